Source: an optimization exercise on an open RTL-to-GDS flow (aim: small area and a short achievable clock period). Production flows keep margins and buffers that such runs may drop. In this exercise RTL edits were held to simulation tests only and were not proved equivalent to the original. The runs stand in the order in which they began. Some may have run side by side, so a run need not build on the results above it, and the first need not be the original design. Some runs may be left out. An edit can pass the tests and still lose a function that they never use. Power and IR drop assume default switching activity.

File: config.mk
export PLATFORM = sky130hd
export DESIGN_NAME = singleInstruction
export DESIGN_NICKNAME = singleInstruction
export VERILOG_FILES = /design/flow/design.v
export SDC_FILE = /design/flow/constraint.sdc
export NUM_CORES = 4
export LEC_CHECK = 0
export CAP_MARGIN = 20
export CORE_MARGIN = 2
export CORE_UTILIZATION = 30
export PLACE_DENSITY = 0.4
export SLEW_MARGIN = 20
File: constraint.sdc
create_clock -name core_clock -period 13.0 [get_ports {clk}]
set_input_delay 2.6000 -clock core_clock [delete_from_list [all_inputs] [get_ports {clk}]]
set_output_delay 2.6000 -clock core_clock [all_outputs]
set_load 0.01 [all_outputs]
File: design.v
package rvPkg;
    typedef logic [31:0] word_t;
    typedef logic [4:0] regAddr_t;
    typedef logic [7:0] memByte_t;
    localparam int REG_COUNT = 32;
    localparam int MEM_BYTES = 64;
    localparam int MEM_ADDR_BITS = $clog2(MEM_BYTES);
    typedef logic [MEM_ADDR_BITS-1:0] memAddr_t;
    localparam logic [6:0] OPCODE_LUI = 7'b0110111;
    localparam logic [6:0] OPCODE_JAL = 7'b1101111;
    localparam logic [6:0] OPCODE_LOAD = 7'b0000011;
    localparam logic [6:0] OPCODE_STORE = 7'b0100011;
    localparam logic [6:0] OPCODE_IMM = 7'b0010011;
    localparam logic [6:0] OPCODE_REG = 7'b0110011;
    localparam logic [6:0] OPCODE_BRANCH = 7'b1100011;
    typedef logic [3:0] aluOp_t;
    localparam aluOp_t ALU_ADD = 4'b0000;
    localparam aluOp_t ALU_SLL = 4'b0001;
    localparam aluOp_t ALU_SLT = 4'b0010;
    localparam aluOp_t ALU_SLTU = 4'b0011;
    localparam aluOp_t ALU_XOR = 4'b0100;
    localparam aluOp_t ALU_SRL = 4'b0101;
    localparam aluOp_t ALU_OR = 4'b0110;
    localparam aluOp_t ALU_AND = 4'b0111;
    localparam aluOp_t ALU_SUB = 4'b1000;
    localparam aluOp_t ALU_EQ = 4'b1001;
    localparam aluOp_t ALU_SRA = 4'b1101;
    typedef logic [0:0] aluSrc_t;
    localparam aluSrc_t REGISTER = 1'b0;
    localparam aluSrc_t IMMEDIATE = 1'b1;
    typedef logic [1:0] wbSrc_t;
    localparam wbSrc_t ALU_RESULT = 2'b00;
    localparam wbSrc_t UPPER_IMMEDIATE = 2'b01;
    localparam wbSrc_t PC_NEXT = 2'b10;
    localparam wbSrc_t MAIN_MEMORY = 2'b11;
    typedef logic [1:0] writePattern_t;
    localparam writePattern_t WORD = 2'b00;
    localparam writePattern_t BYTE_SIGNED = 2'b01;
    localparam writePattern_t BYTE_UNSIGNED = 2'b10;
    localparam writePattern_t NONE = 2'b11;
    typedef logic [2:0] memWidth_t;
    localparam memWidth_t WIDTH_BYTE = 3'b000;
    localparam memWidth_t WIDTH_HALF = 3'b001;
    localparam memWidth_t WIDTH_WORD = 3'b010;
endpackage
`timescale 1ns/1ps
module controlUnit (
    input rvPkg::word_t instruction,
    output rvPkg::aluOp_t aluOp,
    output rvPkg::aluSrc_t aluSrc,
    output rvPkg::wbSrc_t wbSrc,
    output rvPkg::writePattern_t writePattern,
    output logic regWriteEnable,
    output logic memWrite,
    output rvPkg::memWidth_t memWidth,
    output rvPkg::word_t imm
);
    logic [6:0] opcode;
    logic [2:0] funct3;
    logic [6:0] funct7;
    logic isSrai;
    assign opcode = instruction[6:0];
    assign funct3 = instruction[14:12];
    assign funct7 = instruction[31:25];
    assign isSrai = (opcode == rvPkg::OPCODE_IMM) && (funct3 == 3'b101) && funct7[5];
    always_comb begin
        aluOp = rvPkg::ALU_ADD;
        aluSrc = rvPkg::IMMEDIATE;
        wbSrc = rvPkg::ALU_RESULT;
        writePattern = rvPkg::NONE;
        regWriteEnable = 1'b0;
        memWrite = 1'b0;
        memWidth = funct3;
        case (opcode)
            rvPkg::OPCODE_LUI: begin
                wbSrc = rvPkg::UPPER_IMMEDIATE;
                writePattern = rvPkg::WORD;
                regWriteEnable = 1'b1;
            end
            rvPkg::OPCODE_JAL: begin
                wbSrc = rvPkg::PC_NEXT;
                writePattern = rvPkg::WORD;
                regWriteEnable = 1'b1;
            end
            rvPkg::OPCODE_LOAD: begin
                wbSrc = rvPkg::MAIN_MEMORY;
                regWriteEnable = 1'b1;
                case (funct3)
                    3'b000: writePattern = rvPkg::BYTE_SIGNED;
                    3'b100: writePattern = rvPkg::BYTE_UNSIGNED;
                    default: writePattern = rvPkg::WORD;
                endcase
            end
            rvPkg::OPCODE_STORE: begin
                memWrite = 1'b1;
            end
            rvPkg::OPCODE_IMM: begin
                aluOp = {isSrai, funct3};
                writePattern = rvPkg::WORD;
                regWriteEnable = 1'b1;
            end
            rvPkg::OPCODE_REG: begin
                aluOp = {funct7[5], funct3};
                aluSrc = rvPkg::REGISTER;
                writePattern = rvPkg::WORD;
                regWriteEnable = 1'b1;
            end
            rvPkg::OPCODE_BRANCH: begin
                aluSrc = rvPkg::REGISTER;
                case (funct3[2:1])
                    2'b10: aluOp = rvPkg::ALU_SLT;
                    2'b11: aluOp = rvPkg::ALU_SLTU;
                    default: aluOp = rvPkg::ALU_EQ;
                endcase
            end
            default: ;
        endcase
    end
    always_comb begin
        case (opcode)
            rvPkg::OPCODE_IMM: imm = isSrai ? {27'b0, instruction[24:20]}
                                          : {{20{instruction[31]}}, instruction[31:20]};
            rvPkg::OPCODE_LOAD: imm = {{20{instruction[31]}}, instruction[31:20]};
            rvPkg::OPCODE_STORE: imm = {{20{instruction[31]}}, funct7, instruction[11:7]};
            default: imm = '0;
        endcase
    end
endmodule
`timescale 1ns/1ps
module registerFile (
    input logic clk,
    input logic reset,
    input rvPkg::regAddr_t readAddrA,
    input rvPkg::regAddr_t readAddrB,
    input logic writeEnable,
    input rvPkg::regAddr_t writeAddr,
    input rvPkg::word_t writeData,
    input rvPkg::writePattern_t writePattern,
    output rvPkg::word_t readDataA,
    output rvPkg::word_t readDataB
);
    rvPkg::word_t regs [0:rvPkg::REG_COUNT-1];
    rvPkg::word_t shapedData;
    logic doWrite;
    assign readDataA = (readAddrA == '0) ? '0 : regs[readAddrA];
    assign readDataB = (readAddrB == '0) ? '0 : regs[readAddrB];
    always_comb begin
        case (writePattern)
            rvPkg::BYTE_SIGNED: shapedData = {{24{writeData[7]}}, writeData[7:0]};
            rvPkg::BYTE_UNSIGNED: shapedData = {24'b0, writeData[7:0]};
            default: shapedData = writeData;
        endcase
    end
    assign doWrite = writeEnable && (writeAddr != '0) && (writePattern != rvPkg::NONE);
    always_ff @(posedge clk) begin
        if (reset) begin
            for (int i = 0; i < rvPkg::REG_COUNT; i++) begin
                regs[i] <= '0;
            end
        end else if (doWrite) begin
            regs[writeAddr] <= shapedData;
        end
    end
endmodule
`timescale 1ns/1ps
module alu (
    input rvPkg::aluOp_t op,
    input rvPkg::word_t left,
    input rvPkg::word_t right,
    output rvPkg::word_t result
);
    logic [4:0] shamt;
    logic signedLess;
    logic unsignedLess;
    assign shamt = right[4:0];
    assign signedLess = $signed(left) < $signed(right);
    assign unsignedLess = left < right;
    always_comb begin
        case (op)
            rvPkg::ALU_ADD: result = left + right;
            rvPkg::ALU_SUB: result = left - right;
            rvPkg::ALU_SLL: result = left << shamt;
            rvPkg::ALU_SRL: result = left >> shamt;
            rvPkg::ALU_SRA: result = $unsigned($signed(left) >>> shamt);
            rvPkg::ALU_SLT: result = {31'b0, signedLess};
            rvPkg::ALU_SLTU: result = {31'b0, unsignedLess};
            rvPkg::ALU_EQ: result = {31'b0, left == right};
            rvPkg::ALU_XOR: result = left ^ right;
            rvPkg::ALU_OR: result = left | right;
            rvPkg::ALU_AND: result = left & right;
            default: result = '0;
        endcase
    end
endmodule
`timescale 1ns/1ps
module dataMemory (
    input logic clk,
    input logic reset,
    input rvPkg::word_t address,
    input rvPkg::word_t writeData,
    input logic writeEnable,
    input rvPkg::memWidth_t width,
    output rvPkg::word_t readData
);
    rvPkg::memByte_t mem [0:rvPkg::MEM_BYTES-1];
    rvPkg::memAddr_t base;
    rvPkg::memAddr_t byteAddr [0:3];
    assign base = address[rvPkg::MEM_ADDR_BITS-1:0];
    always_comb begin
        for (int i = 0; i < 4; i++) begin
            byteAddr[i] = base + i[rvPkg::MEM_ADDR_BITS-1:0];
        end
    end
    assign readData = {mem[byteAddr[3]], mem[byteAddr[2]], mem[byteAddr[1]], mem[byteAddr[0]]};
    always_ff @(posedge clk) begin
        if (writeEnable && !reset) begin
            case (width)
                rvPkg::WIDTH_HALF: begin
                    mem[byteAddr[0]] <= writeData[7:0];
                    mem[byteAddr[1]] <= writeData[15:8];
                end
                rvPkg::WIDTH_WORD: begin
                    mem[byteAddr[0]] <= writeData[7:0];
                    mem[byteAddr[1]] <= writeData[15:8];
                    mem[byteAddr[2]] <= writeData[23:16];
                    mem[byteAddr[3]] <= writeData[31:24];
                end
                default: begin
                    mem[byteAddr[0]] <= writeData[7:0];
                end
            endcase
        end
    end
endmodule
`timescale 1ns/1ps
module singleInstruction (
    input logic clk,
    input logic reset,
    input rvPkg::word_t instruction,
    input rvPkg::word_t pcNext,
    output rvPkg::word_t aluResult
);
    rvPkg::regAddr_t rs1;
    rvPkg::regAddr_t rs2;
    rvPkg::regAddr_t rd;
    rvPkg::word_t rs1Data;
    rvPkg::word_t rs2Data;
    rvPkg::word_t aluRight;
    rvPkg::word_t upperImm;
    rvPkg::word_t memReadData;
    rvPkg::word_t regWriteData;
    rvPkg::aluOp_t ctrlAluOp;
    rvPkg::aluSrc_t ctrlAluSrc;
    rvPkg::wbSrc_t ctrlWbSrc;
    rvPkg::writePattern_t ctrlWritePattern;
    logic ctrlRegWriteEnable;
    logic ctrlMemWrite;
    rvPkg::memWidth_t ctrlMemWidth;
    rvPkg::word_t ctrlImm;
    assign rd = instruction[11:7];
    assign rs1 = instruction[19:15];
    assign rs2 = instruction[24:20];
    assign upperImm = {instruction[31:12], 12'b0};
    controlUnit decode (
        .instruction(instruction),
        .aluOp(ctrlAluOp), .aluSrc(ctrlAluSrc), .wbSrc(ctrlWbSrc),
        .writePattern(ctrlWritePattern), .regWriteEnable(ctrlRegWriteEnable),
        .memWrite(ctrlMemWrite), .memWidth(ctrlMemWidth), .imm(ctrlImm)
    );
    registerFile regFile (
        .clk(clk), .reset(reset),
        .readAddrA(rs1), .readAddrB(rs2),
        .writeEnable(ctrlRegWriteEnable), .writeAddr(rd),
        .writeData(regWriteData), .writePattern(ctrlWritePattern),
        .readDataA(rs1Data), .readDataB(rs2Data)
    );
    assign aluRight = (ctrlAluSrc == rvPkg::IMMEDIATE) ? ctrlImm : rs2Data;
    alu aluUnit (.op(ctrlAluOp), .left(rs1Data), .right(aluRight), .result(aluResult));
    dataMemory mainMemory (
        .clk(clk), .reset(reset),
        .address(aluResult), .writeData(rs2Data),
        .writeEnable(ctrlMemWrite), .width(ctrlMemWidth),
        .readData(memReadData)
    );
    always_comb begin
        case (ctrlWbSrc)
            rvPkg::UPPER_IMMEDIATE: regWriteData = upperImm;
            rvPkg::PC_NEXT: regWriteData = pcNext;
            rvPkg::MAIN_MEMORY: regWriteData = memReadData;
            default: regWriteData = aluResult;
        endcase
    end
endmodule
File: run.sh
#!/bin/bash
# synth_recipe.tcl (not shown) runs the flow's synth.tcl, then flattens the netlist and writes it again
# the make line also repeats each setting of config.mk as NAME=value (left out here)
make -C /OpenROAD-flow-scripts/flow DESIGN_CONFIG=/design/flow/config.mk WORK_HOME=/design/flow/orfs CLKGATE_MAP_FILE= SYNTH_SCRIPT=/design/flow/synth_recipe.tcl finish
==> metrics list, run 1 <==
- The flow ran to the end and the layout has no timing, DRC or antenna violations.
* IR Drop Worst-Case VDD: approximately 0.12 mV
* Share of layout cells above drive strength 1: 21.6%
* Vias after detailed routing: 119,000
* Full die area: roughly 400,000 um^2
- Final clock period utilization by the worst path: 97.5%
- The congestion estimate from routability-driven global placement came to 1.06.
- Summed over all failing endpoints, the final setup total negative slack is 0 ps.
- The via count of the first global-routing pass was 111,000.
- Of the total power, the clock network draws slightly below 30%.
* Reg2Reg Launch Point: regFile.regs[19][27]$_SDFFCE_PN0P_
* Boundary Pins: 98
- Endpoint of the most critical register-to-register path: regFile.regs[24][24]$_SDFFCE_PN0P_
- TritonCTS built the clock tree.
- Crit path required time: between 10,000 and 15,000 ps
* Finished Cell Area: 141,000 um^2
- For this design the ratio of total power to cell area is between 100 and 150 nW/um^2.
* Netlist area before placement: ~120,000 um^2
* Layout net count: between 10,000 and 15,000
- The worst setup path is captured at a primary output.
* RSZ-0062 raised after global routing: false
* Clock Skew: 147 ps
* FP Rows: 230
- Synthesized area per cell: 9.49 um^2
- Static timing analysis puts the maximum clock frequency at 0.0789 GHz.
* Final hold violation count: 0
- In the synthesized netlist the dominant register cell turns out to be edfxtp_1.
- Number of distinct library cell variants in the gate-level netlist after synthesis: 136
* Cell depth of the worst min-delay path: 6
- Drc violations: 0
- Clock-pin slew was measured on the worst setup and hold paths at 60 ps.
* Area added between synthesis and finish: 20.0%
- The pre-antenna-repair detailed-routing pass consisted of 9 iterations.
* Largest net degree at the start of global routing: about 140
- For the pin with the worst max-slew slack, the measured transition is between 1000 and 1500 ps.
* Class of the tightest hold or removal check: reg2reg
- By count the netlist is led by 2,314 x nand2_1, 1,536 x edfxtp_1, 1,144 x nor2_1, 1,035 x o21ai_0, 848 x mux2i_1.
- In this run the tightest slew margin relative to its limit is 8.73%.
* Die boundary height: 631 um
- Total congestion overflow: 0
- After layout, the minimum clock period comes to 12,670 ps.
* Starting Density: 30.1%
* Footprint of the multi-input gates: ~66,000 um^2
- Fraction of power spent switching nets: 41.2%
* Number of clock sinks: 1,536
- CP arrival: 10,070 ps
* Number of instances in the synthesized netlist: 12,400
- Clock Tree Root: clkbuf_16
- Max-cap violations in this run came to 0.
- After filler insertion, the fill cell instance count of the layout stands at 39,500.
* DR WL/cell: 45.5 um
- Counting cells, the worst reg-to-reg path comes to 30.
* Inserted Clock Buffers: 195
* Sequential cell area: 46,100 um^2
* Flip-flop and latch count after synthesis: 1,536
* Post-synth ARST share: 0%
- Portion of total power attributed to combinational logic: 40.8%
* Power Internal: 11.2 mW
- Cell type contributing the most total cell area after synthesis: edfxtp_1
- Number of enable-type register cells in the synthesized netlist: 1,536
* Startpoint-to-endpoint class of the critical path: in2out
* Share of the synthesized area in the top cell type: 39.1%
* Tot Pwr: roughly 19 mW
- STA classifies the critical path startpoint as an input port.
- At the end of the flow the core is filled with cells to 36.1%.
- The number of setup buffers added after CTS is 0.
- Sw power: 7.83 mW
- The H-tree was split into 4 levels.
- Global-route wire length before repair: 1,090,000 um
* Most frequent cell after synthesis: nand2_1
- Leakage Power: approximately 52 nW
* Via-to-Cell Ratio: between 6 and 7
* Antenna violations before repair: 91
- Global routing consumed, over all layers together, 40.8% of the routing resources.
- From left edge to right edge, the die measures 631 um.
* Clock network latency to the later pin of the worst-skew pair: slightly above 1000 ps
* End point of the worst hold path: regFile.regs[21][22]$_SDFFCE_PN0P_
- Number of routed nets with antenna violations: 0
- Post-Place Cell Area: 135,000 um^2
* Start point of the critical path: instruction[16]
- For this block, the routed nets add up to 837,000 um of wire.
- Detailed placement ended at an HPWL of 604,000 um.
* Number of DRC violations after detailed-routing iteration 0: between 15,000 and 20,000
- In this run the worst path has a maximum fanout of 57.
* Pins over their slew limit: 0
* Core region area: 392,000 um^2
* Clock Path Buffers: 4
- Setup violations remaining at the end of the flow were counted as 0.
* Count of port buffers added during placement: 97
* Hold wc startpoint: mainMemory.mem[57][6]$_DFFE_PP_
* Sequential group share of total power: ~30%
- Of the synthesized area, sequential elements account for 39.1%.
* Cell types with the largest area share after synthesis: edfxtp_1 39%, mux4_2 11%, nand2_1 7.4%
- Number of warnings reported in the yosys synthesis log: 6
- For flop-to-flop paths, the worst setup slack is 2530 ps.
flip-flops by register name, summed over array words and instances (netlist names):
signal / count
regFile.regs: 1024
mainMemory.mem: 512
worst max-delay path, stage by stage:
cell	delay (ps)
buf_8	540
mux4_2	700
a32oi_1	450
nand4_1	770
and2_1	690
ha_1	540
nor4_1	580
buf_4	230
and4_1	330
o21ai_0	410
o211ai_1	300
and3_1	190
a31oi_1	40
buf_4	160
or2_2	330
and4_4	200
buf_4	240
inv_8	100
clkdlybuf4s50_1	530
routing by layer:
layer | track usage [%] | part of all wire [%] | routed length (um)
met4 | 31.6 | 9.3 | 77500
met2 | 62.1 | 44 | 366000
met1 | 50.3 | 38 | 316000
met3 | 8.91 | 9.2 | 77000
met5 | 0 | 0.042 | 348
cells by family (layout without fill, tap and decap cells):
group / after synthesis / count (layout) / share of synthesized area [%]
fa+ha+maj: 111 / 111 / 1.19
mux: 1508 / 1508 / 19.4
flops: 1536 / 1536 / 39.1
compound gates: 2998 / 2998 / 16.3
other cells: 1 / 87 / 0.00318
simple gates: 4764 / 4764 / 17.5
xor+xnor: 40 / 40 / 0.345
buf+inv: 1464 / 2130 / 6.19
per-stage QoR:
| stage | worst slack (ps) | cells | hold slack [ps] |
|---|---|---|---|
| 5_1_grt | 124 | 18400 | 1480 |
| 3_3_place_gp | 60.7 | 18000 | 1480 |
| 4_1_cts | 348 | 18300 | 1460 |
| 3_5_place_dp | 141 | 18000 | 1470 |
| 2_1_floorplan | 72.1 | 12500 | 932 |
| 6_report | 327 | 18400 | 1490 |
power by group through the flow:
| stage | combinational [mW] | clock, mW | sequential, mW |
|---|---|---|---|
| 2_1_floorplan | 3.41 | 0 | 5.74 |
| 3_5_place_dp | 7.40 | 0 | 5.77 |
| 5_1_grt | 7.75 | 5.79 | 5.68 |
| 4_1_cts | 7.43 | 5.63 | 5.67 |
| 3_3_place_gp | 7.40 | 0 | 5.77 |
| 6_report | 7.75 | 5.57 | 5.67 |
cells in the final DEF (no fill, tap or decap), types with 53 or more instances in the layout:
| cell | netlist | routed |
|---|---|---|
| a211oi_1 | 80 | 75 |
| a21oi_1 | 546 | 536 |
| a22oi_1 | 137 | 136 |
| a31oi_1 | 110 | 108 |
| and2_1 | 163 | 162 |
| and3_1 | 73 | 71 |
| buf_12 | 9 | 289 |
| buf_4 | 129 | 1240 |
| clkbuf_16 | 0 | 196 |
| clkdlybuf4s50_1 | 0 | 86 |
| diode_2 | 0 | 55 |
| edfxtp_1 | 1536 | 1536 |
| ha_1 | 109 | 107 |
| inv_1 | 135 | 132 |
| mux2i_1 | 848 | 848 |
| mux4_2 | 593 | 593 |
| nand2_1 | 2314 | 2255 |
| nand3_1 | 508 | 507 |
| nand4_1 | 68 | 68 |
| nor2_1 | 1144 | 1131 |
| nor2b_1 | 56 | 53 |
| nor3_1 | 184 | 159 |
| o211ai_1 | 425 | 425 |
| o21ai_0 | 1035 | 1028 |
| o22ai_1 | 63 | 63 |
what timing repair did:
action | 4_1_cts | 5_1_grt
endpoints found under the hold margin | 0 | 0
gates resized for setup | 0 | 1
endpoints found under the setup margin | 0 | 1
hold buffers | 0 | 0
worst max path at each step:
stage / end / cells past startpoint
2_1_floorplan: regFile.regs[11][24]$_SDFFCE_PN0P_ / 50
3_3_place_gp: regFile.regs[25][24]$_SDFFCE_PN0P_ / 31
3_5_place_dp: regFile.regs[23][24]$_SDFFCE_PN0P_ / 31
4_1_cts: aluResult[20] / 22
5_1_grt: aluResult[31] / 26
6_report: aluResult[0] / 19
area by class of cell:
type / count / area share (%)
multi-input cells: 9453 / 46.5
flip-flops and latches: 1536 / 32.6
repair buffers: 1623 / 11.3
well taps: 5220 / 4.62
clock buffers: 225 / 3.55
clock inverters: 128 / 0.861
inverters: 154 / 0.423
diodes: 55 / 0.0973
==> run 2: changes to the inputs <==
==> design.v (replaced) <==
package rvPkg;
    typedef logic [31:0] word_t;
    typedef logic [4:0] regAddr_t;
    typedef logic [7:0] memByte_t;
    localparam int REG_COUNT = 32;
    localparam int MEM_BYTES = 64;
    localparam int MEM_ADDR_BITS = $clog2(MEM_BYTES);
    localparam int MEM_ROWS = MEM_BYTES / 4;
    localparam int MEM_ROW_BITS = MEM_ADDR_BITS - 2;
    typedef logic [MEM_ADDR_BITS-1:0] memAddr_t;
    typedef logic [MEM_ROW_BITS-1:0] memRow_t;
    localparam logic [6:0] OPCODE_LUI = 7'b0110111;
    localparam logic [6:0] OPCODE_JAL = 7'b1101111;
    localparam logic [6:0] OPCODE_LOAD = 7'b0000011;
    localparam logic [6:0] OPCODE_STORE = 7'b0100011;
    localparam logic [6:0] OPCODE_IMM = 7'b0010011;
    localparam logic [6:0] OPCODE_REG = 7'b0110011;
    localparam logic [6:0] OPCODE_BRANCH = 7'b1100011;
    typedef logic [3:0] aluOp_t;
    localparam aluOp_t ALU_ADD = 4'b0000;
    localparam aluOp_t ALU_SLL = 4'b0001;
    localparam aluOp_t ALU_SLT = 4'b0010;
    localparam aluOp_t ALU_SLTU = 4'b0011;
    localparam aluOp_t ALU_XOR = 4'b0100;
    localparam aluOp_t ALU_SRL = 4'b0101;
    localparam aluOp_t ALU_OR = 4'b0110;
    localparam aluOp_t ALU_AND = 4'b0111;
    localparam aluOp_t ALU_SUB = 4'b1000;
    localparam aluOp_t ALU_EQ = 4'b1001;
    localparam aluOp_t ALU_SRA = 4'b1101;
    typedef logic [2:0] memWidth_t;
    localparam memWidth_t WIDTH_BYTE = 3'b000;
    localparam memWidth_t WIDTH_HALF = 3'b001;
    localparam memWidth_t WIDTH_WORD = 3'b010;
endpackage
`timescale 1ns/1ps
module controlUnit (
    input rvPkg::word_t instruction,
    output logic isLoad,
    output logic isStore,
    output logic regWrite,
    output logic useRegB,
    output rvPkg::word_t imm,
    output logic doSub,
    output logic selSum,
    output logic selShift,
    output logic shiftLeft,
    output logic shiftArith,
    output logic selSlt,
    output logic selSltu,
    output logic selEq,
    output logic selXor,
    output logic selOr,
    output logic selAnd,
    output logic wbAlu,
    output logic wbLui,
    output logic wbJal
);
    logic [6:0] opcode;
    logic [2:0] funct3;
    logic isLui, isJal, isOpImm, isOp, isBranch;
    logic isSrai;
    rvPkg::aluOp_t op;
    assign opcode = instruction[6:0];
    assign funct3 = instruction[14:12];
    assign isLui = opcode == rvPkg::OPCODE_LUI;
    assign isJal = opcode == rvPkg::OPCODE_JAL;
    assign isLoad = opcode == rvPkg::OPCODE_LOAD;
    assign isStore = opcode == rvPkg::OPCODE_STORE;
    assign isOpImm = opcode == rvPkg::OPCODE_IMM;
    assign isOp = opcode == rvPkg::OPCODE_REG;
    assign isBranch = opcode == rvPkg::OPCODE_BRANCH;
    assign isSrai = (funct3 == 3'b101) && instruction[30];
    always_comb begin
        op = rvPkg::ALU_ADD;
        if (isOpImm) op = {isSrai, funct3};
        if (isOp) op = {instruction[30], funct3};
        if (isBranch) begin
            case (funct3[2:1])
                2'b10: op = rvPkg::ALU_SLT;
                2'b11: op = rvPkg::ALU_SLTU;
                default: op = rvPkg::ALU_EQ;
            endcase
        end
    end
    assign selSum = (op == rvPkg::ALU_ADD) || (op == rvPkg::ALU_SUB);
    assign doSub = (op == rvPkg::ALU_SUB) || (op == rvPkg::ALU_SLT) || (op == rvPkg::ALU_SLTU);
    assign selShift = (op == rvPkg::ALU_SLL) || (op == rvPkg::ALU_SRL) || (op == rvPkg::ALU_SRA);
    assign shiftLeft = !funct3[2];
    assign shiftArith = instruction[30];
    assign selSlt = op == rvPkg::ALU_SLT;
    assign selSltu = op == rvPkg::ALU_SLTU;
    assign selEq = op == rvPkg::ALU_EQ;
    assign selXor = op == rvPkg::ALU_XOR;
    assign selOr = op == rvPkg::ALU_OR;
    assign selAnd = op == rvPkg::ALU_AND;
    assign useRegB = isOp || isBranch;
    always_comb begin
        if (isOpImm || isLoad) imm = {{20{instruction[31]}}, instruction[31:20]};
        else if (isStore) imm = {{20{instruction[31]}}, instruction[31:25], instruction[11:7]};
        else imm = '0;
    end
    assign wbAlu = isOpImm || isOp;
    assign wbLui = isLui;
    assign wbJal = isJal;
    assign regWrite = isLui || isJal || isOpImm || isOp || isLoad;
endmodule
`timescale 1ns/1ps
module registerFile (
    input logic clk,
    input logic reset,
    input rvPkg::regAddr_t readAddrA,
    input rvPkg::regAddr_t readAddrB,
    input logic writeEnable,
    input rvPkg::regAddr_t writeAddr,
    input rvPkg::word_t writeData,
    output rvPkg::word_t readDataA,
    output rvPkg::word_t readDataB
);
    rvPkg::word_t regs [0:rvPkg::REG_COUNT-2];
    rvPkg::word_t loadData;
    always_comb begin
        readDataA = '0;
        readDataB = '0;
        for (int i = 1; i < rvPkg::REG_COUNT; i++) begin
            readDataA = readDataA | (regs[31 - i] & {32{readAddrA == i[4:0]}});
            readDataB = readDataB | (regs[31 - i] & {32{readAddrB == i[4:0]}});
        end
    end
    assign loadData = writeData & {32{!reset}};
    always_ff @(posedge clk) begin
        if (writeEnable && writeAddr != '0) regs[~writeAddr] <= loadData;
        if (reset) begin
            for (int i = 0; i < rvPkg::REG_COUNT - 1; i++) begin
                regs[i] <= loadData;
            end
        end
    end
endmodule
`timescale 1ns/1ps
module alu (
    input logic doSub,
    input logic selSum,
    input logic selShift,
    input logic shiftLeft,
    input logic shiftArith,
    input logic selSlt,
    input logic selSltu,
    input logic selEq,
    input logic selXor,
    input logic selOr,
    input logic selAnd,
    input rvPkg::word_t left,
    input rvPkg::word_t right,
    output rvPkg::word_t result
);
    logic [32:0] sum;
    rvPkg::word_t diffXor;
    logic signedLess, unsignedLess, equal;
    rvPkg::word_t shiftIn, shifted, shiftOut;
    logic [63:0] shiftWide;
    logic fill;
    assign sum = {1'b0, left} + {1'b0, right ^ {32{doSub}}} + {32'b0, doSub};
    assign unsignedLess = !sum[32];
    assign signedLess = (left[31] ^ right[31]) ? left[31] : sum[31];
    assign diffXor = left ^ right;
    assign equal = diffXor == '0;
    always_comb begin
        for (int i = 0; i < 32; i++) shiftIn[i] = shiftLeft ? left[31 - i] : left[i];
    end
    assign fill = shiftArith && !shiftLeft && left[31];
    assign shiftWide = {{32{fill}}, shiftIn} >> right[4:0];
    assign shifted = shiftWide[31:0];
    always_comb begin
        for (int i = 0; i < 32; i++) shiftOut[i] = shiftLeft ? shifted[31 - i] : shifted[i];
    end
    assign result = ({32{selSum}} & sum[31:0])
                  | ({32{selShift}} & shiftOut)
                  | {31'b0, (selSlt & signedLess) | (selSltu & unsignedLess) | (selEq & equal)}
                  | ({32{selXor}} & diffXor)
                  | ({32{selOr}} & (left | right))
                  | ({32{selAnd}} & (left & right));
endmodule
`timescale 1ns/1ps
module dataMemory (
    input logic clk,
    input logic reset,
    input rvPkg::memAddr_t baseA,
    input rvPkg::memAddr_t baseB,
    input rvPkg::word_t writeData,
    input logic writeEnable,
    input rvPkg::memWidth_t width,
    output rvPkg::word_t readData
);
    rvPkg::memAddr_t base;
    logic [1:0] offset;
    rvPkg::word_t bankOut;
    logic [63:0] readPair;
    logic [63:0] writePair;
    rvPkg::word_t bankIn;
    assign base = baseA + baseB;
    assign offset = base[1:0];
    assign writePair = {writeData, writeData} << {offset, 3'b000};
    assign bankIn = writePair[63:32];
    for (genvar j = 0; j < 4; j++) begin : g_bank
        rvPkg::memByte_t cells [0:rvPkg::MEM_ROWS-1];
        logic [5:0] rowAddr;
        logic [3:0] row;
        logic [1:0] lane;
        logic laneWrite;
        logic bankWrite;
        assign rowAddr = baseA + baseB + 6'(3 - j);
        assign row = rowAddr[5:2];
        always_comb begin
            bankOut[8*j +: 8] = '0;
            for (int r = 0; r < rvPkg::MEM_ROWS; r++) begin
                bankOut[8*j +: 8] = bankOut[8*j +: 8] | (cells[r] & {8{row == r[3:0]}});
            end
        end
        assign lane = 2'(j) - offset;
        always_comb begin
            case (width)
                rvPkg::WIDTH_HALF: laneWrite = lane[1] == 1'b0;
                rvPkg::WIDTH_WORD: laneWrite = 1'b1;
                default: laneWrite = lane == 2'b00;
            endcase
        end
        assign bankWrite = laneWrite && writeEnable && !reset;
        always_ff @(posedge clk) begin
            if (bankWrite) cells[row] <= bankIn[8*j +: 8];
        end
    end
    assign readPair = {bankOut, bankOut} >> {offset, 3'b000};
    assign readData = readPair[31:0];
endmodule
`timescale 1ns/1ps
module singleInstruction (
    input logic clk,
    input logic reset,
    input rvPkg::word_t instruction,
    input rvPkg::word_t pcNext,
    output rvPkg::word_t aluResult
);
    rvPkg::word_t rs1Data;
    rvPkg::word_t rs2Data;
    rvPkg::word_t aluRight;
    rvPkg::word_t memReadData;
    rvPkg::word_t loadValue;
    rvPkg::word_t regWriteData;
    rvPkg::memAddr_t memOffset;
    logic isLoad, isStore, regWrite, useRegB;
    rvPkg::word_t imm;
    logic doSub, selSum, selShift, shiftLeft, shiftArith;
    logic selSlt, selSltu, selEq, selXor, selOr, selAnd;
    logic wbAlu, wbLui, wbJal;
    logic [2:0] funct3;
    assign funct3 = instruction[14:12];
    controlUnit decode (
        .instruction(instruction),
        .isLoad(isLoad), .isStore(isStore), .regWrite(regWrite), .useRegB(useRegB),
        .imm(imm), .doSub(doSub), .selSum(selSum), .selShift(selShift),
        .shiftLeft(shiftLeft), .shiftArith(shiftArith), .selSlt(selSlt),
        .selSltu(selSltu), .selEq(selEq), .selXor(selXor), .selOr(selOr),
        .selAnd(selAnd), .wbAlu(wbAlu), .wbLui(wbLui), .wbJal(wbJal)
    );
    registerFile regFile (
        .clk(clk), .reset(reset),
        .readAddrA(instruction[19:15]), .readAddrB(instruction[24:20]),
        .writeEnable(regWrite), .writeAddr(instruction[11:7]),
        .writeData(regWriteData),
        .readDataA(rs1Data), .readDataB(rs2Data)
    );
    assign aluRight = useRegB ? rs2Data : imm;
    alu aluUnit (
        .doSub(doSub), .selSum(selSum), .selShift(selShift), .shiftLeft(shiftLeft),
        .shiftArith(shiftArith), .selSlt(selSlt), .selSltu(selSltu), .selEq(selEq),
        .selXor(selXor), .selOr(selOr), .selAnd(selAnd),
        .left(rs1Data), .right(aluRight), .result(aluResult)
    );
    assign memOffset = isStore ? {instruction[25], instruction[11:7]} : instruction[25:20];
    dataMemory mainMemory (
        .clk(clk), .reset(reset),
        .baseA(rs1Data[rvPkg::MEM_ADDR_BITS-1:0]), .baseB(memOffset),
        .writeData(rs2Data), .writeEnable(isStore), .width(funct3),
        .readData(memReadData)
    );
    always_comb begin
        case (funct3)
            3'b000: loadValue = {{24{memReadData[7]}}, memReadData[7:0]};
            3'b100: loadValue = {24'b0, memReadData[7:0]};
            default: loadValue = memReadData;
        endcase
    end
    always_comb begin
        if (wbLui) regWriteData = {instruction[31:12], 12'b0};
        else if (wbJal) regWriteData = pcNext;
        else if (wbAlu) regWriteData = aluResult;
        else regWriteData = loadValue;
    end
endmodule
==> run 2 against run 1 <==
  * Worst setup slack worse by 85 ps
  * Non-clock buffer count is 1114 lower
  * First-iteration DRC count is 30% lower
  * Cell area is 37% lower
  * Critical path type unchanged
  * Maximum frequency is 0.67% lower
  * Worst hold slack better by 110 ps
  * Synthesized area is 36% lower
  * Global-route usage is 7.9 points lower
  * Count of clock-buffer cells in the layout is 23 lower
  * Final cell count is 46% lower
==> metrics list, run 2 <==
* Share of layout cells above drive strength 1: 15.9% (-5.6 points)
* Global-route total usage across every layer: 32.9% (-7.9 points)
- The relative contribution of sequential cells to total power came to 36.5% (+6.6 points).
- Number of gates resized after CTS: 0 (unchanged)
* Sw power: 12.8 mW (+64%)
- The clock-pin slew of the registers on the worst-case setup and hold paths came to 60 ps (about the same).
- Measured slew at the worst slew-check pin: 1280 ps (-84.2 ps)
- The number of rows created at floorplan came to 184 (-20%).
- Full die area: 257,000 um^2 (-35%)
* Clock Tree Root: clkbuf_16
* Vias in the first global route: 60,700 (-45%)
- Final min period: 12,760 ps (+84.9 ps)
- The area of the mapped netlist is 75,900 um^2 (-36%).
- Startpoint class of the critical path: input port
* CP arrival: 10,160 ps (+90 ps)
- The fraction of synthesized cell area taken by the top area cell type is 59.5% (+20 points).
* Vias after detailed routing: 65,500 (-45%)
- Most frequent standard cell in the layout excluding fill and tap cells: edfxtp_1
* Count of port buffers added during placement: 97 (unchanged)
* Max FFs per register: 992 (-3.1%)
- The power density over the cells came to 314 nW/um^2 (+130%).
- Ranked by flip-flop count, first place goes to regFile.regs.
- The number of detailed-routing iterations run before antenna repair came to 10 (+1).
- The net switching share of the total power is 45.9% (+4.7 points).
- The worst IR drop on VDD was 0.211 mV (+81%).
- Number of instances in the synthesized netlist: 6,144 (-51%)
* Post-synthesis compound-gate area fraction: 16.8% (+0.50 points)
* Multiplexer share of the synthesized area: 4.86% (-14 points)
- The number of hold violations in the final report was 0 (unchanged).
- The footprint of the flip-flops and latches came to 45,200 um^2 (-2.1%).
- The count of fill cells added during filler insertion came to 24,600 (-38%).
* Fin Hold WS: 1600 ps (+106 ps)
- In the layout the commonest cells are 1,504 x edfxtp_1, 663 x a22oi_1, 524 x nand2_1, 410 x buf_4, 289 x and3_1.
- Compared with the post-synthesis result, the final layout area differs by 17.1%.
- The share of power burned in combinational logic was 46.2% (+5.4 points).
- Starting Density: 30.2% (+0.10 points)
- The post-route worst setup slack was 242 ps (-84.9 ps).
* Antenna violations before repair: 36 (-60%)
* Layout net count: 6,533 (-50%)
* Headroom to the max-slew limit: 14.8% (+6.0 points)
* DR WL/cell: 44.4 um (-2.4%)
- Tot Pwr: 27.9 mW (+47%)
- Among all cell types in the netlist, the one instantiated most often is edfxtp_1.
* Number of warnings reported in the yosys synthesis log: 5 (-1)
* Number of enable-type register cells in the synthesized netlist: 1,504 (-2.1%)
* Inserted Clock Buffers: 167 (-14%)
* Number of DRC violations after detailed-routing iteration 0: 12,400 (-30%)
- The post-route DRC violation count came to 0 (unchanged).
- The sequential element share of the synthesized area came to 59.5% (+20 points).
- Upper clock frequency limit: 0.0784 GHz (-0.67%)
- The maximum number of pins on one net before global-route repair is 49 (-64%).
- Cell types with the largest area share after synthesis: edfxtp_1 59%, a22oi_1 6.6%, nand2_1 2.7%
- The adder and majority gate portion of the synthesized area came to 1.82% (+0.63 points).
- Highest fanout seen on the critical path: 21 (-63%)
- Cell type contributing the most total cell area after synthesis: edfxtp_1
- The worst clock skew on the final layout is 74.3 ps (-72.3 ps).
* Share of synthesized cell area in and, or, nand and nor gates: 12.8% (-4.7 points)
* Setup crit end kind: primary output
- Synthesized area per cell: 12.4 um^2 (+30%)
- Ranked by instance count, the synthesized netlist is headed by 1,504 x edfxtp_1, 664 x a22oi_1, 556 x nand2_1, 309 x nor2_1, 290 x and3_1.
* Final clock period utilization by the worst path: 98.1% (+0.65 points)
- Number of routed nets with antenna violations: 0 (unchanged)
* CTS tree: done
- In the synthesized netlist the dominant register cell turns out to be edfxtp_1.
- The combined area of the multi-input logic cells came to 29,500 um^2 (-55%).
- Reported max-cap violation count: 0 (unchanged)
* Outcome: no timing/DRC/antenna violations
* Die boundary height: 507 um (-20%)
- Routability congestion estimate from global placement: 1.00 (-5.3%)
* Total detailed-routing wirelength: 438,000 um (-48%)
* Crit path required time: 10,400 ps (about the same)
- H-tree lvl count: 4 (unchanged)
* Total negative slack for setup checks: 0 ps (unchanged)
- The maximum clock insertion buffer count was 3 (-1).
- Number of distinct library cell variants in the gate-level netlist after synthesis: 112 (-18%)
- Power Internal: 15.1 mW (+35%)
* Class of the tightest hold or removal check: reg2reg
- Area share of xor/xnor cells in the synthesized design: 1.15% (+0.80 points)
- Clock network latency to the later pin of the worst-skew pair: 880 ps (-130 ps)
- RSZ-0062 raised after global routing: false
- Number of endpoints failing setup at the final stage: 0 (unchanged)
- The via count normalized by instance count was 6.64 (+2.9%).
- The area inside the core boundary came to 251,000 um^2 (-36%).
* Leakage Power: 31.7 nW (-39%)
- The pre-CTS worst setup slack is 527 ps (+386 ps).
* Main combinational cell family by area after synthesis: compound AO/OA/AOI/OAI gates
- The total overflow reported by the global router is 0 (unchanged).
* Overall die width: 507 um (-20%)
* Pins over their slew limit: 0 (unchanged)
- Total half-perimeter wirelength after legalization and detailed placement: 292,000 um (-52%)
* Number of buffers added to fix hold violations after cts: 0 (unchanged)
- Startpoint-to-endpoint class of the critical path: in2out
* Post-CTS setup-driven buffer insertion count: 0 (unchanged)
- Number of clock sinks: 1,504 (-2.1%)
- Global-route wire length before repair: 574,000 um (-47%)
* Flip-flop and latch count after synthesis: 1,504 (-2.1%)
- Register-to-register setup slack: 4720 ps (+2190 ps)
- Post-layout util: 35.4% (-0.75 points)
- Proportion of power drawn by the clock network: 17.2% (-12 points)
- The I/O pin count came to 98 (unchanged).
- Post-synth ARST share: 0% (unchanged)
## run 2: per-layer routing
metal / vias up / routed length, um / share of wire [%] / global-route usage, %
li1: 25300 / - / - / -
met1: 33500 / 174000 / 40 / 43.7
met2: 5420 / 188000 / 43 / 49.1
met3: 1331 / 49300 / 11 / 8.97
met4: 14 / 27200 / 6.2 / 16.7
met5: - / 100 / 0.023 / 0
## run 2: power groups by stage
stage               Combinational [mW]  Clock, mW  Sequential [mW]
finish                            12.9       4.82             10.2
global route                      13.4       5.05             10.2
CTS                               12.7       4.87             10.1
detailed placement                12.7          0             10.1
global placement                  12.7          0             10.3
floorplan                         6.19          0             9.42
## run 2: area by class of cell
type	instances	area share (%)
Tap cell	3348	4.71
Multi-Input combinational cell	4077	33.2
Clock inverter	107	1.35
Inverter	99	0.425
Timing Repair Buffer	509	4.60
Clock buffer	202	4.85
Antenna cell	22	0.0619
Sequential cell	1504	50.8
## run 2: cells by family (layout without fill, tap and decap cells)
kind of cell	Yosys count	in the layout
compound gates	1722	1722
mux	263	263
simple gates	1897	1897
xor+xnor	86	86
buf+inv	563	917
flops	1504	1504
fa+ha+maj	109	109
other cells	0	22
## run 2: worst paths after layout
path | cells after the start | end | startpoint
hold reg to reg | 4 | mainMemory.g_bank[2].cells[11][3]$_DFFE_PP_ | regFile.regs[7][3]$_DFFE_PP_
hold / removal | 4 | mainMemory.g_bank[2].cells[11][3]$_DFFE_PP_ | regFile.regs[7][3]$_DFFE_PP_
setup reg to reg | 20 | regFile.regs[26][11]$_DFFE_PP_ | regFile.regs[5][1]$_DFFE_PP_
setup / recovery | 24 | aluResult[31] | instruction[21]
## run 2: metrics by stage
stage	cell area, um^2	std cells
global route	88800	9851
CTS	88800	9843
finish	88900	9868
detailed placement	83300	9534
global placement	83300	9534
floorplan	75900	6144
## run 2: critical path: stages
cell and delay [ps]:
clkdlybuf4s50_1 630, nand2_1 260, nor2_4 640, buf_4 700
a22oi_1 190, nand2_1 100, nor4_1 60, nand2_1 390
a22oi_1 240, xor2_1 200, ha_1 390, a21o_1 210
a2111oi_0 450, nor3_1 170, a21o_1 210, a221o_1 330
a31oi_1 460, a21oi_1 320, a31oi_1 260, xnor2_1 90
a21oi_1 140, a21boi_0 510, inv_1 90, clkdlybuf4s50_1 500
==> run 3: changes to the inputs <==
--- a/design.v
+++ b/design.v
@@ -106,6 +106,61 @@
     assign regWrite = isLui || isJal || isOpImm || isOp || isLoad;
 endmodule
 `timescale 1ns/1ps
+module aoi222 (
+    input logic a1, a2, b1, b2, c1, c2,
+    output logic y
+);
+    assign y = !((a1 & a2) | (b1 & b2) | (c1 & c2));
+endmodule
+module nand2g (
+    input logic a, b,
+    output logic y
+);
+    assign y = !(a & b);
+endmodule
+module nand3g (
+    input logic a, b, c,
+    output logic y
+);
+    assign y = !(a & b & c);
+endmodule
+module nand4g (
+    input logic a, b, c, d,
+    output logic y
+);
+    assign y = !(a & b & c & d);
+endmodule
+module or2g (
+    input logic a, b,
+    output logic y
+);
+    assign y = a | b;
+endmodule
+module or3g (
+    input logic a, b, c,
+    output logic y
+);
+    assign y = a | b | c;
+endmodule
+module selectOr31 (
+    input logic [30:0] data,
+    input logic [30:0] sel,
+    output logic y
+);
+    logic [10:0] groupN;
+    logic [2:0] part;
+    for (genvar g = 0; g < 10; g++) begin : g_aoi
+        aoi222 u (
+            .a1(data[3*g]), .a2(sel[3*g]), .b1(data[3*g+1]), .b2(sel[3*g+1]),
+            .c1(data[3*g+2]), .c2(sel[3*g+2]), .y(groupN[g])
+        );
+    end
+    nand2g uLast (.a(data[30]), .b(sel[30]), .y(groupN[10]));
+    nand4g uPart0 (.a(groupN[0]), .b(groupN[1]), .c(groupN[2]), .d(groupN[3]), .y(part[0]));
+    nand4g uPart1 (.a(groupN[4]), .b(groupN[5]), .c(groupN[6]), .d(groupN[7]), .y(part[1]));
+    nand3g uPart2 (.a(groupN[8]), .b(groupN[9]), .c(groupN[10]), .y(part[2]));
+    or3g uOut (.a(part[0]), .b(part[1]), .c(part[2]), .y(y));
+endmodule
 module registerFile (
     input logic clk,
     input logic reset,
@@ -119,13 +174,24 @@
 );
     rvPkg::word_t regs [0:rvPkg::REG_COUNT-2];
     rvPkg::word_t loadData;
+    logic [rvPkg::REG_COUNT-2:0] selA, selB;
     always_comb begin
-        readDataA = '0;
-        readDataB = '0;
         for (int i = 1; i < rvPkg::REG_COUNT; i++) begin
-            readDataA = readDataA | (regs[31 - i] & {32{readAddrA == i[4:0]}});
-            readDataB = readDataB | (regs[31 - i] & {32{readAddrB == i[4:0]}});
+            selA[i - 1] = readAddrA == i[4:0];
+            selB[i - 1] = readAddrB == i[4:0];
+        end
+    end
+    logic [32*(rvPkg::REG_COUNT-1)-1:0] words;
+    always_comb begin
+        for (int i = 0; i < rvPkg::REG_COUNT - 1; i++) words[32*i +: 32] = regs[i];
+    end
+    for (genvar b = 0; b < 32; b++) begin : g_read
+        logic [rvPkg::REG_COUNT-2:0] column;
+        always_comb begin
+            for (int i = 1; i < rvPkg::REG_COUNT; i++) column[i - 1] = words[32 * (31 - i) + b];
         end
+        selectOr31 uA (.data(column), .sel(selA), .y(readDataA[b]));
+        selectOr31 uB (.data(column), .sel(selB), .y(readDataB[b]));
     end
     assign loadData = writeData & {32{!reset}};
     always_ff @(posedge clk) begin
@@ -154,14 +220,35 @@
     input rvPkg::word_t right,
     output rvPkg::word_t result
 );
-    logic [32:0] sum;
+    rvPkg::word_t sum;
+    rvPkg::word_t addend;
+    rvPkg::word_t gen, prop;
+    logic carryOut;
     rvPkg::word_t diffXor;
     logic signedLess, unsignedLess, equal;
     rvPkg::word_t shiftIn, shifted, shiftOut;
     logic [63:0] shiftWide;
     logic fill;
-    assign sum = {1'b0, left} + {1'b0, right ^ {32{doSub}}} + {32'b0, doSub};
-    assign unsignedLess = !sum[32];
+    assign addend = right ^ {32{doSub}};
+    always_comb begin
+        rvPkg::word_t g, p;
+        g = left & addend;
+        p = left ^ addend;
+        g[0] = g[0] | (p[0] & doSub);
+        for (int l = 0; l < 5; l++) begin
+            for (int i = 0; i < 32; i++) begin
+                if (((i >> l) & 1) == 1) begin
+                    g[i] = g[i] | (p[i] & g[((i >> l) << l) - 1]);
+                    p[i] = p[i] & p[((i >> l) << l) - 1];
+                end
+            end
+        end
+        gen = g;
+        prop = p;
+    end
+    assign sum = (left ^ addend) ^ {gen[30:0], doSub};
+    assign carryOut = gen[31];
+    assign unsignedLess = !carryOut;
     assign signedLess = (left[31] ^ right[31]) ? left[31] : sum[31];
     assign diffXor = left ^ right;
     assign equal = diffXor == '0;
@@ -174,7 +261,7 @@
     always_comb begin
         for (int i = 0; i < 32; i++) shiftOut[i] = shiftLeft ? shifted[31 - i] : shifted[i];
     end
-    assign result = ({32{selSum}} & sum[31:0])
+    assign result = ({32{selSum}} & sum)
                   | ({32{selShift}} & shiftOut)
                   | {31'b0, (selSlt & signedLess) | (selSltu & unsignedLess) | (selEq & equal)}
                   | ({32{selXor}} & diffXor)
@@ -182,6 +269,24 @@
                   | ({32{selAnd}} & (left & right));
 endmodule
 `timescale 1ns/1ps
+module selectOr16 (
+    input logic [15:0] data,
+    input logic [15:0] sel,
+    output logic y
+);
+    logic [5:0] groupN;
+    logic [1:0] part;
+    for (genvar g = 0; g < 5; g++) begin : g_aoi
+        aoi222 u (
+            .a1(data[3*g]), .a2(sel[3*g]), .b1(data[3*g+1]), .b2(sel[3*g+1]),
+            .c1(data[3*g+2]), .c2(sel[3*g+2]), .y(groupN[g])
+        );
+    end
+    nand2g uLast (.a(data[15]), .b(sel[15]), .y(groupN[5]));
+    nand3g uPart0 (.a(groupN[0]), .b(groupN[1]), .c(groupN[2]), .y(part[0]));
+    nand3g uPart1 (.a(groupN[3]), .b(groupN[4]), .c(groupN[5]), .y(part[1]));
+    or2g uOut (.a(part[0]), .b(part[1]), .y(y));
+endmodule
 module dataMemory (
     input logic clk,
     input logic reset,
@@ -198,24 +303,56 @@
     logic [63:0] readPair;
     logic [63:0] writePair;
     rvPkg::word_t bankIn;
+    logic [8*rvPkg::MEM_BYTES-1:0] allCells;
     assign base = baseA + baseB;
     assign offset = base[1:0];
     assign writePair = {writeData, writeData} << {offset, 3'b000};
     assign bankIn = writePair[63:32];
     for (genvar j = 0; j < 4; j++) begin : g_bank
         rvPkg::memByte_t cells [0:rvPkg::MEM_ROWS-1];
-        logic [5:0] rowAddr;
-        logic [3:0] row;
+        rvPkg::memAddr_t bias;
+        rvPkg::memAddr_t rowAddr;
+        rvPkg::memAddr_t half;
+        rvPkg::memAddr_t both;
+        logic carryIn;
+        logic [rvPkg::MEM_ROWS-1:0] rowHit;
         logic [1:0] lane;
         logic laneWrite;
         logic bankWrite;
-        assign rowAddr = baseA + baseB + 6'(3 - j);
-        assign row = rowAddr[5:2];
+        assign bias = baseB + rvPkg::MEM_ADDR_BITS'(3 - j);
+        assign rowAddr = baseA + bias;
+        assign half = baseA ^ bias;
+        assign both = baseA & bias;
+        assign carryIn = both[1] | (half[1] & both[0]);
+        logic [rvPkg::MEM_ROW_BITS-1:0] carryIfZero, carryIfOne;
+        logic [rvPkg::MEM_ROW_BITS-1:0] bitOkZero [0:1];
+        assign carryIfZero[0] = carryIn;
+        assign carryIfOne[0] = carryIn;
+        for (genvar i = 1; i < rvPkg::MEM_ROW_BITS; i++) begin : g_carry
+            assign carryIfZero[i] = both[i + 1] | half[i + 1];
+            assign carryIfOne[i] = both[i + 1];
+        end
+        assign bitOkZero[0] = half[rvPkg::MEM_ADDR_BITS-1:2] ~^ carryIfZero;
+        assign bitOkZero[1] = half[rvPkg::MEM_ADDR_BITS-1:2] ~^ carryIfOne;
         always_comb begin
-            bankOut[8*j +: 8] = '0;
             for (int r = 0; r < rvPkg::MEM_ROWS; r++) begin
-                bankOut[8*j +: 8] = bankOut[8*j +: 8] | (cells[r] & {8{row == r[3:0]}});
+                rowHit[r] = 1'b1;
+                for (int i = 0; i < rvPkg::MEM_ROW_BITS; i++) begin
+                    logic prev;
+                    prev = (i == 0) ? 1'b0 : r[(i + 3) % 4];
+                    rowHit[r] = rowHit[r] & (r[i] ? !bitOkZero[prev][i] : bitOkZero[prev][i]);
+                end
+            end
+        end
+        always_comb begin
+            for (int r = 0; r < rvPkg::MEM_ROWS; r++) allCells[(j * rvPkg::MEM_ROWS + r) * 8 +: 8] = cells[r];
+        end
+        for (genvar b = 0; b < 8; b++) begin : g_read
+            logic [rvPkg::MEM_ROWS-1:0] column;
+            always_comb begin
+                for (int r = 0; r < rvPkg::MEM_ROWS; r++) column[r] = allCells[(j * rvPkg::MEM_ROWS + r) * 8 + b];
             end
+            selectOr16 u (.data(column), .sel(rowHit), .y(bankOut[8*j + b]));
         end
         assign lane = 2'(j) - offset;
         always_comb begin
@@ -227,7 +364,7 @@
         end
         assign bankWrite = laneWrite && writeEnable && !reset;
         always_ff @(posedge clk) begin
-            if (bankWrite) cells[row] <= bankIn[8*j +: 8];
+            if (bankWrite) cells[rowAddr[rvPkg::MEM_ADDR_BITS-1:2]] <= bankIn[8*j +: 8];
         end
     end
     assign readPair = {bankOut, bankOut} >> {offset, 3'b000};
--- a/config.mk
+++ b/config.mk
@@ -7,6 +7,7 @@
 export LEC_CHECK = 0
 export CAP_MARGIN = 20
 export CORE_MARGIN = 2
-export CORE_UTILIZATION = 30
-export PLACE_DENSITY = 0.4
+export CORE_UTILIZATION = 45
+export PLACE_DENSITY = 0.55
 export SLEW_MARGIN = 20
+export SYNTH_HIERARCHICAL = 1
==> run 3 against run 2 <==
  * First-iteration DRC count down 8.4%
  * Synthesized area down 9.2%
  * Power is 21% lower
  * Non-clock buffer count fell by 150
  * Final cell count shrank 29%
  * Sequential share of layout area rose by 5.9 points
  * Synthesized cell count is 27% lower
  * Sequential power decreased by 6%
  * Die area down 39%
==> metrics list, run 3 <==
* Outcome: no timing/DRC/antenna violations
* Number of endpoints failing setup at the final stage: 0 (unchanged)
- The logic depth of the worst register-to-register path came to 20 (unchanged).
- Ranked by flip-flop count, first place goes to regFile.regs.
- The final number of max-transition violations was 0 (unchanged).
- GR Layer Usage met2: 51.0% (+1.9 points)
* Footprint of the multi-input gates: 23,400 um^2 (-21%)
- The total overflow reported by the global router was 0 (unchanged).
* Clock Tree Root: clkbuf_16
- Power Internal: 13.5 mW (-11%)
* Clock Path Buffers: 3 (unchanged)
- The die outline width is 395 um (-22%).
* Total half-perimeter wirelength after legalization and detailed placement: 187,000 um (-36%)
- The worst hold path depth was 4 (unchanged).
- Post-CTS setup-driven buffer insertion count: 0 (unchanged)
- The worst-skew pair later-pin latency is 820 ps (-60 ps).
* TritonRoute pass-1 iters: 14 (+4)
- The via count normalized by instance count was 7.26 (+9.3%).
- Number of buffers added to fix hold violations after cts: 0 (unchanged)
- The first-pass GRT wire length is 372,000 um (-35%).
* Share of layout cells above drive strength 1: 16.4% (+0.50 points)
- Vias after detailed routing: 51,100 (-22%)
* Core region area: 152,000 um^2 (-40%)
* Synthesized area per cell: 15.4 um^2 (+25%)
- The final standard cell count with taps included and fillers excluded came to 7,042 (-29%).
* Number of DRC violations after detailed-routing iteration 0: 11,300 (-8.4%)
- The number of hold violations in the final report was 0 (unchanged).
* Total negative slack for setup checks: 0 ps (unchanged)
- H-tree lvl count: 4 (unchanged)
- The net switching share of the total power is 39.0% (-6.9 points).
* Drc violations: 0 (unchanged)
- Commonest non-fill, non-tap cells in the layout: 1,504 x edfxtp_1, 801 x a222oi_1, 278 x nand2_1, 258 x buf_4, 161 x clkbuf_16
- Leaving out fill and tap cells, the most frequent cell in the layout is edfxtp_1.
* Count of port buffers added during placement: 97 (unchanged)
* Number of gates resized after CTS: 0 (unchanged)
* Sequential group share of total power: 43.1% (+6.6 points)
- STA classifies the critical path endpoint as a primary output.
- The leakage power figure was 27.5 nW (-13%).
- The footprint of the flip-flops and latches is 45,200 um^2 (unchanged).
- The final net count was 5,085 (-22%).
- The area growth from synthesis to layout is 15.6%.
- Number of warnings reported in the yosys synthesis log: 15 (+10)
- The minimum setup slack among reg-to-reg paths came to 5160 ps (+440 ps).
- The number of antenna violations at the first check in global routing came to 14 (-61%).
* Fraction of met3 tracks used by global routing: 8.09% (-0.88 points)
- Netlist area before placement: 68,900 um^2 (-9.2%)
- The clock-pin slew of the registers on the worst-case setup and hold paths came to 60 ps (about the same).
- The average wire length per cell after detail routing was 38.5 um (-13%).
- Hold wc startpoint: regFile.regs[0][0]$_DFFE_PP_
- Final min period: 12,720 ps (-35.1 ps)
- Layer carrying the most global-route usage: met2
* Highest fanout seen on the critical path: 20 (-4.8%)
- The critical path starts at instruction[22].
- Max FFs per register: 992 (unchanged)
- The gate count of the mapped netlist was 4,480 (-27%).
- The placed cell count is 6,738 (-29%).
* Endpoint of the most critical register-to-register path: regFile.regs[13][14]$_DFFE_PP_
- CP arrival: 10,120 ps (-40 ps)
* End point of the worst hold path: mainMemory.g_bank[3].cells[11][0]$_DFFE_PP_
- Inserted Clock Buffers: 160 (-4.2%)
* Starting Density: 45.3% (+15 points)
* Vias in the first global route: 47,800 (-21%)
* Crit path required time: 10,400 ps (about the same)
* Count of fill cells added during filler insertion: 12,600 (-49%)
- The number of nets with antenna violations after detailed routing was 0 (unchanged).
* Total detailed-routing wirelength: 271,000 um (-38%)
- The worst slew margin relative to its limit came to 14.5% (-0.22 points).
- Power density of the placed cells: 278 nW/um^2 (-11%)
- CTS tree: done
* Portion of total power attributed to combinational logic: 36.9% (-9.3 points)
- Reported max-cap violation count: 0 (unchanged)
- The worst clock skew on the final layout was 57.4 ps (-16.9 ps).
* Startpoint class of the critical path: input port
- The I/O pin count came to 98 (unchanged).
- The met1 capacity usage during global routing is 43.6% (-0.18 points).
- RSZ-0062 raised after global routing: false
* Full die area: 156,000 um^2 (-39%)
* FP Rows: 143 (-22%)
- The clock net sink count came to 1,504 (unchanged).
- The final clock period utilization by the worst path is 97.9% (-0.27 points).
* Upper clock frequency limit: 0.0786 GHz (+0.28%)
- Die boundary height: 395 um (-22%)
- Largest net degree at the start of global routing: 66 (+35%)
- The worst IR drop on VDD came to 0.220 mV (+4.7%).
* Class of the tightest hold or removal check: reg2reg
- Proportion of power drawn by the clock network: 20.0% (+2.8 points)
- The weighted congestion reported at the end of routability-driven placement came to 1.02 (+1.7%).
- The startpoint identified for the worst register-to-register timing path is regFile.regs[24][3]$_DFFE_PP_.
- Measured slew at the worst slew-check pin: 1270 ps (-4.44 ps)
- Global-route total usage across every layer: 33.7% (+0.83 points)
- By startpoint and endpoint, the worst setup path is classified as in2out.
- Sw power: 8.65 mW (-33%)
==> run 3: layout make-up <==
class                           count  share of cell area, %
Antenna cell                        7                 0.0220
Clock inverter                    104                   1.17
Clock buffer                      191                   5.20
Multi-Input combinational cell   2737                   29.4
Timing Repair Buffer              359                   3.77
Sequential cell                  1504                   56.7
Inverter                          110                  0.518
Tap cell                         2030                   3.19
==> run 3: critical path, stage by stage <==
cell and delay (ps):
clkdlybuf4s50_1 770, nand2b_1 620, nor3_2 230, buf_4 300, a222oi_1 440, nand4_1 400, or3_1 600, mux2_1 370
xor2_1 180, ha_1 330, o211ai_1 140, nor3_1 850, o2111ai_1 350, a21oi_1 450, or2_2 200, a311oi_1 80
o311ai_0 520, clkdlybuf4s50_1 650
==> run 3: worst max path at each step <==
| stage | endpoint | slack [ps] | cells after the start |
|---|---|---|---|
| 5_1_grt | aluResult[31] | 230 | 19 |
| 3_5_place_dp | aluResult[31] | 680 | 18 |
| 3_3_place_gp | aluResult[31] | 720 | 19 |
| 6_report | aluResult[30] | 280 | 18 |
| 4_1_cts | aluResult[31] | 620 | 18 |
| 2_1_floorplan | aluResult[30] | 2080 | 19 |
==> run 3: stage by stage <==
stage | instance area (um^2) | setup slack (ps) | power, mW | utilization [%] | hold slack [ps]
global route | 79600 | 227 | 22.8 | 52.4 | 1470
finish | 79700 | 277 | 22.2 | 52.4 | 1390
global placement | 74500 | 715 | 17.4 | 49.0 | 1370
detailed placement | 74500 | 678 | 17.5 | 49.0 | 1390
CTS | 79600 | 617 | 22.0 | 52.3 | 1380
floorplan | 68900 | 2080 | 13.4 | - | 1050
==> run 3: routing by layer <==
layer / up-vias / wire length [um]
met4: 18 / 20900
li1: 20700 / -
met5: - / 115
met1: 25800 / 98500
met3: 728 / 31700
met2: 3823 / 120000
==> run 3: power by group through the flow <==
stage          Sequential, mW  Combinational (mW)  Clock, mW
6_report                 9.55                8.18       4.44
3_5_place_dp             9.57                7.93          0
4_1_cts                  9.50                7.96       4.50
5_1_grt                  9.70                8.42       4.69
3_3_place_gp             9.56                7.88          0
2_1_floorplan            9.29                4.10          0
==> run 4: changes to the inputs <==
--- a/design.v
+++ b/design.v
@@ -204,6 +204,89 @@
     end
 endmodule
 `timescale 1ns/1ps
+module nor2g (
+    input logic a, b,
+    output logic y
+);
+    assign y = !(a | b);
+endmodule
+module invg (
+    input logic a,
+    output logic y
+);
+    assign y = !a;
+endmodule
+module xor2g (
+    input logic a, b,
+    output logic y
+);
+    assign y = a ^ b;
+endmodule
+module oai21g (
+    input logic a1, a2, b1,
+    output logic y
+);
+    assign y = !((a1 | a2) & b1);
+endmodule
+module aoi21g (
+    input logic a1, a2, b1,
+    output logic y
+);
+    assign y = !((a1 & a2) | b1);
+endmodule
+module carryN (
+    input logic a, b, c,
+    output logic y
+);
+    assign y = !((a & b) | (c & (a | b)));
+endmodule
+module prefixAdder (
+    input rvPkg::word_t a,
+    input rvPkg::word_t b,
+    input logic carryIn,
+    output rvPkg::word_t sum,
+    output logic carryOut
+);
+    rvPkg::word_t gen [0:5];
+    rvPkg::word_t prop [0:5];
+    rvPkg::word_t halfSum;
+    carryN uGen0 (.a(a[0]), .b(b[0]), .c(carryIn), .y(gen[0][0]));
+    assign prop[0][0] = 1'b0;
+    for (genvar i = 1; i < 32; i++) begin : g_bit
+        nand2g uGen (.a(a[i]), .b(b[i]), .y(gen[0][i]));
+        nor2g uProp (.a(a[i]), .b(b[i]), .y(prop[0][i]));
+    end
+    for (genvar l = 1; l <= 5; l++) begin : g_level
+        localparam int D = 1 << (l - 1);
+        for (genvar i = 0; i < 32; i++) begin : g_node
+            if (i < D) begin : g_done
+                invg uPass (.a(gen[l - 1][i]), .y(gen[l][i]));
+            end else if (l % 2 == 1) begin : g_true
+                oai21g uGen (.a1(prop[l - 1][i]), .a2(gen[l - 1][i - D]), .b1(gen[l - 1][i]), .y(gen[l][i]));
+            end else begin : g_inv
+                aoi21g uGen (.a1(prop[l - 1][i]), .a2(gen[l - 1][i - D]), .b1(gen[l - 1][i]), .y(gen[l][i]));
+            end
+            if (i >= 2 * D) begin : g_prop
+                if (l % 2 == 1) begin : g_true
+                    nor2g uProp (.a(prop[l - 1][i]), .b(prop[l - 1][i - D]), .y(prop[l][i]));
+                end else begin : g_inv
+                    nand2g uProp (.a(prop[l - 1][i]), .b(prop[l - 1][i - D]), .y(prop[l][i]));
+                end
+            end else begin : g_noprop
+                assign prop[l][i] = 1'b0;
+            end
+        end
+    end
+    for (genvar i = 0; i < 32; i++) begin : g_sum
+        xor2g uHalf (.a(a[i]), .b(b[i]), .y(halfSum[i]));
+        if (i == 0) begin : g_first
+            xor2g uSum (.a(halfSum[i]), .b(carryIn), .y(sum[i]));
+        end else begin : g_rest
+            xor2g uSum (.a(halfSum[i]), .b(gen[5][i - 1]), .y(sum[i]));
+        end
+    end
+    assign carryOut = gen[5][31];
+endmodule
 module alu (
     input logic doSub,
     input logic selSum,
@@ -218,11 +301,11 @@
     input logic selAnd,
     input rvPkg::word_t left,
     input rvPkg::word_t right,
+    input logic [4:0] shamt,
     output rvPkg::word_t result
 );
     rvPkg::word_t sum;
     rvPkg::word_t addend;
-    rvPkg::word_t gen, prop;
     logic carryOut;
     rvPkg::word_t diffXor;
     logic signedLess, unsignedLess, equal;
@@ -230,24 +313,7 @@
     logic [63:0] shiftWide;
     logic fill;
     assign addend = right ^ {32{doSub}};
-    always_comb begin
-        rvPkg::word_t g, p;
-        g = left & addend;
-        p = left ^ addend;
-        g[0] = g[0] | (p[0] & doSub);
-        for (int l = 0; l < 5; l++) begin
-            for (int i = 0; i < 32; i++) begin
-                if (((i >> l) & 1) == 1) begin
-                    g[i] = g[i] | (p[i] & g[((i >> l) << l) - 1]);
-                    p[i] = p[i] & p[((i >> l) << l) - 1];
-                end
-            end
-        end
-        gen = g;
-        prop = p;
-    end
-    assign sum = (left ^ addend) ^ {gen[30:0], doSub};
-    assign carryOut = gen[31];
+    prefixAdder adder (.a(left), .b(addend), .carryIn(doSub), .sum(sum), .carryOut(carryOut));
     assign unsignedLess = !carryOut;
     assign signedLess = (left[31] ^ right[31]) ? left[31] : sum[31];
     assign diffXor = left ^ right;
@@ -256,7 +322,7 @@
         for (int i = 0; i < 32; i++) shiftIn[i] = shiftLeft ? left[31 - i] : left[i];
     end
     assign fill = shiftArith && !shiftLeft && left[31];
-    assign shiftWide = {{32{fill}}, shiftIn} >> right[4:0];
+    assign shiftWide = {{32{fill}}, shiftIn} >> shamt;
     assign shifted = shiftWide[31:0];
     always_comb begin
         for (int i = 0; i < 32; i++) shiftOut[i] = shiftLeft ? shifted[31 - i] : shifted[i];
@@ -381,6 +447,7 @@
     rvPkg::word_t rs1Data;
     rvPkg::word_t rs2Data;
     rvPkg::word_t aluRight;
+    logic [4:0] shiftAmount;
     rvPkg::word_t memReadData;
     rvPkg::word_t loadValue;
     rvPkg::word_t regWriteData;
@@ -408,11 +475,12 @@
         .readDataA(rs1Data), .readDataB(rs2Data)
     );
     assign aluRight = useRegB ? rs2Data : imm;
+    assign shiftAmount = useRegB ? rs2Data[4:0] : instruction[24:20];
     alu aluUnit (
         .doSub(doSub), .selSum(selSum), .selShift(selShift), .shiftLeft(shiftLeft),
         .shiftArith(shiftArith), .selSlt(selSlt), .selSltu(selSltu), .selEq(selEq),
         .selXor(selXor), .selOr(selOr), .selAnd(selAnd),
-        .left(rs1Data), .right(aluRight), .result(aluResult)
+        .left(rs1Data), .right(aluRight), .shamt(shiftAmount), .result(aluResult)
     );
     assign memOffset = isStore ? {instruction[25], instruction[11:7]} : instruction[25:20];
     dataMemory mainMemory (
--- a/config.mk
+++ b/config.mk
@@ -9,5 +9,7 @@
 export CORE_MARGIN = 2
 export CORE_UTILIZATION = 45
 export PLACE_DENSITY = 0.55
+export SETUP_SLACK_MARGIN = 3
 export SLEW_MARGIN = 20
 export SYNTH_HIERARCHICAL = 1
+export TNS_END_PERCENT = 10
==> run 4 against run 3 <==
  * Via count increased by 12%
  * Sequential power about the same
  * Critical endpoint is now aluResult[0]
  * First-iteration DRC count increased by 12%
  * Highest routed layer unchanged
  * Maximum frequency increased by 22%
  * Combinational power increased by 13%
  * Worst hold slack got worse by 69 ps
==> metrics list, run 4 <==
- Drc violations: 0 (unchanged)
- The count of endpoints failing setup in the final report is 0 (unchanged).
* Core region area: 157,000 um^2 (+2.9%)
- Measured slew at the worst slew-check pin: 1190 ps (-84.0 ps)
- The die outline width came to 402 um (+1.6%).
- CP arrival: 7860 ps (-2260 ps)
* Synthesized area per cell: 14.3 um^2 (-6.9%)
* CTS tree: done
* Count of placed standard cells in the final layout, fillers left out: 7,823 (+11%)
- The via count normalized by instance count came to 7.34 (+1.2%).
- The leakage power figure was 30.3 nW (+10%).
- The post-route total power was 23.2 mW (+4.5%).
- regFile.regs holds more flip-flops than any other register.
* Share of layout cells above drive strength 1: 26.6% (+10 points)
- Final hold violation count: 0 (unchanged)
- Crit-path slowest cell: or3_4
* Highest fanout seen on the critical path: 6 (-70%)
- Worst-path clk slew: 60 ps (about the same)
- Die boundary height: 402 um (+1.6%)
- The total of max-cap violations came to 0 (unchanged).
- The sum of routed wire length over all layers is 311,000 um (+15%).
* Clock Skew: 74.2 ps (+16.9 ps)
* Crit path required time: 10,400 ps (about the same)
- The initial core utilization came to 45.4% (+0.12 points).
- The number of port buffers is 97 (unchanged).
* Inserted Clock Buffers: 159 (-0.63%)
* Total negative slack for setup checks: 0 ps (unchanged)
* Total congestion overflow: 0 (unchanged)
* Final clock period utilization by the worst path: 80.5% (-17 points)
- Leaving out fill and tap cells, the most frequent cell in the layout is edfxtp_1.
- The number of detailed-routing iterations run before antenna repair was 15 (+1).
- Setup repair after global routing could not meet its margin everywhere.
- Count of fill cells added during filler insertion: 12,700 (+1.0%)
- The worst-skew pair later-pin latency is 840 ps (+20 ps).
* Vias in the first global route: 53,800 (+13%)
* Setup slack at placement: 647 ps (-30.9 ps)
- The number of antenna violations at the first check in global routing came to 38 (+24).
- Number of warnings reported in the yosys synthesis log: 19 (+4)
- Number of DRC violations after detailed-routing iteration 0: 12,700 (+12%)
- Stage delay of the slowest cell on the critical path: 600 ps (-250 ps)
* Number of clock sinks: 1,504 (unchanged)
- The post-route worst setup slack is 2540 ps (+2260 ps).
* DR WL/cell: 39.8 um (+3.3%)
- The overall global routing resource usage is 37.4% (+3.7 points).
- The worst IR drop on VDD came to 0.236 mV (+7.0%).
- Cell depth of the worst min-delay path: 4 (unchanged)
- The number of rows created at floorplan is 145 (+1.4%).
- The maximum clock insertion buffer count is 3 (unchanged).
* Startpoint class of the critical path: input port
- Max FFs per register: 992 (unchanged)
* H-tree lvl count: 4 (unchanged)
- Logic depth of the worst register-to-register path: 18 (-10%)
- Cell family contributing the most delay on the critical path: compound AO/OA/AOI/OAI gates
- The area of the mapped netlist came to 71,100 um^2 (+3.2%).
- Number of instances in the synthesized netlist: 4,969 (+11%)
- Crit-path cells: buf_12 > or3b_4 > nor3_4 > buf_12 > buf_4 > a222oi_1 > nand4_1 > or3_4 > mux2_2 > xor2_4 > nand2_1 > o21ai_2 > a21oi_2 > o21ai_2 > a21oi_2 > o21ai_2 > inv_1 > a222oi_1 > o2111ai_2 > a31oi_4 > nand3_2 > a2bb2oi_4 > buf_6
- The run finished with no timing, DRC or antenna violations.
- Class of the tightest hold or removal check: reg2reg
* Area added between synthesis and finish: 22.5%
- Upper clock frequency limit: 0.0956 GHz (+22%)
* Vias after detailed routing: 57,400 (+12%)
* Headroom to the max-slew limit: 20.7% (+6.1 points)
- Power density of the placed cells: 266 nW/um^2 (-4.4%)
- Boundary Pins: 98 (unchanged)
- The first-pass GRT wire length is 423,000 um (+14%).
- Cell mode on critical path: o21ai_2
- The die area is 161,000 um^2 (+3.2%).
- Largest net degree at the start of global routing: 64 (-3.0%)
- Number of routed nets with antenna violations: 0 (unchanged)
- The placed cell count was 7,242 (+7.5%).
- The final number of max-transition violations came to 0 (unchanged).
- Clock Tree Root: clkbuf_16
* Startpoint-to-endpoint class of the critical path: in2out
- The critical path depth was 23 (+5).
- Total half-perimeter wirelength after legalization and detailed placement: 201,000 um (+7.7%)
* Commonest non-fill, non-tap cells in the layout: 1,504 x edfxtp_1, 803 x a222oi_1, 470 x buf_4, 344 x nand2_1, 180 x nor2_1
- The number of buffers and inverters on the critical path came to 5 (+2).
- Routability congestion estimate from global placement: 1.00 (-1.8%)
- The worst setup path is captured at a primary output.
* Final min period: 10,460 ps (-2260 ps)
- The final net count is 5,818 (+14%).
[run 4: cell types whose count changed in the layout (fill, tap and decap cells not counted), sizes merged, moves of 28 or more]
cell           change
a21oi             +34
buf              +301
clkdlybuf4s50     -46
ha                -30
inv               +28
nand2             +89
nor2             +127
o21ai             +74
xor2              +53
[run 4: metal layers]
layer  global-route usage (%)  vias up  wire length (um)
li1                         -    23000                 -
met1                     49.6    29000            114000
met2                     53.7     4569            131000
met3                     12.3      928             44200
met4                     21.9       22             21700
met5                        0        -               399
[run 4: tightest hold or removal path: cells and delay by family, from the launching register on]
family / cells / cell delay (ps)
simple gates: 3 / 310
mux: 1 / 470
flops: 1 / 340
[run 4: path summary, 6_finish.rpt]
kind	startpoint	endpoint	slack (ps)
worst min register to register	regFile.regs[0][29]$_DFFE_PP_	mainMemory.g_bank[3].cells[9][5]$_DFFE_PP_	1320
worst max-delay path	instruction[20]	aluResult[0]	2540
worst min-delay path	regFile.regs[0][29]$_DFFE_PP_	mainMemory.g_bank[3].cells[9][5]$_DFFE_PP_	1320
worst max register to register	regFile.regs[24][3]$_DFFE_PP_	regFile.regs[9][3]$_DFFE_PP_	5720
[run 4: what timing repair did]
| action | CTS | global route |
|---|---|---|
| setup buffers | 209 | 48 |
| resized for setup | 582 | 107 |
| setup endpoints to repair | 1024 | 730 |
| endpoints found under the hold margin | 0 | 0 |
| hold buffers | 0 | 0 |
| cloned | 36 | 0 |
| pin swaps | 229 | 70 |
[run 4: final cells by class]
class	instances	area, um^2	share of cell area, %
flip-flops and latches	1504	45200	51.8
multi-input cells	3182	27800	31.9
repair buffers	647	6050	6.94
clock buffers	197	4160	4.78
well taps	2058	2570	2.95
clock inverters	80	840	0.963
inverters	146	552	0.633
diodes	9	22.5	0.0258
[run 4: through the flow]
stage	instance area [um^2]	util (%)	hold WS [ps]
6_report	87100	55.7	1320
5_1_grt	87100	55.6	1380
4_1_cts	86400	55.2	1310
3_5_place_dp	76900	49.1	1410
3_3_place_gp	76900	49.1	1390
2_1_floorplan	71100	-	1050
[run 4: where the power goes]
| group | leakage, nW | internal (mW) | switching, mW | total, mW |
|---|---|---|---|---|
| logic | 13.1 | 2.73 | 6.55 | 9.28 |
| clock network | 2.42 | 2.44 | 1.93 | 4.37 |
| registers | 14.8 | 8.66 | 0.866 | 9.53 |
| total | 30.3 | 13.8 | 9.35 | 23.2 |
==> run 5: changes to the inputs <==
--- a/design.v
+++ b/design.v
@@ -234,6 +234,18 @@
 );
     assign y = !((a1 & a2) | b1);
 endmodule
+module aoi22 (
+    input logic a1, a2, b1, b2,
+    output logic y
+);
+    assign y = !((a1 & a2) | (b1 & b2));
+endmodule
+module aoi221 (
+    input logic a1, a2, b1, b2, c1,
+    output logic y
+);
+    assign y = !((a1 & a2) | (b1 & b2) | c1);
+endmodule
 module carryN (
     input logic a, b, c,
     output logic y
@@ -309,6 +321,8 @@
     logic carryOut;
     rvPkg::word_t diffXor;
     logic signedLess, unsignedLess, equal;
+    logic compare;
+    rvPkg::word_t orValue, andValue;
     rvPkg::word_t shiftIn, shifted, shiftOut;
     logic [63:0] shiftWide;
     logic fill;
@@ -327,12 +341,27 @@
     always_comb begin
         for (int i = 0; i < 32; i++) shiftOut[i] = shiftLeft ? shifted[31 - i] : shifted[i];
     end
-    assign result = ({32{selSum}} & sum)
-                  | ({32{selShift}} & shiftOut)
-                  | {31'b0, (selSlt & signedLess) | (selSltu & unsignedLess) | (selEq & equal)}
-                  | ({32{selXor}} & diffXor)
-                  | ({32{selOr}} & (left | right))
-                  | ({32{selAnd}} & (left & right));
+    assign compare = (selSlt & signedLess) | (selSltu & unsignedLess) | (selEq & equal);
+    assign orValue = left | right;
+    assign andValue = left & right;
+    for (genvar i = 0; i < 32; i++) begin : g_result
+        logic lowN, highN;
+        aoi222 uLow (
+            .a1(selSum), .a2(sum[i]), .b1(selXor), .b2(diffXor[i]),
+            .c1(selOr), .c2(orValue[i]), .y(lowN)
+        );
+        if (i == 0) begin : g_compare
+            aoi221 uHigh (
+                .a1(selAnd), .a2(andValue[i]), .b1(selShift), .b2(shiftOut[i]),
+                .c1(compare), .y(highN)
+            );
+        end else begin : g_plain
+            aoi22 uHigh (
+                .a1(selAnd), .a2(andValue[i]), .b1(selShift), .b2(shiftOut[i]), .y(highN)
+            );
+        end
+        nand2g uOut (.a(lowN), .b(highN), .y(result[i]));
+    end
 endmodule
 `timescale 1ns/1ps
 module selectOr16 (
--- a/config.mk
+++ b/config.mk
@@ -8,6 +8,9 @@
 export CAP_MARGIN = 20
 export CORE_MARGIN = 2
 export CORE_UTILIZATION = 45
+export CTS_BUF_LIST = sky130_fd_sc_hd__clkbuf_16
+export CTS_CLUSTER_DIAMETER = 60
+export CTS_CLUSTER_SIZE = 24
 export PLACE_DENSITY = 0.55
 export SETUP_SLACK_MARGIN = 3
 export SLEW_MARGIN = 20
==> run 5 against run 4 <==
  * Via count decreased by 0.84%
  * Clock skew increased by 13 ps
  * Critical path depth decreased by 2
  * Utilization fell by 0.97 points
  * Maximum frequency increased by 0.68%
  * Critical path type unchanged
  * Still clean on timing, DRC and antenna
==> metrics list, run 5 <==
- Count of port buffers added during placement: 97 (unchanged)
- The arrival time of data at the critical path endpoint came to 7790 ps (-70 ps).
- The time the worst path needs with I/O delays and setup was 10,390 ps (-70.3 ps).
- Vias after detailed routing: 57,000 (-0.84%)
- Number of instances in the synthesized netlist: 4,898 (-1.4%)
* Netlist area before placement: 70,800 um^2 (-0.48%)
- The weighted congestion reported at the end of routability-driven placement came to 1.06 (+5.2%).
* Via-to-Cell Ratio: 7.40 (+0.82%)
- The power density over the cells was 266 nW/um^2 (about the same).
- Number of endpoints failing setup at the final stage: 0 (unchanged)
* Setup slack at placement: 509 ps (-138 ps)
- The min-delay analysis places its worst path in the category reg2reg.
* Final hold violation count: 0 (unchanged)
- CTS tree: done
- The total number of H-tree levels was 3 (-1).
* Tot Pwr: 22.7 mW (-2.0%)
- The number of rows created at floorplan is 145 (unchanged).
* Setup crit end kind: primary output
* Headroom to the max-slew limit: 22.5% (+1.8 points)
- In this run the most used layer during global routing was met1.
- Number of warnings reported in the yosys synthesis log: 20 (+1)
- Number of clock sinks: 1,504 (unchanged)
* Global-route total usage across every layer: 36.9% (-0.52 points)
- The number of detailed-routing iterations run before antenna repair came to 13 (-2).
* Highest fanout seen on the critical path: 12 (+6)
- Antenna violations before repair: 31 (-18%)
- The worst setup path is launched from an input port.
- The critical path goes through buf_16 > nand3b_1 > buf_6 > nor2_4 > buf_6 > buf_4 > a222oi_1 > nand4_1 > or3_4 > mux2_4 > xor2_4 > nor2_4 > o21ai_2 > a21oi_2 > o21ai_2 > a21oi_2 > inv_1 > xor2_1 > a222oi_1 > nand2_1 > buf_2.
- The sum of routed wire length over all layers is 307,000 um (-1.3%).
* Measured slew at the worst slew-check pin: 1160 ps (-27.7 ps)
- The worst IR drop on VDD came to 0.202 mV (-14%).
- Share of layout cells above drive strength 1: 26.9% (+0.27 points)
- Relative to the synthesized area, the layout overhead comes to 20.6%.
- Crit path required time: 10,400 ps (about the same)
- The run finished with no timing, DRC or antenna violations.
- Inserted Clock Buffers: 107 (-33%)
- Global-route wire length before repair: 417,000 um (-1.5%)
* Boundary Pins: 98 (unchanged)
- Most frequent standard cell in the layout excluding fill and tap cells: edfxtp_1
* Overall die width: 401 um (-0.24%)
- Post-Place Cell Area: 76,800 um^2 (-0.19%)
- The met1 capacity usage during global routing was 53.1% (+3.5 points).
- The maximum number of pins on one net before global-route repair is 70 (+9.4%).
* Final clock period utilization by the worst path: 80.0% (-0.54 points)
- The final net count came to 5,712 (-1.8%).
- The violation count after the first detailed-routing iteration was 13,600 (+7.7%).
- The number of flip-flops under the largest register name is 992 (unchanged).
* Worst-path clk slew: 80 ps (+20 ps)
- The top achievable clock speed was 0.0962 GHz (+0.68%).
- The number of nets with antenna violations after detailed routing came to 0 (unchanged).
- The average wire length per cell after detail routing came to 39.9 um (+0.34%).
- Fraction of met3 tracks used by global routing: 11.9% (-0.43 points)
- The summed negative setup slack over all endpoints came to 0 ps (unchanged).
- The via count of the first global-routing pass is 51,800 (-3.7%).
- The worst setup path is of the in2out kind.
* Fin Hold WS: 1390 ps (+69.7 ps)
* Die boundary height: 401 um (-0.24%)
* Commonest non-fill, non-tap cells in the layout: 1,504 x edfxtp_1, 833 x a222oi_1, 462 x buf_4, 312 x nand2_1, 175 x inv_1
- Full die area: 161,000 um^2 (-0.47%)
* RSZ-0062 raised after global routing: true
* Stage delay of the slowest cell on the critical path: 780 ps (+180 ps)
* Setup WS post-layout: 2610 ps (+70.3 ps)
* Clock network latency to the later pin of the worst-skew pair: 780 ps (-60 ps)
- Total congestion overflow: 0 (unchanged)
* Drc violations: 0 (unchanged)
- Crit-path slowest cell: a222oi_1
- The final number of max-transition violations was 0 (unchanged).
* Clock Tree Root: clkbuf_16
- Total half-perimeter wirelength after legalization and detailed placement: 204,000 um (+1.3%)
* Leakage Power: 29.8 nW (-1.8%)
- The mean area per synthesized cell came to 14.5 um^2 (+0.96%).
- The routing usage on met2 was 51.7% (-2.0 points).
- Clock Path Buffers: 3 (unchanged)
* Finished Cell Area: 85,400 um^2 (-2.0%)
- Most flops, register: regFile.regs
* Clock Skew: 87.7 ps (+13.4 ps)
- The area inside the core boundary is 156,000 um^2 (-0.23%).
* Number of buffers added to fix hold violations after cts: 0 (unchanged)
* Starting Density: 45.3% (-0.11 points)
* Reported max-cap violation count: 0 (unchanged)
-- run 5: stage by stage --
| step | utilization, % | std cells |
|---|---|---|
| 2_1_floorplan | - | 4898 |
| 3_3_place_gp | 49.1 | 7198 |
| 4_1_cts | 54.1 | 7648 |
| 5_1_grt | 54.7 | 7686 |
| 3_5_place_dp | 49.1 | 7199 |
| 6_report | 54.7 | 7694 |
-- run 5: critical path, delay by kind of cell --
family,cells,cell delay [ps]
buffers and inverters,6,900
and+or+nand+nor,6,1820
muxes,1,330
AOI/OAI and AO/OA,6,1750
xor gates and xnor gates,2,340
-- run 5: final cells by class --
cell class / instances / area (um^2)
clock inverter: 93 / 1020
clock buffer: 109 / 2730
inverter: 176 / 667
multi-input combinational: 3100 / 27300
sequential: 1504 / 45200
antenna: 9 / 22.5
timing repair buffer: 645 / 5910
fill: 12800 / 70800
tap: 2058 / 2570
-- run 5: worst paths after layout --
kind	start	to	slack [ps]	depth (start not counted)
worst max-delay path	instruction[24]	aluResult[12]	2610	21
worst min-delay path	regFile.regs[2][8]$_DFFE_PP_	mainMemory.g_bank[2].cells[14][0]$_DFFE_PP_	1390	5
worst max register to register	regFile.regs[15][0]$_DFFE_PP_	regFile.regs[19][28]$_DFFE_PP_	5400	19
worst min register to register	regFile.regs[2][8]$_DFFE_PP_	mainMemory.g_bank[2].cells[14][0]$_DFFE_PP_	1390	5
-- run 5: timing repair --
item,in CTS,in global routing
hold endpoints to repair,0,0
gates resized for setup,560,140
pin swaps,229,89
setup buffers,224,37
endpoints found under the setup margin,1024,615
cloned,23,0
-- run 5: layer usage --
metal	up-vias	wire, um
met5	-	230
met1	28800	119000
met4	20	14600
li1	22600	-
met2	4786	126000
met3	682	47400
-- run 5: power by group --
| part | leakage (nW) | switching (mW) | internal (mW) |
|---|---|---|---|
| clock | 1.82 | 1.87 | 1.74 |
| combinational | 13.1 | 6.86 | 2.76 |
| sequential | 14.8 | 0.847 | 8.64 |
==> run 6: changes to the inputs <==
--- a/design.v
+++ b/design.v
@@ -142,24 +142,40 @@
 );
     assign y = a | b | c;
 endmodule
+module nor2g (
+    input logic a, b,
+    output logic y
+);
+    assign y = !(a | b);
+endmodule
+module selectOr8 (
+    input logic [7:0] d,
+    input logic [7:0] s,
+    output logic y
+);
+    assign y = |(d & s);
+endmodule
+module selectOr7 (
+    input logic [6:0] d,
+    input logic [6:0] s,
+    output logic y
+);
+    assign y = |(d & s);
+endmodule
 module selectOr31 (
     input logic [30:0] data,
     input logic [30:0] sel,
     output logic y
 );
-    logic [10:0] groupN;
-    logic [2:0] part;
-    for (genvar g = 0; g < 10; g++) begin : g_aoi
-        aoi222 u (
-            .a1(data[3*g]), .a2(sel[3*g]), .b1(data[3*g+1]), .b2(sel[3*g+1]),
-            .c1(data[3*g+2]), .c2(sel[3*g+2]), .y(groupN[g])
-        );
-    end
-    nand2g uLast (.a(data[30]), .b(sel[30]), .y(groupN[10]));
-    nand4g uPart0 (.a(groupN[0]), .b(groupN[1]), .c(groupN[2]), .d(groupN[3]), .y(part[0]));
-    nand4g uPart1 (.a(groupN[4]), .b(groupN[5]), .c(groupN[6]), .d(groupN[7]), .y(part[1]));
-    nand3g uPart2 (.a(groupN[8]), .b(groupN[9]), .c(groupN[10]), .y(part[2]));
-    or3g uOut (.a(part[0]), .b(part[1]), .c(part[2]), .y(y));
+    logic [3:0] part;
+    logic [1:0] halfN;
+    for (genvar q = 0; q < 3; q++) begin : g_part
+        selectOr8 u (.d(data[8*q +: 8]), .s(sel[8*q +: 8]), .y(part[q]));
+    end
+    selectOr7 uLast (.d(data[30:24]), .s(sel[30:24]), .y(part[3]));
+    nor2g uHalf0 (.a(part[0]), .b(part[1]), .y(halfN[0]));
+    nor2g uHalf1 (.a(part[2]), .b(part[3]), .y(halfN[1]));
+    nand2g uOut (.a(halfN[0]), .b(halfN[1]), .y(y));
 endmodule
 module registerFile (
     input logic clk,
@@ -204,12 +220,6 @@
     end
 endmodule
 `timescale 1ns/1ps
-module nor2g (
-    input logic a, b,
-    output logic y
-);
-    assign y = !(a | b);
-endmodule
 module invg (
     input logic a,
     output logic y
@@ -234,12 +244,6 @@
 );
     assign y = !((a1 & a2) | b1);
 endmodule
-module aoi22 (
-    input logic a1, a2, b1, b2,
-    output logic y
-);
-    assign y = !((a1 & a2) | (b1 & b2));
-endmodule
 module aoi221 (
     input logic a1, a2, b1, b2, c1,
     output logic y
@@ -257,7 +261,8 @@
     input rvPkg::word_t b,
     input logic carryIn,
     output rvPkg::word_t sum,
-    output logic carryOut
+    output logic carryOut,
+    output logic carryIntoTop
 );
     rvPkg::word_t gen [0:5];
     rvPkg::word_t prop [0:5];
@@ -298,6 +303,14 @@
         end
     end
     assign carryOut = gen[5][31];
+    assign carryIntoTop = gen[5][30];
+endmodule
+module resultSelect (
+    input logic [5:0] d,
+    input logic [5:0] s,
+    output logic y
+);
+    assign y = |(d & s);
 endmodule
 module alu (
     input logic doSub,
@@ -313,54 +326,76 @@
     input logic selAnd,
     input rvPkg::word_t left,
     input rvPkg::word_t right,
+    input rvPkg::word_t addend,
     input logic [4:0] shamt,
     output rvPkg::word_t result
 );
     rvPkg::word_t sum;
-    rvPkg::word_t addend;
-    logic carryOut;
+    logic carryOut, carryIntoTop;
     rvPkg::word_t diffXor;
     logic signedLess, unsignedLess, equal;
     logic compare;
     rvPkg::word_t orValue, andValue;
-    rvPkg::word_t shiftIn, shifted, shiftOut;
-    logic [63:0] shiftWide;
+    rvPkg::word_t shiftIn, shiftFine, shifted;
+    logic [7:0] coarseSel;
+    logic [7:0] fillFrom;
     logic fill;
-    assign addend = right ^ {32{doSub}};
-    prefixAdder adder (.a(left), .b(addend), .carryIn(doSub), .sum(sum), .carryOut(carryOut));
+    logic selShiftRight, selShiftLeft;
+    prefixAdder adder (
+        .a(left), .b(addend), .carryIn(doSub), .sum(sum), .carryOut(carryOut),
+        .carryIntoTop(carryIntoTop)
+    );
     assign unsignedLess = !carryOut;
-    assign signedLess = (left[31] ^ right[31]) ? left[31] : sum[31];
+    assign signedLess = (left[31] ^ right[31]) ? left[31] : !carryIntoTop;
     assign diffXor = left ^ right;
     assign equal = diffXor == '0;
     always_comb begin
         for (int i = 0; i < 32; i++) shiftIn[i] = shiftLeft ? left[31 - i] : left[i];
     end
     assign fill = shiftArith && !shiftLeft && left[31];
-    assign shiftWide = {{32{fill}}, shiftIn} >> shamt;
-    assign shifted = shiftWide[31:0];
     always_comb begin
-        for (int i = 0; i < 32; i++) shiftOut[i] = shiftLeft ? shifted[31 - i] : shifted[i];
+        logic [34:0] padded;
+        padded = {{3{fill}}, shiftIn};
+        for (int i = 0; i < 32; i++) begin
+            case (shamt[1:0])
+                2'd0: shiftFine[i] = padded[i];
+                2'd1: shiftFine[i] = padded[i + 1];
+                2'd2: shiftFine[i] = padded[i + 2];
+                default: shiftFine[i] = padded[i + 3];
+            endcase
+        end
     end
+    always_comb begin
+        for (int k = 0; k < 8; k++) coarseSel[k] = shamt[4:2] == k[2:0];
+    end
+    always_comb begin
+        for (int k = 0; k < 8; k++) fillFrom[k] = fill && (shamt[4:2] >= k[2:0]);
+    end
+    always_comb begin
+        for (int i = 0; i < 32; i++) begin
+            shifted[i] = 1'b0;
+            for (int k = 0; k < 8; k++) begin
+                if (i + 4 * k < 32) shifted[i] = shifted[i] | (shiftFine[i + 4 * k] & coarseSel[k]);
+            end
+            if (i >= 4) shifted[i] = shifted[i] | fillFrom[(35 - i) / 4];
+        end
+    end
+    assign selShiftRight = selShift & !shiftLeft;
+    assign selShiftLeft = selShift & shiftLeft;
     assign compare = (selSlt & signedLess) | (selSltu & unsignedLess) | (selEq & equal);
     assign orValue = left | right;
     assign andValue = left & right;
     for (genvar i = 0; i < 32; i++) begin : g_result
-        logic lowN, highN;
-        aoi222 uLow (
-            .a1(selSum), .a2(sum[i]), .b1(selXor), .b2(diffXor[i]),
-            .c1(selOr), .c2(orValue[i]), .y(lowN)
-        );
         if (i == 0) begin : g_compare
-            aoi221 uHigh (
-                .a1(selAnd), .a2(andValue[i]), .b1(selShift), .b2(shiftOut[i]),
-                .c1(compare), .y(highN)
-            );
+            assign result[i] = compare | (|({sum[i], diffXor[i], orValue[i], andValue[i], shifted[i], shifted[31 - i]}
+                                            & {selSum, selXor, selOr, selAnd, selShiftRight, selShiftLeft}));
         end else begin : g_plain
-            aoi22 uHigh (
-                .a1(selAnd), .a2(andValue[i]), .b1(selShift), .b2(shiftOut[i]), .y(highN)
+            resultSelect uOut (
+                .d({sum[i], diffXor[i], orValue[i], andValue[i], shifted[i], shifted[31 - i]}),
+                .s({selSum, selXor, selOr, selAnd, selShiftRight, selShiftLeft}),
+                .y(result[i])
             );
         end
-        nand2g uOut (.a(lowN), .b(highN), .y(result[i]));
     end
 endmodule
 `timescale 1ns/1ps
@@ -476,6 +511,7 @@
     rvPkg::word_t rs1Data;
     rvPkg::word_t rs2Data;
     rvPkg::word_t aluRight;
+    rvPkg::word_t aluAddend;
     logic [4:0] shiftAmount;
     rvPkg::word_t memReadData;
     rvPkg::word_t loadValue;
@@ -504,12 +540,13 @@
         .readDataA(rs1Data), .readDataB(rs2Data)
     );
     assign aluRight = useRegB ? rs2Data : imm;
+    assign aluAddend = useRegB ? (rs2Data ^ {32{doSub}}) : (imm ^ {32{doSub}});
     assign shiftAmount = useRegB ? rs2Data[4:0] : instruction[24:20];
     alu aluUnit (
         .doSub(doSub), .selSum(selSum), .selShift(selShift), .shiftLeft(shiftLeft),
         .shiftArith(shiftArith), .selSlt(selSlt), .selSltu(selSltu), .selEq(selEq),
         .selXor(selXor), .selOr(selOr), .selAnd(selAnd),
-        .left(rs1Data), .right(aluRight), .shamt(shiftAmount), .result(aluResult)
+        .left(rs1Data), .right(aluRight), .addend(aluAddend), .shamt(shiftAmount), .result(aluResult)
     );
     assign memOffset = isStore ? {instruction[25], instruction[11:7]} : instruction[25:20];
     dataMemory mainMemory (
==> run 6 against run 5 <==
  * Via count decreased by 2.1%
  * Sequential share of layout area increased by 0.24 points
  * First-iteration DRC count decreased by 36%
  * Critical path depth decreased by 1
  * Combinational power decreased by 5.6%
  * Die area increased by 0.65%
  * Still clean on timing, DRC and antenna
  * Largest cell class unchanged
  * Utilization decreased by 0.81 points
  * Final cell count increased by 3.1%
  * Critical endpoint is now aluResult[27]
  * Register-to-register slack improved by 280 ps
==> metrics list, run 6 <==
- The via count normalized by instance count came to 7.03 (-5.0%).
* Final hold violation count: 0 (unchanged)
* Class of the tightest hold or removal check: reg2reg
* Number of buffers added to fix hold violations after cts: 0 (unchanged)
- The arrival time of data at the critical path endpoint is 7640 ps (-150 ps).
* Register-to-register setup slack: 5680 ps (+280 ps)
* CTS tree: done
* Largest net degree at the start of global routing: 65 (-7.1%)
- Number of warnings reported in the yosys synthesis log: 19 (-5.0%)
- Number of DRC violations after detailed-routing iteration 0: 8,688 (-36%)
- The count of fill cells added during filler insertion came to 13,300 (+3.3%).
* Routability congestion estimate from global placement: 1.06 (+0.60%)
- The average wire length per cell after detail routing came to 37.9 um (-5.1%).
- The critical path goes through buf_2 > buf_4 > nand3b_1 > buf_12 > nor2_4 > buf_12 > buf_4 > a22oi_1 > nand4_1 > nor2_4 > nand2_4 > mux4_2 > mux2_2 > mux2i_1 > o22ai_1 > o21ai_0 > o21ai_1 > a22oi_1 > nand3_1 > clkdlybuf4s50_1.
- Total negative slack for setup checks: 0 ps (unchanged)
- The number of buffers and inverters on the critical path was 6 (unchanged).
* # placed instances: 7,525 (+4.5%)
- The time the worst path needs with I/O delays and setup came to 10,240 ps (-152 ps).
* Stage delay of the slowest cell on the critical path: 550 ps (-230 ps)
- Netlist area before placement: 71,300 um^2 (+0.66%)
- The startpoint identified for the worst hold timing path is regFile.regs[0][27]$_DFFE_PP_.
- The worst register-to-register path begins at regFile.regs[6][2]$_DFFE_PP_.
- The mean area per synthesized cell was 13.7 um^2 (-5.3%).
* Cell depth of the worst min-delay path: 5 (unchanged)
* Clock Path Buffers: 3 (unchanged)
- The final net count was 5,934 (+3.9%).
- Sw power: 9.35 mW (-2.4%)
* Proportion of power drawn by the clock network: 16.8% (+0.9 points)
- Number of instances in the synthesized netlist: 5,208 (+6.3%)
- Max FFs per register: 992 (unchanged)
- H-tree lvl count: 3 (unchanged)
- Total half-perimeter wirelength after legalization and detailed placement: 203,000 um (-0.63%)
- The required time reported for the critical path endpoint was 10,400 ps (about the same).
* Number of routed nets with antenna violations: 0 (unchanged)
- STA classifies the critical path startpoint as an input port.
- The count of endpoints failing setup in the final report is 0 (unchanged).
* Startpoint-to-endpoint class of the critical path: in2out
- Final clock period utilization by the worst path: 78.8% (-1.2 points)
- The sum of routed wire length over all layers is 301,000 um (-2.2%).
- Count of port buffers added during placement: 97 (unchanged)
* Clock Tree Root: clkbuf_16
* Number of clock sinks: 1,504 (unchanged)
- The endpoint identified for the worst register-to-register timing path is regFile.regs[4][8]$_DFFE_PP_.
* Global-route wire length before repair: 412,000 um (-1.2%)
- Total congestion overflow: 0 (unchanged)
- Boundary Pins: 98 (unchanged)
* Share of layout cells above drive strength 1: 24.1% (-2.8 points)
- The number of detailed-routing iterations run before antenna repair is 10 (-3).
- The area inside the core boundary came to 158,000 um^2 (+1.0%).
* Most flops, register: regFile.regs
- Fraction of power spent switching nets: 41.9% (-0.24 points)
* RSZ-0062 raised after global routing: true
- IR Drop Worst-Case VDD: 0.277 mV (+37%)
* Outcome: no timing/DRC/antenna violations
* Setup crit end kind: primary output
- Full die area: 162,000 um^2 (+0.65%)
- The internal power consumption was 13.0 mW (-1.4%).
- Antenna violations before repair: 19 (-39%)
- Starting Density: 45.2% (-0.17 points)
- The die boundary height came to 402 um (+0.33%).
* Reported max-cap violation count: 0 (unchanged)
- The final standard cell count with taps included and fillers excluded was 7,929 (+3.1%).
* Most frequent standard cell in the layout excluding fill and tap cells: edfxtp_1
- The logic depth of the worst register-to-register path came to 20 (+1).
- The leakage power figure came to 29.5 nW (-0.90%).
- The top achievable clock speed came to 0.0976 GHz (+1.5%).
* End point of the worst hold path: mainMemory.g_bank[1].cells[4][3]$_DFFE_PP_
- Global-route total usage across every layer: 36.2% (-0.71 points)
* Measured slew at the worst slew-check pin: 1170 ps (+4.98 ps)
* Crit-path slowest cell: clkdlybuf4s50_1
- Power density of the placed cells: 262 nW/um^2 (-1.3%)
- FP Rows: 146 (+0.69%)
* Sequential group share of total power: 42.5% (+0.7 points)
- Headroom to the max-slew limit: 22.2% (-0.33 points)
* Area added between synthesis and finish: 19.3%
- Cell family contributing the most delay on the critical path: buffers and inverters
- Vias after detailed routing: 55,800 (-2.1%)
- Clock network latency to the later pin of the worst-skew pair: 780 ps (about the same)
* Portion of total power attributed to combinational logic: 40.7% (-1.7 points)
- The die outline width came to 402 um (+0.33%).
- Vias in the first global route: 52,100 (+0.50%)
- Worst-path clk slew: 90 ps (about the same)
* Inserted Clock Buffers: 107 (unchanged)
- Clock Skew: 42.4 ps (-45.3 ps)
- Highest fanout seen on the critical path: 8 (-4)
* Drc violations: 0 (unchanged)
- The final number of max-transition violations was 0 (unchanged).
- In the layout the commonest cells are 1,504 x edfxtp_1, 1,003 x a22oi_1, 399 x buf_4, 246 x nand2_1, 225 x a222oi_1.
## run 6: cell types whose count changed in the layout (fill, tap and decap cells not counted), moves of 34 or more
cell and delta:
a222oi_1 -608, a22oi_1 +983, buf_4 -63, nand2_1 -66, nand3_2 +38, nand4_1 +59, nor2_1 +34, nor2_2 +41
nor2_4 +35, or3_4 -62
## run 6: area by class of cell
cell class | instances | area, um^2 | share of cell area [%]
Timing Repair Buffer | 542 | 4740 | 5.58
Tap cell | 2072 | 2590 | 3.05
Multi-Input combinational cell | 3428 | 28000 | 32.9
Clock buffer | 108 | 2700 | 3.18
Sequential cell | 1504 | 45200 | 53.1
Clock inverter | 92 | 1210 | 1.42
Inverter | 173 | 649 | 0.764
Antenna cell | 10 | 25.0 | 0.0294
## run 6: worst max-delay path by stage
stage                    start       endpoint  slack, ps  depth (start not counted)
2_1_floorplan  instruction[23]  aluResult[26]       3070                         20
3_3_place_gp   instruction[21]   aluResult[5]       1000                         20
3_5_place_dp   instruction[21]  aluResult[26]       1060                         20
4_1_cts        instruction[18]  aluResult[26]       2880                         19
5_1_grt        instruction[18]  aluResult[13]       2760                         17
6_report       instruction[19]  aluResult[27]       2760                         20
## run 6: metrics by stage
step | setup slack [ps] | utilization [%] | power [mW] | cell area [um^2] | hold slack [ps]
6_report | 2760 | 53.9 | 22.3 | 85000 | 1500
3_5_place_dp | 1060 | 48.8 | 18.0 | 77000 | 1520
3_3_place_gp | 996 | 48.8 | 17.9 | 77000 | 1480
2_1_floorplan | 3070 | - | 13.5 | 71300 | 1060
4_1_cts | 2880 | 53.5 | 21.9 | 84500 | 1460
5_1_grt | 2760 | 53.9 | 22.8 | 85000 | 1550
## run 6: per-layer routing
metal / global-route usage [%] / wire length, um / up-vias
met2: 53.5 / 130000 / 3917
met5: 0.0297 / 214 / -
met1: 49.1 / 115000 / 28400
li1: - / - / 22700
met3: 9.10 / 36100 / 672
met4: 19.9 / 19600 / 20
## run 6: worst reg2reg max path: stages, from the launching register on
cell	delay (ps)
edfxtp_1	390
a222oi_1	360
nand3_1	140
nor2_2	410
nand2_2	340
buf_4	320
inv_1	320
ha_1	370
xor2_1	450
nand2_1	230
nor2_1	620
a222oi_1	330
nand3_1	160
or2_1	300
mux4_2	330
nor4b_4	470
buf_4	250
a211oi_1	50
o21ai_0	480
nor2b_2	240
buf_4	420
## run 6: power by group through the flow
stage	registers, mW	logic, mW	clock network, mW
finish	9.49	9.08	3.74
global placement	9.47	8.42	0
floorplan	9.31	4.18	0
global route	9.64	9.26	3.95
CTS	9.42	8.73	3.78
detailed placement	9.53	8.44	0
## run 6: repair_timing
item                                    in CTS  in global routing
endpoints found under the setup margin    1024                652
pin swaps                                  153                 72
setup buffers                              166                 14
gates resized for setup                    570                 91
gates cloned                                13                  0
==> run 7: changes to the inputs <==
--- a/config.mk
+++ b/config.mk
@@ -7,11 +7,11 @@
 export LEC_CHECK = 0
 export CAP_MARGIN = 20
 export CORE_MARGIN = 2
-export CORE_UTILIZATION = 45
+export CORE_UTILIZATION = 55
 export CTS_BUF_LIST = sky130_fd_sc_hd__clkbuf_16
-export CTS_CLUSTER_DIAMETER = 60
-export CTS_CLUSTER_SIZE = 24
-export PLACE_DENSITY = 0.55
+export CTS_CLUSTER_DIAMETER = 70
+export CTS_CLUSTER_SIZE = 30
+export PLACE_DENSITY = 0.65
 export SETUP_SLACK_MARGIN = 3
 export SLEW_MARGIN = 20
 export SYNTH_HIERARCHICAL = 1
==> run 7 against run 6 <==
  * Die area fell by 18%
  * Critical endpoint is now aluResult[4]
  * Clock skew rose by 29 ps
  * Global-route usage rose by 3.9 points
  * Final cell count fell by 6.3%
  * Synthesized cell count did not move
  * Power fell by 3.5%
  * Clock power fell by 15%
  * Via count fell by 0.13%
  * Sequential power barely moved
  * Wire length fell by 9.5%
  * Worst setup slack improved by 91 ps
  * Synthesized area did not move
  * Still clean on timing, DRC and antenna
==> metrics list, run 7 <==
- The count of fill cells added during filler insertion was 9,558 (-28%).
* DR WL/cell: 36.6 um (-3.4%)
- The post-route total power was 21.5 mW (-3.5%).
- Largest net degree at the start of global routing: 68 (+4.6%)
* Number of instances in the synthesized netlist: 5,208 (unchanged)
- Core region area: 129,000 um^2 (-18%)
* Max FFs per register: 992 (unchanged)
* Final clock period utilization by the worst path: 78.1% (-0.70 points)
* Total half-perimeter wirelength after legalization and detailed placement: 182,000 um (-10%)
- The sum of routed wire length over all layers is 272,000 um (-9.5%).
- The tree is rooted in a clkbuf_16.
* IR Drop Worst-Case VDD: 0.267 mV (-3.6%)
* Count of placed standard cells in the final layout, fillers left out: 7,429 (-6.3%)
- Layout net count: 5,793 (-2.4%)
- The clock net sink count was 1,504 (unchanged).
* Startpoint-to-endpoint class of the critical path: in2out
* Number of routed nets with antenna violations: 0 (unchanged)
* Netlist area before placement: 71,300 um^2 (unchanged)
- Number of warnings reported in the yosys synthesis log: 19 (unchanged)
- Setup crit end kind: primary output
* Startpoint class of the critical path: input port
- Setup slack at placement: 1270 ps (+218 ps)
- The number of port buffers came to 97 (unchanged).
* Global-route wire length before repair: 376,000 um (-8.8%)
* Power density of the placed cells: 260 nW/um^2 (-0.96%)
* H-tree lvl count: 3 (unchanged)
* Reported max-cap violation count: 0 (unchanged)
* FP Rows: 132 (-9.6%)
- Inserted Clock Buffers: 82 (-23%)
- Cell depth of the worst min-delay path: 5 (unchanged)
- The slew of the pin with the lowest slew margin is 1140 ps (-23.9 ps).
- Die boundary height: 364 um (-9.5%)
- Starting Density: 55.3% (+10 points)
- The final number of max-transition violations was 0 (unchanged).
- Highest fanout seen on the critical path: 17 (+9)
* Finished Cell Area: 82,900 um^2 (-2.5%)
- The library cell used most frequently in the layout, excluding fill and tap cells, is edfxtp_1.
- Total congestion overflow: 0 (unchanged)
- Headroom to the max-slew limit: 23.8% (+1.6 points)
- Final hold violation count: 0 (unchanged)
- The worst slack on hold paths was 1390 ps (-109 ps).
* Antenna violations before repair: 11 (-8)
- The overall global routing resource usage is 40.1% (+3.9 points).
- Clock Skew: 71.3 ps (+28.9 ps)
* Vias after detailed routing: 55,700 (-0.13%)
- Setup WS post-layout: 2850 ps (+90.9 ps)
- The post-route DRC violation count is 0 (unchanged).
- The proportion of layout cells with a drive suffix above 1 came to 22.1% (-2.0 points).
* Number of DRC violations after detailed-routing iteration 0: 10,800 (+24%)
- Logic depth of the worst register-to-register path: 19 (-5.0%)
- The die outline width came to 364 um (-9.5%).
* Full die area: 132,000 um^2 (-18%)
* Commonest non-fill, non-tap cells in the layout: 1,504 x edfxtp_1, 997 x a22oi_1, 276 x buf_4, 234 x nand2_1, 225 x a222oi_1
- Crit path required time: 10,400 ps (about the same)
- TritonCTS built the clock tree.
* Boundary Pins: 98 (unchanged)
* Total negative slack for setup checks: 0 ps (unchanged)
- The top achievable clock speed was 0.0985 GHz (+0.90%).
* RSZ-0062 raised after global routing: true
- Class of the tightest hold or removal check: reg2reg
- Clock Path Buffers: 3 (unchanged)
- The instance area at placement is 76,200 um^2 (-1.1%).
- TritonRoute pass-1 iters: 12 (+2)
* Synthesized area per cell: 13.7 um^2 (unchanged)
- The count of endpoints failing setup in the final report came to 0 (unchanged).
- The weighted congestion reported at the end of routability-driven placement came to 1.07 (+0.45%).
* Leakage Power: 28.4 nW (-3.9%)
- Final min period: 10,150 ps (-90.9 ps)
* Via-to-Cell Ratio: 7.49 (+6.6%)
* Vias in the first global route: 50,800 (-2.5%)
- Post-layout util: 64.3% (+10 points)
- Worst-path clk slew: 110 ps (+20 ps)
- Clock network latency to the later pin of the worst-skew pair: 770 ps (about the same)
* Most flops, register: regFile.regs
- The arrival time of data at the critical path endpoint is 7550 ps (-90 ps).
* # placed instances: 7,150 (-5.0%)
- The run finished with no timing, DRC or antenna violations.
- The area growth from synthesis to layout is 16.3%.
[run 7: final cells by class]
| class | count | area [um^2] | area share [%] |
|---|---|---|---|
| diodes | 4 | 10.0 | 0.0121 |
| clock buffers | 83 | 2080 | 2.51 |
| clock inverters | 69 | 1010 | 1.22 |
| inverters | 173 | 652 | 0.786 |
| multi-input cells | 3423 | 27800 | 33.5 |
| flip-flops and latches | 1504 | 45200 | 54.5 |
| well taps | 1742 | 2180 | 2.63 |
| repair buffers | 431 | 4030 | 4.86 |
[run 7: worst max-delay path, stage by stage]
cell and delay (ps):
buf_4 200, or3b_4 340, nor3_4 90, buf_4 200
buf_4 200, a22oi_1 180, nand4_1 480, nor2_4 370
nand2_2 240, mux4_2 590, mux2_2 310, mux2i_1 220
o22ai_1 160, o21ai_0 230, o21ai_1 170, a22oi_1 190
nand3_1 200, clkdlybuf4s50_1 540
[run 7: timing repair]
item	CTS	global route
setup buffers	78	35
cloned	8	1
pin swaps	104	85
endpoints found under the hold margin	0	0
endpoints found under the setup margin	1024	699
hold buffers	0	0
gates resized for setup	527	160
[run 7: power by group]
part	switching (mW)	internal, mW
clock	1.82	1.37
combinational	6.39	2.46
sequential	0.855	8.64
total	9.07	12.5
[run 7: layer usage]
metal  vias up  routed length (um)  track usage, %
li1      22400                   -               -
met1     27900               97800            54.8
met2      4596              117000            59.1
met3       773               41200            12.4
met4        14               16000            18.3
met5         -                  94               0
[run 7: worst paths after layout]
path / start / end / slack (ps)
worst min-delay path: regFile.regs[5][19]$_DFFE_PP_ / mainMemory.g_bank[3].cells[13][3]$_DFFE_PP_ / 1390
worst min register to register: regFile.regs[5][19]$_DFFE_PP_ / mainMemory.g_bank[3].cells[13][3]$_DFFE_PP_ / 1390
worst max-delay path: instruction[15] / aluResult[4] / 2850
worst max register to register: regFile.regs[9][3]$_DFFE_PP_ / regFile.regs[15][0]$_DFFE_PP_ / 5570
==> run 8: changes to the inputs <==
--- a/config.mk
+++ b/config.mk
@@ -12,7 +12,7 @@
 export CTS_CLUSTER_DIAMETER = 70
 export CTS_CLUSTER_SIZE = 30
 export PLACE_DENSITY = 0.65
-export SETUP_SLACK_MARGIN = 3
+export SETUP_SLACK_MARGIN = 3.5
 export SLEW_MARGIN = 20
 export SYNTH_HIERARCHICAL = 1
-export TNS_END_PERCENT = 10
+export TNS_END_PERCENT = 25
==> run 8 against run 7 <==
  * Still clean
  * Power rose by 1.9%
  * Wire length increased by 1.8%
  * Synthesized area unchanged
  * Final cell count is 2.0% higher
  * Sequential power hardly changed
  * Clock power grew 2%
  * Synthesized cell count unchanged
  * Cell area grew 2.7%
  * Count of clock-buffer cells in the layout rose by 8
  * Maximum frequency up 2.7%
  * Register-to-register slack better by 380 ps
  * Clock skew fell by 2.8 ps
  * Largest cell class unchanged
==> metrics list, run 8 <==
- The footprint of the flip-flops and latches came to 45,200 um^2 (unchanged).
- Post-layout util: 66.0% (+1.7 points)
* Finished Cell Area: 85,100 um^2 (+2.7%)
- Setup crit end kind: primary output
- The worst slew margin relative to its limit was 23.5% (-0.26 points).
- Die boundary height: 364 um (unchanged)
* Highest fanout seen on the critical path: 19 (+2)
* FP Rows: 132 (unchanged)
- The number of detailed-routing iterations run before antenna repair came to 13 (+1).
- Final clock period utilization by the worst path: 76.1% (-2.0 points)
- The number of warnings issued by yosys was 19 (unchanged).
* Final hold violation count: 0 (unchanged)
* Synthesized area per cell: 13.7 um^2 (unchanged)
- Portion of total power attributed to combinational logic: 41.8% (+0.7 points)
- Max FFs per register: 992 (unchanged)
- Upper clock frequency limit: 0.101 GHz (+2.7%)
- Vias in the first global route: 51,200 (+0.83%)
- The weighted congestion reported at the end of routability-driven placement was 1.07 (+0.34%).
- The post-DP HPWL was 183,000 um (+0.30%).
- The slew of the pin with the lowest slew margin was 1140 ps (-3.74 ps).
* Area added between synthesis and finish: 19.4%
- Class of the tightest hold or removal check: reg2reg
* Power density of the placed cells: 258 nW/um^2 (-0.74%)
* Most frequent standard cell in the layout excluding fill and tap cells: edfxtp_1
- Total detailed-routing wirelength: 277,000 um (+1.8%)
* Clock Path Buffers: 3 (unchanged)
- The count of fill cells added during filler insertion was 9,248 (-3.2%).
- Global-route total usage across every layer: 40.7% (+0.62 points)
* Worst-path clk slew: 90 ps (-20 ps)
* Post-Place Cell Area: 76,200 um^2 (+0.12%)
* Clock Tree Root: clkbuf_16
* RSZ-0062 raised after global routing: true
* Drc violations: 0 (unchanged)
* Via-to-Cell Ratio: 7.41 (-1.2%)
* Vias after detailed routing: 56,100 (+0.79%)
- The time the worst path needs with I/O delays and setup came to 9890 ps (-262 ps).
- Leakage Power: 29.5 nW (+4.0%)
- Setup WS post-layout: 3110 ps (+262 ps)
* Number of buffers added to fix hold violations after cts: 0 (unchanged)
* Detailed route wirelength on metal3: 42,500 um (+3.2%)
- Setup slack at placement: 1010 ps (-261 ps)
- TritonCTS built the clock tree.
* Clock Skew: 68.5 ps (-2.79 ps)
- The run finished with no timing, DRC or antenna violations.
- The average wire length per cell after detail routing came to 36.5 um (-0.21%).
* Number of instances in the synthesized netlist: 5,208 (unchanged)
- The worst-skew pair later-pin latency came to 780 ps (about the same).
- The number of port buffers was 97 (unchanged).
- H-tree lvl count: 3 (unchanged)
- The net switching share of the total power came to 42.5% (+0.33 points).
* Most flops, register: regFile.regs
- STA classifies the critical path startpoint as an input port.
- The die area came to 132,000 um^2 (unchanged).
- IR Drop Worst-Case VDD: 0.364 mV (+36%)
- The required time reported for the critical path endpoint came to 10,400 ps (about the same).
- Total congestion overflow: 0 (unchanged)
* Crit-path cells: buf_6 > or3b_4 > nor3_4 > buf_4 > buf_12 > a22oi_1 > nand4_1 > nor2_1 > nand2_4 > mux2_4 > xor2_4 > nor2_4 > o21ai_4 > a21oi_4 > o21ai_2 > a21oi_2 > o21ai_2 > inv_1 > a222oi_1 > nand2_1 > a21oi_2 > nand2_1 > a221o_1 > buf_2
- The portion of total power attributed to the clock network came to 14.9% (about the same).
- The number of antenna violations at the first check in global routing came to 10 (-1).
- Uppermost metal layer occupied by signal nets: met5
- The combined area of the multi-input logic cells came to 28,500 um^2 (+2.7%).
* Sw power: 9.32 mW (+2.7%)
- The first-pass GRT wire length came to 381,000 um (+1.5%).
* Commonest non-fill, non-tap cells in the layout: 1,504 x edfxtp_1, 971 x a22oi_1, 384 x buf_4, 228 x nand2_1, 225 x a222oi_1
* Netlist area before placement: 71,300 um^2 (unchanged)
- The final number of max-transition violations is 0 (unchanged).
- Number of buffer and inverter stages on the critical path: 5 (+1)
- The die outline width was 364 um (unchanged).
* Reported max-cap violation count: 0 (unchanged)
* Crit-path slowest cell: nor2_1
- The summed negative setup slack over all endpoints came to 0 ps (unchanged).
* Stage delay of the slowest cell on the critical path: 480 ps (-110 ps)
- CP arrival: 7290 ps (-260 ps)
- The count of endpoints failing setup in the final report was 0 (unchanged).
- Sequential group share of total power: 43.4% (-0.7 points)
- Starting Density: 55.3% (unchanged)
- Number of DRC violations after detailed-routing iteration 0: 10,800 (-0.019%)
- The number of buffers created by CTS was 90 (+9.8%).
* Largest net degree at the start of global routing: 70 (+2.9%)
* Number of clock sinks: 1,504 (unchanged)
- The internal power consumption came to 12.6 mW (+1.3%).
- The number of nets with antenna violations after detailed routing was 0 (unchanged).
- Routed metal-1 wirelength: 98,400 um (+0.59%)
* Met2 routed WL: 118,000 um (+0.74%)
- The final net count came to 5,934 (+2.4%).
* Core region area: 129,000 um^2 (unchanged)
* Cell family contributing the most delay on the critical path: simple AND/OR/NAND/NOR gates
- The I/O pin count came to 98 (unchanged).
- Startpoint-to-endpoint class of the critical path: in2out
* Share of layout cells above drive strength 1: 25.4% (+3.3 points)
-- run 8: cell types whose count changed in the layout (fill, tap and decap cells not counted), moves of 20 or more --
cell | before | now
a22oi_1 | 997 | 971
nor2_4 | 90 | 110
nand2_4 | 21 | 48
a22oi_2 | 8 | 34
buf_4 | 276 | 384
clkdlybuf4s50_1 | 68 | 46
nand2_2 | 59 | 36
-- run 8: power groups by stage --
stage	Sequential, mW	Clock, mW	Combinational, mW
after detailed placement	9.55	0	8.22
after CTS	9.44	3.28	8.50
after global placement	9.47	0	8.10
final	9.52	3.26	9.17
after global routing	9.66	3.45	9.30
after floorplan	9.31	0	4.18
-- run 8: tightest hold or removal path, delay by kind of cell, from the launching register on --
family	cells	cell delay (ps)
AND/OR/NAND/NOR	3	280
flip-flops	1	360
AO/OA/AOI/OAI	1	70
multiplexers	1	490
-- run 8: worst paths after layout --
kind                                                     from                                         end  slack [ps]  cells after the start
worst min register to register   regFile.regs[5][8]$_DFFE_PP_  mainMemory.g_bank[3].cells[9][0]$_DFFE_PP_        1370                      5
worst max register to register  regFile.regs[25][3]$_DFFE_PP_               regFile.regs[6][29]$_DFFE_PP_        5950                     21
worst min-delay path             regFile.regs[5][8]$_DFFE_PP_  mainMemory.g_bank[3].cells[9][0]$_DFFE_PP_        1370                      5
worst max-delay path                          instruction[20]                                aluResult[0]        3110                     24
-- run 8: per-layer routing --
| layer | vias up | GRT usage (%) |
|---|---|---|
| met3 | 772 | 12.8 |
| li1 | 22700 | - |
| met2 | 4651 | 58.9 |
| met1 | 28000 | 55.5 |
| met4 | 18 | 20.9 |
| met5 | - | 0.0363 |
-- run 8: layout make-up --
cell class | instances | area share, %
Sequential cell | 1504 | 53.1
Multi-Input combinational cell | 3423 | 33.5
Timing Repair Buffer | 564 | 6.27
Clock buffer | 91 | 2.68
Tap cell | 1742 | 2.56
Clock inverter | 74 | 1.15
Inverter | 173 | 0.766
Antenna cell | 6 | 0.0176
-- run 8: repair_timing --
| action | in CTS | in global routing |
|---|---|---|
| setup endpoints to repair | 1120 | 858 |
| pin swaps | 156 | 139 |
| gates resized for setup | 671 | 250 |
| hold endpoints to repair | 0 | 0 |
| setup buffers | 143 | 94 |
| cloned | 13 | 3 |
-- run 8: through the flow --
step	hold WS, ps	instances	power [mW]
2_1_floorplan	1060	5208	13.5
3_3_place_gp	1370	7152	17.6
3_5_place_dp	1400	7153	17.8
4_1_cts	1310	7474	21.2
5_1_grt	1390	7571	22.4
6_report	1370	7577	22.0
==> run 9: changes to the inputs <==
--- a/design.v
+++ b/design.v
@@ -136,46 +136,38 @@
 );
     assign y = a | b;
 endmodule
-module or3g (
-    input logic a, b, c,
-    output logic y
-);
-    assign y = a | b | c;
-endmodule
 module nor2g (
     input logic a, b,
     output logic y
 );
     assign y = !(a | b);
 endmodule
-module selectOr8 (
-    input logic [7:0] d,
-    input logic [7:0] s,
-    output logic y
-);
-    assign y = |(d & s);
-endmodule
-module selectOr7 (
-    input logic [6:0] d,
-    input logic [6:0] s,
+module and3g (
+    input logic a, b, c,
     output logic y
 );
-    assign y = |(d & s);
+    assign y = a & b & c;
 endmodule
 module selectOr31 (
     input logic [30:0] data,
     input logic [30:0] sel,
     output logic y
 );
-    logic [3:0] part;
-    logic [1:0] halfN;
-    for (genvar q = 0; q < 3; q++) begin : g_part
-        selectOr8 u (.d(data[8*q +: 8]), .s(sel[8*q +: 8]), .y(part[q]));
+    logic [10:0] groupN;
+    logic [1:0] part;
+    logic lowN, high;
+    for (genvar g = 0; g < 10; g++) begin : g_aoi
+        aoi222 u (
+            .a1(data[3*g]), .a2(sel[3*g]), .b1(data[3*g+1]), .b2(sel[3*g+1]),
+            .c1(data[3*g+2]), .c2(sel[3*g+2]), .y(groupN[g])
+        );
     end
-    selectOr7 uLast (.d(data[30:24]), .s(sel[30:24]), .y(part[3]));
-    nor2g uHalf0 (.a(part[0]), .b(part[1]), .y(halfN[0]));
-    nor2g uHalf1 (.a(part[2]), .b(part[3]), .y(halfN[1]));
-    nand2g uOut (.a(halfN[0]), .b(halfN[1]), .y(y));
+    nand2g uLast (.a(data[30]), .b(sel[30]), .y(groupN[10]));
+    nand4g uPart0 (.a(groupN[0]), .b(groupN[1]), .c(groupN[2]), .d(groupN[3]), .y(part[0]));
+    nand4g uPart1 (.a(groupN[4]), .b(groupN[5]), .c(groupN[6]), .d(groupN[7]), .y(part[1]));
+    and3g uPart2 (.a(groupN[8]), .b(groupN[9]), .c(groupN[10]), .y(high));
+    nor2g uLow (.a(part[0]), .b(part[1]), .y(lowN));
+    nand2g uOut (.a(lowN), .b(high), .y(y));
 endmodule
 module registerFile (
     input logic clk,
--- a/config.mk
+++ b/config.mk
@@ -12,7 +12,7 @@
 export CTS_CLUSTER_DIAMETER = 70
 export CTS_CLUSTER_SIZE = 30
 export PLACE_DENSITY = 0.65
-export SETUP_SLACK_MARGIN = 3.5
+export SETUP_SLACK_MARGIN = 3
 export SLEW_MARGIN = 20
 export SYNTH_HIERARCHICAL = 1
-export TNS_END_PERCENT = 25
+export TNS_END_PERCENT = 10
==> run 9 against run 8 <==
  * Cell area down 3.2%
  * Clock power about the same
  * Sequential power about the same
  * Synthesized area down 1.8%
  * Die area down 1.8%
  * Largest power group unchanged
  * Register-to-register slack worse by 200 ps
  * Critical path type unchanged
==> metrics list, run 9 <==
- The number of buffers inserted for hold repair after clock tree synthesis was 0 (unchanged).
- The number of buffers created by CTS came to 86 (-4.4%).
- Boundary Pins: 98 (unchanged)
- Count of fill cells added during filler insertion: 9,119 (-1.4%)
* TritonRoute pass-1 iters: 15 (+2)
- The maximum clock insertion buffer count is 3 (unchanged).
* Number of routed nets with antenna violations: 0 (unchanged)
* Clock Tree Root: clkbuf_16
- Number of DRC violations after detailed-routing iteration 0: 14,800 (+37%)
* Synthesized area per cell: 14.5 um^2 (+6.0%)
- Final clock period utilization by the worst path: 80.2% (+4.1 points)
- The clock-pin slew of the registers on the worst-case setup and hold paths came to 110 ps (+20 ps).
* Proportion of power drawn by the clock network: 14.7% (-0.2 points)
- The via count normalized by instance count came to 7.90 (+6.7%).
- The number of antenna violations at the first check in global routing is 18 (+8).
- The die area came to 130,000 um^2 (-1.8%).
* Power Internal: 12.8 mW (+1.1%)
- Measured slew at the worst slew-check pin: 1240 ps (+105 ps)
- Layout net count: 5,519 (-7.0%)
* Core region area: 126,000 um^2 (-2.4%)
- The total overflow reported by the global router was 0 (unchanged).
- Number of warnings reported in the yosys synthesis log: 19 (unchanged)
- The instance area at placement came to 75,300 um^2 (-1.2%).
* Routability congestion estimate from global placement: 1.08 (+0.93%)
- Startpoint-to-endpoint class of the critical path: in2out
- The endpoint identified for the worst register-to-register timing path is regFile.regs[2][18]$_DFFE_PP_.
- The design area is 82,400 um^2 (-3.2%).
* Die boundary height: 361 um (-0.89%)
- Class of the tightest hold or removal check: reg2reg
- The maximum number of pins on one net before global-route repair was 64 (-8.6%).
- CTS tree: done
- The area growth from synthesis to layout is 17.7%.
* Global-route wire length before repair: 398,000 um (+4.4%)
- The final number of max-transition violations is 0 (unchanged).
- The most critical setup path has its startpoint at instruction[20].
* Highest fanout seen on the critical path: 23 (+4)
- The power density over the cells came to 270 nW/um^2 (+4.5%).
* Final hold violation count: 0 (unchanged)
- The relative contribution of sequential cells to total power came to 42.9% (-0.5 points).
- Netlist area before placement: 70,000 um^2 (-1.8%)
* Setup crit end kind: primary output
- The via count of the first global-routing pass is 51,700 (+1.0%).
- Share of layout cells above drive strength 1: 23.8% (-1.6 points)
* Portion of total power attributed to combinational logic: 42.4% (+0.6 points)
- The library cell used most frequently in the layout, excluding fill and tap cells, is edfxtp_1.
- CP arrival: 7820 ps (+530 ps)
- Total detailed-routing wirelength: 292,000 um (+5.5%)
- H-tree lvl count: 3 (unchanged)
- Commonest non-fill, non-tap cells in the layout: 1,504 x edfxtp_1, 801 x a222oi_1, 354 x buf_4, 310 x nand2_1, 195 x nor2_1
* Count of port buffers added during placement: 97 (unchanged)
* Leakage Power: 28.5 nW (-3.3%)
* Clock network latency to the later pin of the worst-skew pair: 780 ps (about the same)
* Number of instances in the synthesized netlist: 4,824 (-7.4%)
- The overall global routing resource usage came to 43.8% (+3.0 points).
* Outcome: no timing/DRC/antenna violations
- Drc violations: 0 (unchanged)
* Sw power: 9.45 mW (+1.3%)
- Starting Density: 55.6% (+0.34 points)
* Crit path required time: 10,400 ps (about the same)
- The worst IR drop on VDD came to 0.213 mV (-41%).
- The minimum setup slack among reg-to-reg paths came to 5750 ps (-200 ps).
* Max FFs per register: 992 (unchanged)
* Most flops, register: regFile.regs
- Total half-perimeter wirelength after legalization and detailed placement: 192,000 um (+5.1%)
- The count of endpoints failing setup in the final report came to 0 (unchanged).
- The worst register-to-register path begins at regFile.regs[16][5]$_DFFE_PP_.
- The worst clock skew on the final layout came to 65.0 ps (-3.55 ps).
* Startpoint class of the critical path: input port
* DR WL/cell: 41.3 um (+13%)
- The worst slew margin relative to its limit is 16.2% (-7.3 points).
* Upper clock frequency limit: 0.0960 GHz (-5.1%)
- Total negative slack for setup checks: 0 ps (unchanged)
- In this run the worst setup path terminates at aluResult[0].
* Reported max-cap violation count: 0 (unchanged)
- Logic depth of the worst register-to-register path: 21 (unchanged)
- RSZ-0062 raised after global routing: true
- Vias after detailed routing: 55,900 (-0.45%)
* FP Rows: 130 (-1.5%)
* Overall die width: 361 um (-0.89%)
* Number of clock sinks: 1,504 (unchanged)
- The net switching share of the total power was 42.5% (+0.061 points).
- Final min period: 10,420 ps (+533 ps)
## run 9: stage by stage
step	std cells	setup slack [ps]	util [%]	hold WS, ps	power, mW
2_1_floorplan	4824	3100	-	1070	13.5
3_3_place_gp	6696	519	59.8	1460	18.0
3_5_place_dp	6698	525	59.8	1490	18.2
4_1_cts	7031	2760	64.8	1470	21.6
5_1_grt	7062	2680	65.4	1520	22.6
6_report	7069	2580	65.5	1510	22.2
## run 9: how the worst min path moves through the flow
stage	startpoint	end	slack, ps	cells past startpoint
after floorplan	regFile.regs[26][16]$_DFFE_PP_	mainMemory.g_bank[3].cells[0][0]$_DFFE_PP_	1070	5
after global placement	regFile.regs[0][1]$_DFFE_PP_	mainMemory.g_bank[1].cells[8][1]$_DFFE_PP_	1460	4
after detailed placement	regFile.regs[0][1]$_DFFE_PP_	mainMemory.g_bank[2].cells[9][1]$_DFFE_PP_	1490	4
after CTS	regFile.regs[3][8]$_DFFE_PP_	mainMemory.g_bank[2].cells[6][0]$_DFFE_PP_	1470	4
after global routing	regFile.regs[0][3]$_DFFE_PP_	mainMemory.g_bank[0].cells[6][3]$_DFFE_PP_	1520	4
final	regFile.regs[0][5]$_DFFE_PP_	mainMemory.g_bank[0].cells[6][5]$_DFFE_PP_	1510	4
## run 9: worst max-delay path, cell delays in order
cell and delay (ps):
buf_6 150, or3b_4 350, nor3_4 50, buf_6 200
buf_4 240, a222oi_1 430, nand4_1 360, nor2_2 340
nand2_2 160, mux2_2 370, xor2_4 220, nand2_1 150
o21ai_1 390, a21oi_2 80, o21ai_2 90, a21oi_2 60
o21ai_2 280, inv_1 80, a222oi_1 330, nand2_1 80
a21oi_1 150, nand2_1 100, a221o_1 330, clkbuf_2 150
## run 9: area by class of cell
class / instances / area [um^2] / share of cell area, %
flip-flops and latches: 1504 / 45200 / 54.8
clock buffers: 86 / 2150 / 2.61
clock inverters: 72 / 1060 / 1.28
multi-input cells: 3054 / 26300 / 32.0
diodes: 8 / 20.0 / 0.0243
well taps: 1650 / 2060 / 2.51
repair buffers: 522 / 4960 / 6.01
inverters: 173 / 649 / 0.788
## run 9: power by group through the flow
stage	clock network, mW	logic (mW)	registers, mW
after floorplan	0	4.20	9.30
after global placement	0	8.57	9.48
after detailed placement	0	8.63	9.55
after CTS	3.26	8.87	9.46
after global routing	3.44	9.53	9.66
final	3.26	9.43	9.53
## run 9: what timing repair did
| item | 4_1_cts | 5_1_grt |
|---|---|---|
| pin swaps | 161 | 91 |
| cloned | 23 | 1 |
| resized for setup | 444 | 111 |
| setup buffers | 152 | 28 |
| setup endpoints to repair | 1017 | 993 |
| hold endpoints to repair | 0 | 0 |
## run 9: per-layer routing
metal	vias up	GRT usage [%]	part of all wire (%)
li1	21900	-	-
met1	27600	58.0	34
met2	5448	60.9	41
met5	-	0.407	0.039
met4	12	25.7	7.5
met3	956	17.5	18
==> run 10: changes to the inputs <==
--- a/config.mk
+++ b/config.mk
@@ -12,7 +12,7 @@
 export CTS_CLUSTER_DIAMETER = 70
 export CTS_CLUSTER_SIZE = 30
 export PLACE_DENSITY = 0.65
-export SETUP_SLACK_MARGIN = 3
+export SETUP_SLACK_MARGIN = 3.5
 export SLEW_MARGIN = 20
 export SYNTH_HIERARCHICAL = 1
-export TNS_END_PERCENT = 10
+export TNS_END_PERCENT = 25
==> run 10 against run 9 <==
  * Sequential share of layout area fell by 1.1 points
  * Flip-flop and latch count unchanged
  * Highest routed layer unchanged
  * Largest power group unchanged
  * Utilization up 1.4 points
  * Critical endpoint unchanged
  * Worst setup slack improved by 250 ps
  * Register-to-register slack worse by 120 ps
  * Wire length is 1.4% higher
  * Die area did not move
==> metrics list, run 10 <==
- The flow ran to the end and the layout has no timing, DRC or antenna violations.
- The switching power summed over all nets is 9.29 mW (-1.7%).
- The portion of total power attributed to the clock network is 14.3% (-0.4 points).
- Commonest non-fill, non-tap cells in the layout: 1,504 x edfxtp_1, 801 x a222oi_1, 439 x buf_4, 292 x nand2_1, 166 x inv_1
- Fraction of power spent switching nets: 42.3% (-0.23 points)
- Inserted Clock Buffers: 82 (-4.7%)
- Global-route wire length before repair: 404,000 um (+1.3%)
- The worst slack on hold paths came to 1430 ps (-78.7 ps).
* Number of logic stages on the critical path including buffering: 27 (+13%)
- Total detailed-routing wirelength: 296,000 um (+1.4%)
* Cell depth of the worst min-delay path: 4 (unchanged)
* Logic depth of the worst register-to-register path: 20 (-4.8%)
- The power density over the cells is 261 nW/um^2 (-3.2%).
- The worst-skew pair later-pin latency is 770 ps (about the same).
- STA classifies the critical path startpoint as an input port.
* H-tree lvl count: 3 (unchanged)
* Final clock period utilization by the worst path: 78.3% (-1.9 points)
- Vias in the first global route: 52,300 (+1.1%)
* Synthesized area per cell: 14.5 um^2 (unchanged)
- In this run the clock root is driven by a clkbuf_16.
- Number of DRC violations after detailed-routing iteration 0: 15,100 (+2.5%)
- The gate count of the mapped netlist is 4,824 (unchanged).
* IR Drop Worst-Case VDD: 0.238 mV (+11%)
- Detailed route wirelength on metal3: 52,500 um (+1.4%)
* Boundary Pins: 98 (unchanged)
* Total half-perimeter wirelength after legalization and detailed placement: 192,000 um (about the same)
- More flip-flops sit in one register than any other, and that register is regFile.regs.
- The area of the mapped netlist came to 70,000 um^2 (unchanged).
* Most frequent standard cell in the layout excluding fill and tap cells: edfxtp_1
- The share of power burned in combinational logic came to 42.3% (about the same).
* Cell mode on critical path: o21ai_2
- The number of warnings issued by yosys came to 19 (unchanged).
* Count of port buffers added during placement: 97 (unchanged)
* Number of buffer and inverter stages on the critical path: 7 (+2)
* Clock Skew: 65.5 ps (+0.541 ps)
- Power Internal: 12.7 mW (-0.73%)
* Stage delay of the slowest cell on the critical path: 390 ps (-40 ps)
- The kind of cell with the highest combined delay along the critical path is compound AO/OA/AOI/OAI gates.
* Finished Cell Area: 84,200 um^2 (+2.1%)
* Final hold violation count: 0 (unchanged)
- Global-route total usage across every layer: 44.4% (+0.61 points)
- Met2 routed WL: 122,000 um (+2.6%)
* Area added between synthesis and finish: 20.2%
- The summed negative setup slack over all endpoints is 0 ps (unchanged).
- Overall die width: 361 um (unchanged)
- Final min period: 10,170 ps (-247 ps)
- The worst setup path is captured at a primary output.
- RSZ-0062 raised after global routing: true
- Leakage Power: 29.3 nW (+2.7%)
* Total congestion overflow: 0 (unchanged)
- Upper clock frequency limit: 0.0983 GHz (+2.4%)
- The number of nets with antenna violations after detailed routing came to 0 (unchanged).
* Max FFs per register: 992 (unchanged)
* Tot Pwr: 22.0 mW (-1.1%)
* Crit path required time: 10,400 ps (about the same)
- Share of layout cells above drive strength 1: 28.0% (+4.3 points)
* Die boundary height: 361 um (unchanged)
- The final net count was 5,616 (+1.8%).
* Crit-path slowest cell: nand4_1
- In this run the worst hold path is classified as reg2reg.
* Starting Density: 55.6% (unchanged)
- TritonCTS built the clock tree.
* Number of clock sinks: 1,504 (unchanged)
* Reported max-cap violation count: 0 (unchanged)
- The minimum setup slack among reg-to-reg paths is 5630 ps (-120 ps).
* Number of endpoints failing setup at the final stage: 0 (unchanged)
- The number of antenna violations at the first check in global routing is 15 (-3).
- The arrival time of data at the critical path endpoint is 7570 ps (-250 ps).
- Headroom to the max-slew limit: 15.6% (-0.59 points)
- The clock-pin slew of the registers on the worst-case setup and hold paths is 100 ps (about the same).
- Pins over their slew limit: 0 (unchanged)
* Uppermost metal layer occupied by signal nets: met5
* Largest net degree at the start of global routing: 65 (+1.6%)
- Number of buffers added to fix hold violations after cts: 0 (unchanged)
* Drc violations: 0 (unchanged)
- The via count normalized by instance count came to 7.90 (about the same).
* Highest fanout seen on the critical path: 14 (-39%)
- Routed metal-1 wirelength: 101,000 um (+1.7%)
- The area inside the core boundary came to 126,000 um^2 (unchanged).
- Clock Path Buffers: 3 (unchanged)
- The weighted congestion reported at the end of routability-driven placement was 1.04 (-3.9%).
- The number of detailed-routing iterations run before antenna repair came to 15 (unchanged).
- The slew of the pin with the lowest slew margin came to 1260 ps (+16.4 ps).
- The relative contribution of sequential cells to total power is 43.4% (+0.5 points).
- Startpoint-to-endpoint class of the critical path: in2out
- Post-Place Cell Area: 75,000 um^2 (-0.44%)
- The die area came to 130,000 um^2 (unchanged).
* DR WL/cell: 41.4 um (+0.11%)
* Vias after detailed routing: 56,600 (+1.3%)
- The number of rows created at floorplan came to 130 (unchanged).
[run 10: per-stage QoR]
step / instances / setup WS, ps / util [%]
global placement: 6672 / 734 / 59.5
CTS: 7129 / 3280 / 66.4
global route: 7155 / 2780 / 66.8
detailed placement: 6673 / 802 / 59.5
finish: 7159 / 2830 / 66.8
floorplan: 4824 / 3640 / -
[run 10: final timing paths]
path	startpoint	to
worst max-delay path	instruction[20]	aluResult[0]
worst min-delay path	regFile.regs[2][0]$_DFFE_PP_	mainMemory.g_bank[1].cells[14][0]$_DFFE_PP_
worst max register to register	regFile.regs[15][2]$_DFFE_PP_	regFile.regs[22][4]$_DFFE_PP_
worst min register to register	regFile.regs[2][0]$_DFFE_PP_	mainMemory.g_bank[1].cells[14][0]$_DFFE_PP_
[run 10: power groups by stage]
stage                     sequential, mW  clock, mW  combinational, mW
after floorplan                     9.30          0               4.21
after global placement              9.45          0               8.18
after detailed placement            9.55          0               8.25
after CTS                           9.44       3.15               8.76
after global routing                9.66       3.31               9.42
final                               9.53       3.14               9.30
[run 10: layout make-up]
type | count | area, um^2
Tap cell | 1650 | 2060
Multi-Input combinational cell | 3046 | 27200
Inverter | 173 | 663
Clock inverter | 68 | 968
Clock buffer | 83 | 2080
Timing Repair Buffer | 631 | 5970
Antenna cell | 4 | 10.0
Fill cell | 9042 | 41700
Sequential cell | 1504 | 45200
[run 10: layer usage]
metal	vias up	GRT usage (%)
li1	22000	-
met2	5679	62.6
met4	18	23.0
met3	1076	18.2
met1	27800	59.0
met5	-	0.666
[run 10: worst register-to-register path, stage by stage, from the launching register on]
cell and delay, ps:
edfxtp_1 440, a222oi_1 460, nand4_1 280, nor2_2 510, nand2_2 390, buf_4 280
clkinvlp_4 250, ha_1 410, xor2_1 240, or2_2 400, nor3_1 470, buf_4 270
a222oi_1 100, nand3_1 150, or2_1 430, mux4_2 340, mux2_2 170, nand2_1 90
a21oi_1 190, nor2b_2 1010, buf_4 340
[run 10: repair_timing]
item / 4_1_cts / 5_1_grt
setup buffers: 285 / 26
endpoints found under the setup margin: 1024 / 979
pin swaps: 294 / 60
resized for setup: 845 / 58
hold endpoints to repair: 0 / 0
gates cloned: 20 / 0

## re-timing with driven ports
The flow's constraints put no driver on any port. The routed layouts listed below were extracted and timed again, unchanged, in two steps. Step 1 assumes that a clkbuf_16 drives the clock port and a buf_2 every other input. Step 2 adds t to the input delays and takes it off the output delays; t is the mean of the earliest and latest rising clock arrival at the registers after step 1. Input paths then give back, and output paths get back, about the clock's delay inside the block. Three values: ideal ports, drivers, drivers and shift; two values: the first two.
run	t, ns	setup WS [ns]	worst setup path at the end	worst data-port slew with drivers (ns)
run 1	1.058	0.327 / 0.279 / -0.430	input to register	0.12
run 2	0.940	0.242 / 0.029 / 0.029	input to output	0.22
run 3	0.878	0.277 / 0.185 / 0.185	input to output	0.15
run 4	0.890	2.536 / 2.386 / 2.261	input to register	0.18
run 5	0.828	2.606 / 2.511 / 2.265	input to register	0.09
run 6	0.843	2.758 / 2.681 / 2.318	input to register	0.18
run 7	0.811	2.849 / 2.733 / 2.114	input to register	0.12
run 8	0.817	3.111 / 2.989 / 2.743	input to register	0.15
run 9	0.833	2.578 / 2.440 / 2.348	input to register	0.22
run 10	0.820	2.825 / 2.750 / 2.505	input to register	0.13
With both steps, setup timing fails in run 1, where it was met with ideal ports. For run 1, which loses most, drivers alone change the setup slack by -0.048 ns; drivers and shift together by -0.757 ns.
